This is an optimization exercise on Yosys and OpenROAD, whose aim is small area and a short achievable clock period, not a production implementation. At most, simulation tests tie the RTL to the original design; equivalence was not proved. Order is by start time. A run may have started before the one above it ended, and the first run may already hold edits. Not every run is shown, and edits may drop behaviour that the tests do not exercise. Function not checked in runs 2 to 4: the RTL went through the layout flow alone. Power is estimated from default activity; no workload was simulated.

File: config.mk
export PLATFORM = sky130hd
export DESIGN_NAME = alu_imm_dq_mw
export DESIGN_NICKNAME = alu_imm_dq_mw
export VERILOG_FILES = /design/flow/design.v
export SDC_FILE = /design/flow/constraint.sdc
export NUM_CORES = 4
export LEC_CHECK = 0
export CAP_MARGIN = 20
export CORE_MARGIN = 2
export CORE_UTILIZATION = 30
export SLEW_MARGIN = 20
File: constraint.sdc
create_clock -name core_clock -period 8.0 [get_ports {CLK}]
set_input_delay 1.6000 -clock core_clock [delete_from_list [all_inputs] [get_ports {CLK}]]
set_output_delay 1.6000 -clock core_clock [all_outputs]
set_load 0.01 [all_outputs]
File: design.v
package alu_imm_dq_mw_pkg;
  localparam int LOG_PR_COUNT = 7;
  localparam int LOG_PRF_BANK_COUNT = 2;
  localparam int PRF_BANK_COUNT = 1 << LOG_PRF_BANK_COUNT;
  localparam int LOG_ROB_ENTRIES = 7;
  localparam int UPPER_W = LOG_PR_COUNT - LOG_PRF_BANK_COUNT;
  localparam int E_ROB = 0;
  localparam int E_DEST = E_ROB + LOG_ROB_ENTRIES;
  localparam int E_ZERO = E_DEST + LOG_PR_COUNT;
  localparam int E_RDY = E_ZERO + 1;
  localparam int E_APR = E_RDY + 1;
  localparam int E_IMM = E_APR + LOG_PR_COUNT;
  localparam int E_OP = E_IMM + 12;
  localparam int ENTRY_W = E_OP + 4;
endpackage
import alu_imm_dq_mw_pkg::*;
module rob_age_cmp
(
  input  logic [LOG_ROB_ENTRIES-1:0] idx,
  input  logic [LOG_ROB_ENTRIES-1:0] ref_idx,
  input  logic [LOG_ROB_ENTRIES-1:0] head,
  output logic younger_eq
);
  logic [LOG_ROB_ENTRIES-1:0] idx_age, ref_age;
  assign idx_age = idx - head;
  assign ref_age = ref_idx - head;
  assign younger_eq = idx_age >= ref_age;
endmodule
import alu_imm_dq_mw_pkg::*;
module alu_imm_dq_mw
#(
  parameter int ENTRIES = 8,
  parameter int DISPATCH_WAYS = 4,
  parameter int LAUNCH_WAYS = 2,
  parameter int OCC_W = $clog2(ENTRIES + 1)
) (
  input logic CLK,
  input logic RST,
  input  logic [DISPATCH_WAYS-1:0] dispatch_attempt_by_way,
  input  logic [DISPATCH_WAYS-1:0] dispatch_valid_by_way,
  input  logic [DISPATCH_WAYS*4-1:0] dispatch_op_by_way,
  input  logic [DISPATCH_WAYS*12-1:0] dispatch_imm12_by_way,
  input  logic [DISPATCH_WAYS*LOG_PR_COUNT-1:0] dispatch_A_PR_by_way,
  input  logic [DISPATCH_WAYS-1:0] dispatch_A_ready_by_way,
  input  logic [DISPATCH_WAYS-1:0] dispatch_A_is_zero_by_way,
  input  logic [DISPATCH_WAYS*LOG_PR_COUNT-1:0] dispatch_dest_PR_by_way,
  input  logic [DISPATCH_WAYS*LOG_ROB_ENTRIES-1:0] dispatch_ROB_index_by_way,
  output logic [DISPATCH_WAYS-1:0] dispatch_ack_by_way,
  input  logic [PRF_BANK_COUNT-1:0] WB_bus_valid_by_bank,
  input  logic [PRF_BANK_COUNT*UPPER_W-1:0] WB_bus_upper_PR_by_bank,
  input  logic kill_valid,
  input  logic [LOG_ROB_ENTRIES-1:0] kill_ROB_index,
  input  logic [LOG_ROB_ENTRIES-1:0] rob_head_index,
  output logic [LAUNCH_WAYS-1:0] iq_enq_valid,
  output logic [LAUNCH_WAYS*4-1:0] iq_enq_op,
  output logic [LAUNCH_WAYS*12-1:0] iq_enq_imm12,
  output logic [LAUNCH_WAYS*LOG_PR_COUNT-1:0] iq_enq_A_PR,
  output logic [LAUNCH_WAYS-1:0] iq_enq_A_ready,
  output logic [LAUNCH_WAYS-1:0] iq_enq_A_is_zero,
  output logic [LAUNCH_WAYS*LOG_PR_COUNT-1:0] iq_enq_dest_PR,
  output logic [LAUNCH_WAYS*LOG_ROB_ENTRIES-1:0] iq_enq_ROB_index,
  input  logic [LAUNCH_WAYS-1:0] iq_enq_ready,
  output logic [OCC_W-1:0] occupancy
);
  logic [PRF_BANK_COUNT*UPPER_W-1:0] wb_upper;
  assign wb_upper = WB_bus_upper_PR_by_bank;
  logic [ENTRIES-1:0][ENTRY_W-1:0] ent_q, ent_n, held;
  logic [DISPATCH_WAYS-1:0][ENTRY_W-1:0] disp;
  logic [ENTRIES-1:0] valid_q, valid_n, wake, younger;
  logic [DISPATCH_WAYS-1:0] disp_wake;
  logic [OCC_W-1:0] occ_q;
  logic [LAUNCH_WAYS-1:0] launch;
  logic [DISPATCH_WAYS-1:0] ack;
  logic go, run;
  int n_launch, n_att, n_placed, n_valid;
  assign go = ~RST & ~kill_valid;
  for (genvar i = 0; i < ENTRIES; i++) begin : g_ent
    rob_age_cmp u_age (
      .idx(ent_q[i][E_ROB +: LOG_ROB_ENTRIES]),
      .ref_idx(kill_ROB_index),
      .head(rob_head_index),
      .younger_eq(younger[i])
    );
    assign wake[i] = WB_bus_valid_by_bank[ent_q[i][E_APR +: LOG_PRF_BANK_COUNT]] &&
                     wb_upper[ent_q[i][E_APR +: LOG_PRF_BANK_COUNT]*UPPER_W +: UPPER_W] ==
                     ent_q[i][E_APR + LOG_PRF_BANK_COUNT +: UPPER_W];
  end
  for (genvar w = 0; w < DISPATCH_WAYS; w++) begin : g_disp_wake
    assign disp_wake[w] = WB_bus_valid_by_bank[dispatch_A_PR_by_way[w*LOG_PR_COUNT +: LOG_PRF_BANK_COUNT]] &&
                          wb_upper[dispatch_A_PR_by_way[w*LOG_PR_COUNT +: LOG_PRF_BANK_COUNT]*UPPER_W +: UPPER_W] ==
                          dispatch_A_PR_by_way[w*LOG_PR_COUNT + LOG_PRF_BANK_COUNT +: UPPER_W];
  end
  always_comb begin
    held = ent_q;
    for (int i = 0; i < ENTRIES; i++) held[i][E_RDY] = ent_q[i][E_RDY] | wake[i];
    launch = '0;
    run = go;
    n_launch = 0;
    for (int k = 0; k < LAUNCH_WAYS; k++) begin
      run = run & valid_q[k] & iq_enq_ready[k];
      launch[k] = run;
      n_launch += run ? 1 : 0;
    end
    ack = '0;
    n_att = 0;
    for (int w = 0; w < DISPATCH_WAYS; w++) begin
      disp[w][E_OP +: 4] = dispatch_op_by_way[w*4 +: 4];
      disp[w][E_IMM +: 12] = dispatch_imm12_by_way[w*12 +: 12];
      disp[w][E_APR +: LOG_PR_COUNT] = dispatch_A_PR_by_way[w*LOG_PR_COUNT +: LOG_PR_COUNT];
      disp[w][E_RDY] = dispatch_A_ready_by_way[w] | disp_wake[w];
      disp[w][E_ZERO] = dispatch_A_is_zero_by_way[w];
      disp[w][E_DEST +: LOG_PR_COUNT] = dispatch_dest_PR_by_way[w*LOG_PR_COUNT +: LOG_PR_COUNT];
      disp[w][E_ROB +: LOG_ROB_ENTRIES] = dispatch_ROB_index_by_way[w*LOG_ROB_ENTRIES +: LOG_ROB_ENTRIES];
      ack[w] = dispatch_attempt_by_way[w] & go & (n_att < ENTRIES - int'(occ_q));
      n_att += dispatch_attempt_by_way[w] ? 1 : 0;
    end
    ent_n = '0;
    valid_n = '0;
    for (int i = 0; i < ENTRIES; i++)
      for (int s = i; s < ENTRIES; s++)
        if (s == (kill_valid ? i : i + n_launch) && valid_q[s] && !(kill_valid && younger[s])) begin
          ent_n[i] = held[s];
          valid_n[i] = 1'b1;
        end
    n_placed = 0;
    for (int w = 0; w < DISPATCH_WAYS; w++)
      if (ack[w] && dispatch_valid_by_way[w]) begin
        for (int i = 0; i < ENTRIES; i++)
          if (i == int'(occ_q) - n_launch + n_placed) begin
            ent_n[i] = disp[w];
            valid_n[i] = 1'b1;
          end
        n_placed++;
      end
    n_valid = 0;
    for (int i = 0; i < ENTRIES; i++) n_valid += valid_n[i] ? 1 : 0;
  end
  always_ff @(posedge CLK) begin
    if (RST) begin
      ent_q <= '0;
      valid_q <= '0;
      occ_q <= '0;
    end else begin
      ent_q <= ent_n;
      valid_q <= valid_n;
      occ_q <= OCC_W'(n_valid);
    end
  end
  assign dispatch_ack_by_way = ack;
  assign iq_enq_valid = launch;
  assign occupancy = occ_q;
  for (genvar k = 0; k < LAUNCH_WAYS; k++) begin : g_out
    assign iq_enq_op[k*4 +: 4] = held[k][E_OP +: 4];
    assign iq_enq_imm12[k*12 +: 12] = held[k][E_IMM +: 12];
    assign iq_enq_A_PR[k*LOG_PR_COUNT +: LOG_PR_COUNT] = held[k][E_APR +: LOG_PR_COUNT];
    assign iq_enq_A_ready[k] = held[k][E_RDY];
    assign iq_enq_A_is_zero[k] = held[k][E_ZERO];
    assign iq_enq_dest_PR[k*LOG_PR_COUNT +: LOG_PR_COUNT] = held[k][E_DEST +: LOG_PR_COUNT];
    assign iq_enq_ROB_index[k*LOG_ROB_ENTRIES +: LOG_ROB_ENTRIES] = held[k][E_ROB +: LOG_ROB_ENTRIES];
  end
endmodule
File: run.sh
#!/bin/bash
# synth_recipe.tcl (not shown) runs the flow's synth.tcl, then flattens the netlist and writes it again
# the make line also repeats each setting of config.mk as NAME=value (left out here)
make -C /OpenROAD-flow-scripts/flow DESIGN_CONFIG=/design/flow/config.mk WORK_HOME=/design/flow/orfs CLKGATE_MAP_FILE= SYNTH_SCRIPT=/design/flow/synth_recipe.tcl finish
==> summary.md, run 1 <==
| Metric | Value |
|---|---|
| FILL cells | `11,992` |
| DPL Wire Length | `124,500 µm` |
| P_int | `3.470 mW` |
| Critical path capture point type | `flip-flop` |
| Total Nets Final | `5,107` |
| DR WL met2 | `83,560 µm` |
| Horiz. Die Dim | `343.9 µm` |
| Drt drc | `0` |
| NetSw | `2.075 mW` |
| Seq/Total Area, Yosys | `18.71%` |
| Compound-gate portion of the synthesized area | `35.35%` |
| Yosys reg bits | `324` |
| Vias per inst | `7.014` |
| Io pins | `295` |
| Final min period | `7.819 ns` |
| Clock-pin slew on the worst setup and hold paths | `0.06 ns` |
| Highest metal layer with signal wires | `met5` |
| Initial antenna violation count | `21` |
| Std cell rows | `124` |
| Gr usage total | `33.90%` |
| Avg Cell Area, Syn | `7.208 µm²` |
| Largest net degree at the start of global routing | `81` |
| Root buffer cell | `clkbuf_16` |
| CP peak stage delay | `0.52 ns` |
| Pre-CTS setup slack | `-0.8170 ns` |
| Post-Synthesis Cells | `4,809` |
| Cell Pwr Density | `136.5 nW/µm²` |
| Setup ws final | `0.1814 ns` |
| Clock sinks | `324` |
| Yosys warning total | `1` |
| Fin crit share | `97.73%` |
| CTS Buffer Depth | `3` |
| Ys flop type | `dfxtp_1` |
| Tightest Pin Transition | `1.296 ns` |
| Met3 Wirelength | `35,600 µm` |
| Share of layout cells above drive strength 1 | `11.64%` |
| 1st-pass router iterations | `20` |
| Final setup vio count | `0` |
| Max VDD drop | `0.1427 mV` |
| WP data arrival | `8.27 ns` |
| Commonest non-fill, non-tap cell in the layout | `nand2_1` |
| Port buffer count | `294` |
| EDFF count, synth | `0` |
| Final hold vios | `0` |
| Net Count, Synth | `5,169` |
| Xor/xnor share of the synthesized area | `2.429%` |
| Switching Share | `37.43%` |
| Final setup skew | `0.02718 ns` |
| Detailed-route via count | `44,244` |
| Cell area after synthesis | `34,660 µm²` |
| DRT met1 WL | `72,240 µm` |
| Status | `finished clean` |
| CTS Buf Count | `41` |
| P_leak | `14.75 nW` |
| Worst Hold Class | `reg2reg` |
| Multiplexer share of the synthesized area | `4.840%` |
| Critical Path Slowest Stage Cell | `or4b_4` |
| Cell mode on critical path | `ha_4` |
| Clock latency on the worst-skew pair | `0.62 ns` |
| First-pass GRT wire length | `293,900 µm` |
| Die height | `343.9 µm` |
| Main combinational cell family by area after synthesis | `compound AO/OA/AOI/OAI gates` |
| Final wirelength | `209,700 µm` |
| Async SR Flop Fraction | `0%` |
| Synth cell types | `105` |
| Htree depth | `2` |
| Most frequent cells in the layout | `nand2_1, nor2_1, dfxtp_1` |
| WL/cell | `33.25 µm` |
| Startpoint class of the critical path | `input port` |
| Post-synthesis adder-cell area fraction | `5.948%` |
| Fin. max-slew vios | `0` |
| Worst endpoint required time | `8.46 ns` |
| Slew Limit Headroom | `13.63%` |
| Grt ovf | `0` |
| Total power | `5.545 mW` |
| Syn-to-layout area delta | `17.19%` |
| Gpl congestion | `0.9791` |
| Vias in the first global route | `40,830` |
| DR iter-0 viols | `8,133` |
| Fmax | `127.9 MHz` |
| Logic pwr share | `32.3%` |
| Worst Hold Slack | `0.5456 ns` |
| Max cap viols | `0` |
| Post-synthesis simple-gate area fraction | `23.21%` |
| CTS tree | `done` |
| CP max FO | `3` |
| Initial Util | `30.27%` |
| Antenna Violating Nets Remaining | `0` |
| Setup CP Type | `in2reg` |
| Core area | `114,500 µm²` |
| Full die area | `118,300 µm²` |
| Sequential Power Share | `31.8%` |
| Clock power frac | `35.9%` |
[worst max-delay path: cells and delay by family]
| kind | cells | cell delay, ns |
|---|---|---|
| XOR/XNOR | 1 | 0.17 |
| adder cells (fa/ha/maj) | 10 | 3.21 |
| buffers and inverters | 5 | 0.37 |
| AO/OA/AOI/OAI | 1 | 0.13 |
| AND/OR/NAND/NOR | 13 | 2.78 |
[repair_timing]
item                                    4_1_cts  5_1_grt
endpoints found under the setup margin        3        3
gates resized for setup                       5       33
pin swaps                                     6       31
hold buffers                                  0        0
hold endpoints to repair                      0        0
setup buffers                                 1        8
[final cells by class]
class	count	area (µm²)	area share, %
Antenna cell	20	50.05	0.1232
Clock inverter	8	96.34	0.2372
Sequential cell	324	6486	15.97
Clock buffer	64	1245	3.065
Timing Repair Buffer	557	5091	12.53
Multi-Input combinational cell	3739	25440	62.63
Inverter	84	320.3	0.7885
Tap cell	1512	1892	4.657
[path summary, 6_finish.rpt]
check	from	endpoint	slack, ns	cells after the start
setup / recovery	kill_valid	occ_q[1]	0.18	30
hold / removal	ent_q[7]	ent_q[7]	0.55	2
setup reg to reg	occ_q[0]	occ_q[1]	0.44	31
hold reg to reg	ent_q[7]	ent_q[7]	0.55	2
[cells in the mapped netlist, types with 31 or more instances]
library cell / instances / area, µm²
a211o_1: 49 / 429.2
a211oi_1: 54 / 405.4
a21o_1: 32 / 240.2
a21oi_1: 285 / 1426
a221o_1: 69 / 690.7
a221oi_1: 108 / 945.9
a222oi_1: 70 / 700.7
a22oi_1: 89 / 668.1
a31oi_1: 110 / 688.2
and3_1: 95 / 594.3
buf_2: 82 / 410.4
buf_4: 87 / 653.1
clkbuf_1: 455 / 1708
dfxtp_1: 324 / 6486
ha_1: 136 / 1702
inv_1: 81 / 304.0
mux4_2: 59 / 1329
nand2_1: 527 / 1978
nand2b_1: 31 / 193.9
nand3_1: 144 / 720.7
nor2_1: 436 / 1637
nor2b_1: 69 / 431.7
nor3_1: 104 / 520.5
nor4_1: 55 / 344.1
o2111ai_1: 78 / 683.2
o211ai_1: 216 / 1622
o21a_1: 74 / 555.5
o21ai_0: 236 / 1181
o22ai_1: 72 / 450.4
or3_1: 100 / 625.6
xnor2_1: 44 / 385.4
xor2_1: 42 / 367.9
[flip-flops by register name, summed over array words and instances (netlist names)]
signal	flops
ent_q	312
valid_q	8
occ_q	4
[metrics by stage]
| step | utilization [%] | std cells | instance area [µm²] | setup TNS [ns] |
|---|---|---|---|---|
| 6_report | 35.48 | 6308 | 40620 | 0 |
| 5_1_grt | 35.45 | 6293 | 40590 | -0.01683 |
| 4_1_cts | 35.25 | 6278 | 40360 | 0 |
| 3_5_place_dp | 34.06 | 6205 | 39000 | -2.753 |
| 3_3_place_gp | 34.05 | 6205 | 38990 | -2.586 |
| 2_1_floorplan | - | 4809 | 34800 | -1.342 |
[metal layers]
layer,up-vias,global-route usage [%]
met5,-,0.08013
met4,14,23.22
met3,1332,15.65
met2,4395,48.11
met1,20497,40.48
li1,18006,-
[cell families after synthesis]
group / after synthesis
compound gates: 1721
simple gates: 1680
flops: 324
buf+inv: 746
xor+xnor: 90
mux: 93
fa+ha+maj: 155
[power by group through the flow]
stage                     Sequential (mW)  Combinational, mW  Clock [mW]
after global routing                 1.76               1.86        2.03
final                                1.76               1.79        1.99
after floorplan                      1.73              0.965           0
after detailed placement             1.79               1.68           0
after CTS                            1.75               1.69        1.96
after global placement               1.79               1.66           0
==> inputs of run 2 (changes only) <==
==> design.v (replaced) <==
package alu_imm_dq_mw_pkg;
  localparam int LOG_PR_COUNT = 7;
  localparam int LOG_PRF_BANK_COUNT = 2;
  localparam int PRF_BANK_COUNT = 1 << LOG_PRF_BANK_COUNT;
  localparam int LOG_ROB_ENTRIES = 7;
  localparam int UPPER_W = LOG_PR_COUNT - LOG_PRF_BANK_COUNT;
  localparam int E_ROB = 0;
  localparam int E_DEST = E_ROB + LOG_ROB_ENTRIES;
  localparam int E_ZERO = E_DEST + LOG_PR_COUNT;
  localparam int E_RDY = E_ZERO + 1;
  localparam int E_APR = E_RDY + 1;
  localparam int E_IMM = E_APR + LOG_PR_COUNT;
  localparam int E_OP = E_IMM + 12;
  localparam int ENTRY_W = E_OP + 4;
endpackage
import alu_imm_dq_mw_pkg::*;
module rob_age_cmp
(
  input  logic [LOG_ROB_ENTRIES-1:0] idx,
  input  logic [LOG_ROB_ENTRIES-1:0] ref_idx,
  input  logic [LOG_ROB_ENTRIES-1:0] head,
  output logic younger_eq
);
  logic [LOG_ROB_ENTRIES-1:0] idx_age, ref_age;
  assign idx_age = idx - head;
  assign ref_age = ref_idx - head;
  assign younger_eq = idx_age >= ref_age;
endmodule
import alu_imm_dq_mw_pkg::*;
module alu_imm_dq_mw
#(
  parameter int ENTRIES = 8,
  parameter int DISPATCH_WAYS = 4,
  parameter int LAUNCH_WAYS = 2,
  parameter int OCC_W = $clog2(ENTRIES + 1)
) (
  input logic CLK,
  input logic RST,
  input  logic [DISPATCH_WAYS-1:0] dispatch_attempt_by_way,
  input  logic [DISPATCH_WAYS-1:0] dispatch_valid_by_way,
  input  logic [DISPATCH_WAYS*4-1:0] dispatch_op_by_way,
  input  logic [DISPATCH_WAYS*12-1:0] dispatch_imm12_by_way,
  input  logic [DISPATCH_WAYS*LOG_PR_COUNT-1:0] dispatch_A_PR_by_way,
  input  logic [DISPATCH_WAYS-1:0] dispatch_A_ready_by_way,
  input  logic [DISPATCH_WAYS-1:0] dispatch_A_is_zero_by_way,
  input  logic [DISPATCH_WAYS*LOG_PR_COUNT-1:0] dispatch_dest_PR_by_way,
  input  logic [DISPATCH_WAYS*LOG_ROB_ENTRIES-1:0] dispatch_ROB_index_by_way,
  output logic [DISPATCH_WAYS-1:0] dispatch_ack_by_way,
  input  logic [PRF_BANK_COUNT-1:0] WB_bus_valid_by_bank,
  input  logic [PRF_BANK_COUNT*UPPER_W-1:0] WB_bus_upper_PR_by_bank,
  input  logic kill_valid,
  input  logic [LOG_ROB_ENTRIES-1:0] kill_ROB_index,
  input  logic [LOG_ROB_ENTRIES-1:0] rob_head_index,
  output logic [LAUNCH_WAYS-1:0] iq_enq_valid,
  output logic [LAUNCH_WAYS*4-1:0] iq_enq_op,
  output logic [LAUNCH_WAYS*12-1:0] iq_enq_imm12,
  output logic [LAUNCH_WAYS*LOG_PR_COUNT-1:0] iq_enq_A_PR,
  output logic [LAUNCH_WAYS-1:0] iq_enq_A_ready,
  output logic [LAUNCH_WAYS-1:0] iq_enq_A_is_zero,
  output logic [LAUNCH_WAYS*LOG_PR_COUNT-1:0] iq_enq_dest_PR,
  output logic [LAUNCH_WAYS*LOG_ROB_ENTRIES-1:0] iq_enq_ROB_index,
  input  logic [LAUNCH_WAYS-1:0] iq_enq_ready,
  output logic [OCC_W-1:0] occupancy
);
  localparam int NB = 4;   
  logic [ENTRIES-1:0][ENTRY_W-1:0] ent_q;
  logic [ENTRIES-1:0] rdy_q, wake, younger, valid, we, rdy_cur;
  logic [DISPATCH_WAYS-1:0][ENTRY_W-1:0] disp;
  logic [DISPATCH_WAYS-1:0] disp_wake, ack, wr;
  logic [DISPATCH_WAYS-1:0][2:0] pos;
  logic [NB-1:0][ENTRY_W-1:0] bus;
  logic [OCC_W-1:0] occ_q, occ_n;
  logic [2:0] head_q, head_n, tail;
  logic [ENTRIES-1:0] hsel0, hsel1;
  logic [LAUNCH_WAYS-1:0] launch;
  logic go;
  logic [2:0] n_att, n_wr;
  logic [OCC_W-1:0] n_keep;
  assign go = ~RST & ~kill_valid;
  function automatic logic pr_match(input logic [LOG_PR_COUNT-1:0] p,
                                    input logic [PRF_BANK_COUNT-1:0] v,
                                    input logic [PRF_BANK_COUNT*UPPER_W-1:0] u);
    pr_match = v[p[1:0]] && u[p[1:0]*UPPER_W +: UPPER_W] == p[LOG_PR_COUNT-1:2];
  endfunction
  for (genvar i = 0; i < ENTRIES; i++) begin : g_ent
    rob_age_cmp u_age (
      .idx(ent_q[i][E_ROB +: LOG_ROB_ENTRIES]),
      .ref_idx(kill_ROB_index),
      .head(rob_head_index),
      .younger_eq(younger[i])
    );
    assign wake[i] = pr_match(ent_q[i][E_APR +: LOG_PR_COUNT], WB_bus_valid_by_bank, WB_bus_upper_PR_by_bank);
    assign rdy_cur[i] = rdy_q[i] | wake[i];
    logic [2:0] hdist;
    assign hdist = 3'(i) - head_q;
    assign valid[i] = {1'b0, hdist} < occ_q;
    assign hsel0[i] = head_q == 3'(i);
    assign hsel1[i] = head_q == 3'(i - 1);
  end
  for (genvar w = 0; w < DISPATCH_WAYS; w++) begin : g_disp
    assign disp_wake[w] = pr_match(dispatch_A_PR_by_way[w*LOG_PR_COUNT +: LOG_PR_COUNT], WB_bus_valid_by_bank, WB_bus_upper_PR_by_bank);
    always_comb begin
      disp[w] = '0;
      disp[w][E_OP +: 4] = dispatch_op_by_way[w*4 +: 4];
      disp[w][E_IMM +: 12] = dispatch_imm12_by_way[w*12 +: 12];
      disp[w][E_APR +: LOG_PR_COUNT] = dispatch_A_PR_by_way[w*LOG_PR_COUNT +: LOG_PR_COUNT];
      disp[w][E_RDY] = dispatch_A_ready_by_way[w] | disp_wake[w];
      disp[w][E_ZERO] = dispatch_A_is_zero_by_way[w];
      disp[w][E_DEST +: LOG_PR_COUNT] = dispatch_dest_PR_by_way[w*LOG_PR_COUNT +: LOG_PR_COUNT];
      disp[w][E_ROB +: LOG_ROB_ENTRIES] = dispatch_ROB_index_by_way[w*LOG_ROB_ENTRIES +: LOG_ROB_ENTRIES];
    end
  end
  assign tail = head_q + occ_q[2:0];
  always_comb begin
    launch[0] = go & (occ_q != 0) & iq_enq_ready[0];
    launch[1] = launch[0] & (occ_q > 1) & iq_enq_ready[1];
    n_att = '0;
    n_wr = '0;
    for (int w = 0; w < DISPATCH_WAYS; w++) begin
      ack[w] = dispatch_attempt_by_way[w] & go & (4'(n_att) + occ_q < 4'(ENTRIES));
      wr[w] = ack[w] & dispatch_valid_by_way[w];
      pos[w] = tail + n_wr;
      n_att += 3'(dispatch_attempt_by_way[w]);
      n_wr += 3'(wr[w]);
    end
    for (int b = 0; b < NB; b++) begin
      bus[b] = '0;
      for (int w = 0; w < DISPATCH_WAYS; w++)
        bus[b] |= {ENTRY_W{wr[w] & (pos[w][1:0] == 2'(b))}} & disp[w];
    end
    for (int j = 0; j < ENTRIES; j++) begin
      we[j] = 1'b0;
      for (int w = 0; w < DISPATCH_WAYS; w++) we[j] |= wr[w] & (pos[w] == 3'(j));
    end
    n_keep = '0;
    for (int j = 0; j < ENTRIES; j++) n_keep += 4'(valid[j] & ~younger[j]);
    if (RST) occ_n = '0;
    else if (kill_valid) occ_n = n_keep;
    else occ_n = occ_q - 4'(launch[0]) - 4'(launch[1]) + 4'(n_wr);
    head_n = RST ? 3'd0 : head_q + 3'(launch[0]) + 3'(launch[1]);
  end
  always_ff @(posedge CLK) begin
    occ_q <= occ_n;
    head_q <= head_n;
    for (int j = 0; j < ENTRIES; j++) begin
      if (we[j]) ent_q[j] <= bus[j % NB];
      rdy_q[j] <= we[j] ? bus[j % NB][E_RDY] : rdy_cur[j];
    end
  end
  logic [LAUNCH_WAYS-1:0][ENTRY_W-1:0] rd;
  logic [LAUNCH_WAYS-1:0] rd_rdy;
  always_comb begin
    rd = '0;
    rd_rdy = '0;
    for (int j = 0; j < ENTRIES; j++) begin
      rd[0] |= {ENTRY_W{hsel0[j]}} & ent_q[j];
      rd[1] |= {ENTRY_W{hsel1[j]}} & ent_q[j];
      rd_rdy[0] |= hsel0[j] & rdy_cur[j];
      rd_rdy[1] |= hsel1[j] & rdy_cur[j];
    end
  end
  assign dispatch_ack_by_way = ack;
  assign iq_enq_valid = launch;
  assign occupancy = occ_q;
  for (genvar k = 0; k < LAUNCH_WAYS; k++) begin : g_out
    assign iq_enq_op[k*4 +: 4] = rd[k][E_OP +: 4];
    assign iq_enq_imm12[k*12 +: 12] = rd[k][E_IMM +: 12];
    assign iq_enq_A_PR[k*LOG_PR_COUNT +: LOG_PR_COUNT] = rd[k][E_APR +: LOG_PR_COUNT];
    assign iq_enq_A_ready[k] = rd_rdy[k];
    assign iq_enq_A_is_zero[k] = rd[k][E_ZERO];
    assign iq_enq_dest_PR[k*LOG_PR_COUNT +: LOG_PR_COUNT] = rd[k][E_DEST +: LOG_PR_COUNT];
    assign iq_enq_ROB_index[k*LOG_ROB_ENTRIES +: LOG_ROB_ENTRIES] = rd[k][E_ROB +: LOG_ROB_ENTRIES];
  end
endmodule
==> summary.md, run 2 <==
| Metric | Value |
|---|---|
| Status | `finished clean` |
| DP Area | `28,220 µm² (-28%)` |
| CTS Buf Count | `35 (-15%)` |
| Max reg flops | `304 (-2.6%)` |
| Multiplexer share of the synthesized area | `9.997% (+5.2 points)` |
| DPL Wire Length | `69,930 µm (-44%)` |
| WP buf/inv | `3 (-2)` |
| Switching Share | `32.33% (-5.1 points)` |
| Share of layout cells above drive strength 1 | `10.25% (-1.4 points)` |
| Setup CP Type | `in2reg` |
| Avg Cell Area, Syn | `10.43 µm² (+45%)` |
| Seq/Total Area, Yosys | `38.81% (+20 points)` |
| Final hold vios | `0 (unchanged)` |
| NetSw | `1.718 mW (-17%)` |
| Top-count cell post-synth | `edfxtp_1` |
| Post-synthesis adder-cell area fraction | `8.756% (+2.8 points)` |
| Ys flop type | `edfxtp_1` |
| Clock sinks | `319 (-1.5%)` |
| Top post-synthesis cells by area | `edfxtp_1, a22oi_1, ha_1` |
| Slew Limit Headroom | `21.85% (+8.2 points)` |
| Post-Synthesis Cells | `2,329 (-52%)` |
| Post-CTS setup buffer count | `0 (-1)` |
| Critical Path Slowest Stage Cell | `fa_1` |
| Clock power frac | `29.6% (-6.3 points)` |
| Gpl congestion | `0.9702 (-0.91%)` |
| DR iter-0 viols | `3,222 (-60%)` |
| Cell Count, Final, Fillers Out | `3,593 (-43%)` |
| Antenna Violating Nets Remaining | `0 (unchanged)` |
| Std cell rows | `104 (-16%)` |
| Synth cell types | `84 (-20%)` |
| Final setup vio count | `0 (unchanged)` |
| Grt ovf | `0 (unchanged)` |
| Placed cell count | `3,526 (-43%)` |
| Worst endpoint required time | `8.40 ns (-0.06 ns)` |
| Synth area leader | `edfxtp_1` |
| CP max FO | `3 (unchanged)` |
| Post-CTS resize count | `0 (-5)` |
| Worst-path cell chain | `clkdlybuf4s50_1 > ha_1 > fa_1 > nor2b_1 > o21ai_0 > a21boi_0 > nor2_1 > ha_1 > a21oi_1 > a21oi_1 > maj3_1 > maj3_1 > o21bai_1 > fa_1 > fa_1 > inv_1 > fa_1 > ha_1 > inv_1 > fa_1 > xnor2_1 > a21oi_1 > nor2_1` |
| Gr usage total | `23.91% (-10 points)` |
| Net Count, Synth | `2,689 (-48%)` |
| Io pins | `295 (unchanged)` |
| Cell Pwr Density | `180.9 nW/µm² (+33%)` |
| Worst Hold Class | `reg2reg` |
| Fin. max-slew vios | `0 (unchanged)` |
| Yosys top cell area share | `37.58% (+19 points)` |
| CTS tree | `done` |
| Biggest register | `ent_q` |
| Htree depth | `2 (unchanged)` |
| Largest net degree at the start of global routing | `80 (-1.2%)` |
| Worst Hold Slack | `0.5274 ns (-0.01821 ns)` |
| Xor/xnor share of the synthesized area | `4.321% (+1.9 points)` |
| Initial antenna violation count | `6 (-71%)` |
| Post-layout instance area | `29,370 µm² (-28%)` |
| Main combinational cell family by area after synthesis | `compound AO/OA/AOI/OAI gates` |
| First-pass GRT wire length | `148,200 µm (-50%)` |
| Logic pwr share | `31.7% (-0.6 points)` |
| Max cap viols | `0 (unchanged)` |
| Sequential Power Share | `38.7% (+6.9 points)` |
| Yosys reg bits | `319 (-1.5%)` |
| Total Nets Final | `2,865 (-44%)` |
| Clock-pin slew on the worst setup and hold paths | `0.06 ns (about the same)` |
| EDFF count, synth | `304 (+304)` |
| Unrepaired setup endpoints after global routing | `false` |
| Root buffer cell | `clkbuf_16` |
| Compound-gate portion of the synthesized area | `21.35% (-14 points)` |
| P_int | `3.596 mW (+3.6%)` |
| Final wirelength | `103,100 µm (-51%)` |
| Core area | `80,290 µm² (-30%)` |
| Clock latency on the worst-skew pair | `0.52 ns (-0.10 ns)` |
| Total negative slack | `0 ns (unchanged)` |
| Horiz. Die Dim | `288.6 µm (-16%)` |
| Vias in the first global route | `22,398 (-45%)` |
| List of most frequent post-synthesis cells | `edfxtp_1, nand2_1, a22oi_1` |
| Hold buffer count at CTS | `0 (unchanged)` |
| WP data arrival | `7.37 ns (-0.90 ns)` |
| WL/cell | `28.70 µm (-14%)` |
| Most frequent cells in the layout | `edfxtp_1, clkdlybuf4s50_1, nand2_1` |
| Syn-to-layout area delta | `20.91%` |
| Startpoint class of the critical path | `input port` |
| Cell area after synthesis | `24,290 µm² (-30%)` |
| P_leak | `10.55 nW (-29%)` |
| 1st-pass router iterations | `10 (-50%)` |
| Yosys warning total | `1 (unchanged)` |
| Die height | `288.6 µm (-16%)` |
| Full die area | `83,270 µm² (-30%)` |
| Tightest Pin Transition | `1.172 ns (-0.1233 ns)` |
| Post-synthesis simple-gate area fraction | `11.71% (-11 points)` |
| Final setup skew | `0.01187 ns (-0.01531 ns)` |
| Cell mode on critical path | `fa_1` |
| Critical path capture point type | `flip-flop` |
| Vias per inst | `6.287 (-10%)` |
| Fmax | `143.3 MHz (+12%)` |
| Fin crit share | `87.22% (-11 points)` |
| Commonest non-fill, non-tap cell in the layout | `edfxtp_1` |
| Drt drc | `0 (unchanged)` |
| Port buffer count | `294 (unchanged)` |
| Max VDD drop | `0.1129 mV (-21%)` |
| Setup ws final | `1.022 ns (+0.8407 ns)` |
| Initial Util | `30.26% (about the same)` |
| Largest regs | `ent_q x304, rdy_q x8, occ_q x4` |
| Final min period | `6.978 ns (-0.8407 ns)` |
| Detailed-route via count | `22,588 (-49%)` |
| Critical path's top delay family | `adder cells` |
| Async SR Flop Fraction | `0% (unchanged)` |
| CTS Buffer Depth | `3 (unchanged)` |
| Pre-CTS setup slack | `0.5181 ns (+1.335 ns)` |
| CP peak stage delay | `0.52 ns (about the same)` |
-- run 2: cell count changes after synthesis, moves of 202 or more --
cell	delta
dfxtp_1	-309
nand2_1	-266
o211ai_1	-202
edfxtp_1	+304
nor2_1	-375
a21oi_1	-243
clkbuf_1	-308
-- run 2: logic make-up after synthesis --
family / count (synthesis)
mux: 176
xor+xnor: 119
flops: 319
simple gates: 610
fa+ha+maj: 157
buf+inv: 298
compound gates: 650
-- run 2: per-layer routing --
layer  global-route usage [%]  up-vias  part of all wire (%)
met5                        0        -                 0.011
met1                    30.66    11133                    38
met2                    39.83     1578                    47
li1                         -     9563                     -
met3                    3.910      312                    10
met4                    10.18        2                   4.6
-- run 2: final cells by class --
cell class                      count  area [µm²]
Inverter                           92       345.3
Timing Repair Buffer              345        3416
Clock buffer                       41       898.4
Antenna cell                        5       12.51
Multi-Input combinational cell   1712       13750
Clock inverter                     19       187.7
Fill cell                        7808       50910
Sequential cell                   319        9433
Tap cell                         1060        1326
-- run 2: worst paths after layout --
| kind | cells past startpoint | end | slack [ns] | from |
|---|---|---|---|---|
| min | 2 | rdy_q[5] | 0.53 | rdy_q[5] |
| max | 23 | occ_q[2] | 1.02 | rob_head_index[0] |
| max reg2reg | 23 | occ_q[2] | 2.09 | ent_q[0] |
| min reg2reg | 2 | rdy_q[5] | 0.53 | rdy_q[5] |
-- run 2: power by group through the flow --
| stage | Clock (mW) | Sequential [mW] | Combinational (mW) |
|---|---|---|---|
| floorplan | 0 | 2.04 | 0.926 |
| global placement | 0 | 2.08 | 1.63 |
| detailed placement | 0 | 2.08 | 1.66 |
| CTS | 1.59 | 2.05 | 1.67 |
| global route | 1.65 | 2.06 | 1.81 |
| finish | 1.57 | 2.05 | 1.69 |
-- run 2: worst min-delay path: cells and delay by family, from the launching register on --
kind          cells  cell delay [ns]
flops             1             0.32
mux               1             0.06
simple gates      1             0.10
-- run 2: metrics by stage --
stage	total power [mW]	utilization (%)
floorplan	2.967	-
global placement	3.707	35.15
detailed placement	3.742	35.15
CTS	5.304	36.50
global route	5.528	36.58
finish	5.314	36.59
==> inputs of run 3 (changes only) <==
--- a/design.v
+++ b/design.v
@@ -22,8 +22,12 @@
   output logic younger_eq
 );
-  logic [LOG_ROB_ENTRIES-1:0] idx_age, ref_age;
-  assign idx_age = idx - head;
-  assign ref_age = ref_idx - head;
-  assign younger_eq = idx_age >= ref_age;
+  function automatic logic less(input logic [LOG_ROB_ENTRIES-1:0] a, input logic [LOG_ROB_ENTRIES-1:0] b);
+    less = 1'b0;
+    for (int i = 0; i < LOG_ROB_ENTRIES; i++) less = b[i] ? (~a[i] | less) : (~a[i] & less);
+  endfunction
+  logic idx_wrap, ref_wrap;
+  assign idx_wrap = less(idx, head);
+  assign ref_wrap = less(ref_idx, head);
+  assign younger_eq = idx_wrap == ref_wrap ? ~less(idx, ref_idx) : idx_wrap;
 endmodule
 import alu_imm_dq_mw_pkg::*;
@@ -65,16 +69,15 @@
   localparam int NB = 4;   
   logic [ENTRIES-1:0][ENTRY_W-1:0] ent_q;
-  logic [ENTRIES-1:0] rdy_q, wake, younger, valid, we, rdy_cur;
+  logic [ENTRIES-1:0] rdy_q, vs_q, vs_n, hd_q, hd_n, younger, we, rdy_cur, hd1, tl, therm;
   logic [DISPATCH_WAYS-1:0][ENTRY_W-1:0] disp;
   logic [DISPATCH_WAYS-1:0] disp_wake, ack, wr;
-  logic [DISPATCH_WAYS-1:0][2:0] pos;
+  logic [DISPATCH_WAYS-1:0][DISPATCH_WAYS-1:0] rank;   
+  logic [DISPATCH_WAYS:0] nw_gt;                       
+  logic [NB-1:0][DISPATCH_WAYS-1:0] bsel;              
+  logic [NB-1:0] tl4;
   logic [NB-1:0][ENTRY_W-1:0] bus;
-  logic [OCC_W-1:0] occ_q, occ_n;
-  logic [2:0] head_q, head_n, tail;
-  logic [ENTRIES-1:0] hsel0, hsel1;
+  logic [OCC_W-1:0] occ;
   logic [LAUNCH_WAYS-1:0] launch;
-  logic go;
-  logic [2:0] n_att, n_wr;
-  logic [OCC_W-1:0] n_keep;
+  logic go, full;
   assign go = ~RST & ~kill_valid;
   function automatic logic pr_match(input logic [LOG_PR_COUNT-1:0] p,
@@ -83,4 +86,5 @@
     pr_match = v[p[1:0]] && u[p[1:0]*UPPER_W +: UPPER_W] == p[LOG_PR_COUNT-1:2];
   endfunction
+  assign full = &vs_q;
   for (genvar i = 0; i < ENTRIES; i++) begin : g_ent
     rob_age_cmp u_age (
@@ -90,11 +94,14 @@
       .younger_eq(younger[i])
     );
-    assign wake[i] = pr_match(ent_q[i][E_APR +: LOG_PR_COUNT], WB_bus_valid_by_bank, WB_bus_upper_PR_by_bank);
-    assign rdy_cur[i] = rdy_q[i] | wake[i];
-    logic [2:0] hdist;
-    assign hdist = 3'(i) - head_q;
-    assign valid[i] = {1'b0, hdist} < occ_q;
-    assign hsel0[i] = head_q == 3'(i);
-    assign hsel1[i] = head_q == 3'(i - 1);
+    assign rdy_cur[i] = rdy_q[i] | pr_match(ent_q[i][E_APR +: LOG_PR_COUNT], WB_bus_valid_by_bank, WB_bus_upper_PR_by_bank);
+    assign hd1[i] = hd_q[(i + ENTRIES - 1) % ENTRIES];
+    assign tl[i] = (~vs_q[i] & vs_q[(i + ENTRIES - 1) % ENTRIES]) | (hd_q[i] & (~vs_q[i] | full));
+    always_comb begin
+      therm[i] = 1'b0;
+      for (int j = 0; j < ENTRIES; j++) therm[i] |= hd_q[j] & vs_q[(j + i) % ENTRIES];
+    end
+  end
+  for (genvar b = 0; b < NB; b++) begin : g_tl4
+    assign tl4[b] = tl[b] | tl[b + NB];
   end
   for (genvar w = 0; w < DISPATCH_WAYS; w++) begin : g_disp
@@ -111,36 +118,50 @@
     end
   end
-  assign tail = head_q + occ_q[2:0];
+  assign occ[3] = therm[7];
+  assign occ[2] = therm[3] & ~therm[7];
+  assign occ[1] = (therm[1] & ~therm[3]) | (therm[5] & ~therm[7]);
+  assign occ[0] = (therm[0] & ~therm[1]) | (therm[2] & ~therm[3]) | (therm[4] & ~therm[5]) | (therm[6] & ~therm[7]);
   always_comb begin
-    launch[0] = go & (occ_q != 0) & iq_enq_ready[0];
-    launch[1] = launch[0] & (occ_q > 1) & iq_enq_ready[1];
-    n_att = '0;
-    n_wr = '0;
+    logic [DISPATCH_WAYS:0] att_before, wr_before;   
+    launch[0] = go & therm[0] & iq_enq_ready[0];
+    launch[1] = launch[0] & therm[1] & iq_enq_ready[1];
+    att_before = 5'b00001;
+    wr_before = 5'b00001;
     for (int w = 0; w < DISPATCH_WAYS; w++) begin
-      ack[w] = dispatch_attempt_by_way[w] & go & (4'(n_att) + occ_q < 4'(ENTRIES));
+      ack[w] = 1'b0;
+      for (int n = 0; n <= w; n++) ack[w] |= att_before[n] & ~therm[ENTRIES - 1 - n];
+      ack[w] &= dispatch_attempt_by_way[w] & go;
       wr[w] = ack[w] & dispatch_valid_by_way[w];
-      pos[w] = tail + n_wr;
-      n_att += 3'(dispatch_attempt_by_way[w]);
-      n_wr += 3'(wr[w]);
+      rank[w] = wr[w] ? wr_before[DISPATCH_WAYS-1:0] : '0;
+      if (dispatch_attempt_by_way[w]) att_before = att_before << 1;
+      if (wr[w]) wr_before = wr_before << 1;
     end
+    nw_gt = '0;
+    for (int r = 0; r <= DISPATCH_WAYS; r++)
+      for (int n = r + 1; n <= DISPATCH_WAYS; n++) nw_gt[r] |= wr_before[n];
+    for (int b = 0; b < NB; b++)
+      for (int w = 0; w < DISPATCH_WAYS; w++) begin
+        bsel[b][w] = 1'b0;
+        for (int r = 0; r < DISPATCH_WAYS; r++) bsel[b][w] |= rank[w][r] & tl4[(b - r + NB) % NB];
+      end
     for (int b = 0; b < NB; b++) begin
       bus[b] = '0;
-      for (int w = 0; w < DISPATCH_WAYS; w++)
-        bus[b] |= {ENTRY_W{wr[w] & (pos[w][1:0] == 2'(b))}} & disp[w];
+      for (int w = 0; w < DISPATCH_WAYS; w++) bus[b] |= {ENTRY_W{bsel[b][w]}} & disp[w];
     end
     for (int j = 0; j < ENTRIES; j++) begin
       we[j] = 1'b0;
-      for (int w = 0; w < DISPATCH_WAYS; w++) we[j] |= wr[w] & (pos[w] == 3'(j));
+      for (int r = 0; r < DISPATCH_WAYS; r++) we[j] |= nw_gt[r] & tl[(j - r + ENTRIES) % ENTRIES];
     end
-    n_keep = '0;
-    for (int j = 0; j < ENTRIES; j++) n_keep += 4'(valid[j] & ~younger[j]);
-    if (RST) occ_n = '0;
-    else if (kill_valid) occ_n = n_keep;
-    else occ_n = occ_q - 4'(launch[0]) - 4'(launch[1]) + 4'(n_wr);
-    head_n = RST ? 3'd0 : head_q + 3'(launch[0]) + 3'(launch[1]);
+    if (RST) vs_n = '0;
+    else if (kill_valid) vs_n = vs_q & ~younger;
+    else vs_n = (vs_q & ~(hd_q & {ENTRIES{launch[0]}}) & ~(hd1 & {ENTRIES{launch[1]}})) | we;
+    if (RST) hd_n = ENTRIES'(1);
+    else if (launch[1]) hd_n = {hd_q[ENTRIES-3:0], hd_q[ENTRIES-1:ENTRIES-2]};
+    else if (launch[0]) hd_n = {hd_q[ENTRIES-2:0], hd_q[ENTRIES-1]};
+    else hd_n = hd_q;
   end
   always_ff @(posedge CLK) begin
-    occ_q <= occ_n;
-    head_q <= head_n;
+    vs_q <= vs_n;
+    hd_q <= hd_n;
     for (int j = 0; j < ENTRIES; j++) begin
       if (we[j]) ent_q[j] <= bus[j % NB];
@@ -154,18 +175,18 @@
     rd_rdy = '0;
     for (int j = 0; j < ENTRIES; j++) begin
-      rd[0] |= {ENTRY_W{hsel0[j]}} & ent_q[j];
-      rd[1] |= {ENTRY_W{hsel1[j]}} & ent_q[j];
-      rd_rdy[0] |= hsel0[j] & rdy_cur[j];
-      rd_rdy[1] |= hsel1[j] & rdy_cur[j];
+      rd[0] |= {ENTRY_W{hd_q[j]}} & ent_q[j];
+      rd[1] |= {ENTRY_W{hd1[j]}} & ent_q[j];
+      rd_rdy[0] |= hd_q[j] & rdy_q[j];
+      rd_rdy[1] |= hd1[j] & rdy_q[j];
     end
   end
   assign dispatch_ack_by_way = ack;
   assign iq_enq_valid = launch;
-  assign occupancy = occ_q;
+  assign occupancy = occ;
   for (genvar k = 0; k < LAUNCH_WAYS; k++) begin : g_out
     assign iq_enq_op[k*4 +: 4] = rd[k][E_OP +: 4];
     assign iq_enq_imm12[k*12 +: 12] = rd[k][E_IMM +: 12];
     assign iq_enq_A_PR[k*LOG_PR_COUNT +: LOG_PR_COUNT] = rd[k][E_APR +: LOG_PR_COUNT];
-    assign iq_enq_A_ready[k] = rd_rdy[k];
+    assign iq_enq_A_ready[k] = rd_rdy[k] | pr_match(rd[k][E_APR +: LOG_PR_COUNT], WB_bus_valid_by_bank, WB_bus_upper_PR_by_bank);
     assign iq_enq_A_is_zero[k] = rd[k][E_ZERO];
     assign iq_enq_dest_PR[k*LOG_PR_COUNT +: LOG_PR_COUNT] = rd[k][E_DEST +: LOG_PR_COUNT];
==> summary.md, run 3 <==
| Metric | Value |
|---|---|
| Horiz. Die Dim | `280.4 µm (-2.8%)` |
| Post-Synthesis Cells | `2,162 (-7.2%)` |
| Largest net degree at the start of global routing | `70 (-13%)` |
| Clock latency on the worst-skew pair | `0.58 ns (+0.06 ns)` |
| Worst Hold Slack | `0.6318 ns (+0.1044 ns)` |
| Antenna Violating Nets Remaining | `0 (unchanged)` |
| Worst Hold Depth | `2 (unchanged)` |
| Initial Util | `30.24% (about the same)` |
| Biggest register | `ent_q` |
| Fin crit share | `80.27% (-7.0 points)` |
| WP buf/inv | `5 (+2)` |
| Vias in the first global route | `22,010 (-1.7%)` |
| Setup ws final | `1.579 ns (+0.5566 ns)` |
| Final hold vios | `0 (unchanged)` |
| Critical Path Slowest Stage Cell | `clkdlybuf4s50_1` |
| Layout Utilization | `36.82% (+0.24 points)` |
| Max cap viols | `0 (unchanged)` |
| Tightest Pin Transition | `1.083 ns (-0.08918 ns)` |
| Std cell rows | `101 (-2.9%)` |
| DPL Wire Length | `71,410 µm (+2.1%)` |
| FF-to-FF path depth | `13 (-43%)` |
| DR iter-0 viols | `4,243 (+32%)` |
| Clock-pin slew on the worst setup and hold paths | `0.06 ns (about the same)` |
| CTS Buf Count | `37 (+5.7%)` |
| First-pass GRT wire length | `152,300 µm (+2.8%)` |
| Seq/Total Area, Yosys | `41.91% (+3.1 points)` |
| Critical R2R Launch | `hd_q[4]` |
| Final min period | `6.421 ns (-0.5566 ns)` |
| Max VDD drop | `0.1363 mV (+21%)` |
| WP depth | `14 (-39%)` |
| Slew Limit Headroom | `27.62% (+5.8 points)` |
| Ys flop type | `edfxtp_1` |
| Synth cell types | `83 (-1.2%)` |
| Fin. max-slew vios | `0 (unchanged)` |
| Full die area | `78,650 µm² (-5.5%)` |
| Hold buffer count at CTS | `0 (unchanged)` |
| Most frequent cells in the layout | `a22oi_1, edfxtp_1, clkdlybuf4s50_1` |
| Reg-to-reg setup timing slack | `2.79 ns (+0.70 ns)` |
| Hold EP | `rdy_q[7]` |
| Commonest non-fill, non-tap cell in the layout | `a22oi_1` |
| Placed cell count | `3,241 (-8.1%)` |
| CTS tree | `done` |
| Final setup vio count | `0 (unchanged)` |
| Worst Hold Class | `reg2reg` |
| Die height | `280.4 µm (-2.8%)` |
| WP data arrival | `6.89 ns (-0.48 ns)` |
| Final wirelength | `106,200 µm (+3.0%)` |
| Post-CTS resize count | `0 (unchanged)` |
| Yosys top cell area share | `39.82% (+2.2 points)` |
| Share of layout cells above drive strength 1 | `10.17% (-0.074 points)` |
| Io pins | `295 (unchanged)` |
| Max reg flops | `304 (unchanged)` |
| Net Count, Synth | `2,373 (-12%)` |
| Cell Count, Final, Fillers Out | `3,308 (-7.9%)` |
| 1st-pass router iterations | `10 (unchanged)` |
| Initial antenna violation count | `1 (-5)` |
| WL/cell | `32.11 µm (+12%)` |
| CTS Buffer Depth | `3 (unchanged)` |
| Yosys warning total | `2 (+1)` |
| Cell mode on critical path | `nor2_1` |
| Top-count cell post-synth | `a22oi_1` |
| Grt ovf | `0 (unchanged)` |
| Reg-to-reg endpoint | `rdy_q[5]` |
| Top post-synthesis cells by area | `edfxtp_1, a22oi_1, mux4_2` |
| EDFF count, synth | `304 (unchanged)` |
| Htree depth | `2 (unchanged)` |
| Detailed-route via count | `22,864 (+1.2%)` |
| Cell area after synthesis | `22,930 µm² (-5.6%)` |
| Worst endpoint required time | `8.47 ns (+0.07 ns)` |
| Critical path's top delay family | `simple AND/OR/NAND/NOR gates` |
| P_leak | `9.043 nW (-14%)` |
| Vias per inst | `6.912 (+9.9%)` |
| CP peak stage delay | `0.69 ns (+0.17 ns)` |
| Setup CP Type | `in2reg` |
| Pre-CTS setup slack | `1.199 ns (+0.6810 ns)` |
| Drt drc | `0 (unchanged)` |
| Async SR Flop Fraction | `0% (unchanged)` |
| Worst-path cell chain | `clkdlybuf4s50_1 > nor2_1 > buf_4 > nand3_1 > nor2_1 > clkinv_1 > ha_1 > inv_1 > nor3_1 > nor2_1 > a21oi_1 > or3_2 > buf_4 > mux2_1` |
| Critical path capture point type | `flip-flop` |
| Ant diodes | `0 (-5)` |
| Post-CTS setup buffer count | `0 (unchanged)` |
| Gr usage total | `25.98% (+2.1 points)` |
| Fmax | `155.7 MHz (+8.7%)` |
| Port buffer count | `294 (unchanged)` |
| Worst hold path startpoint | `rdy_q[7]` |
| Total Nets Final | `2,513 (-12%)` |
| List of most frequent post-synthesis cells | `a22oi_1, edfxtp_1, nand2_1` |
| Final setup skew | `0.02037 ns (+0.008506 ns)` |
| Root buffer cell | `clkbuf_16` |
| Gpl congestion | `0.9435 (-2.8%)` |
| Core area | `75,820 µm² (-5.6%)` |
| Synth area leader | `edfxtp_1` |
| Total negative slack | `0 ns (unchanged)` |
| Startpoint class of the critical path | `input port` |
| Syn-to-layout area delta | `21.78%` |
| Unrepaired setup endpoints after global routing | `false` |
| Yosys reg bits | `328 (+2.8%)` |
| Status | `finished clean` |
| FILL cells | `7,331 (-6.1%)` |
| Cell Pwr Density | `162.6 nW/µm² (-10%)` |
| Avg Cell Area, Syn | `10.60 µm² (+1.7%)` |
| CP max FO | `15 (+12)` |
| Clock sinks | `328 (+2.8%)` |
==> run 3: cell types whose count changed in the layout (fill, tap and decap cells not counted), sizes merged, moves of 28 or more <==
cell	previous run	this run
xnor2	74	18
nand4	8	83
ha	130	4
nand2b	2	37
a22o	50	84
inv	94	38
mux2	78	12
mux4	44	72
nand2	261	216
a22oi	234	351
a221o	51	79
nand3	170	18
==> run 3: worst max path at each step <==
stage	start	to	slack (ns)
global placement	RST	rdy_q[5]	1.24
global route	RST	rdy_q[4]	1.31
CTS	RST	rdy_q[5]	1.75
detailed placement	RST	rdy_q[4]	1.20
finish	RST	rdy_q[5]	1.58
floorplan	RST	rdy_q[4]	2.59
==> run 3: metal layers <==
metal / routed length, µm / up-vias / GRT usage (%)
met4: 6234 / 2 / 14.00
met1: 38860 / 11210 / 32.99
met5: 10 / - / 0
met2: 48820 / 1966 / 41.39
met3: 12310 / 373 / 5.446
li1: - / 9313 / -
==> run 3: power by group <==
part | internal (mW) | switching, mW | total [mW] | leakage (nW)
Sequential | 1.90 | 0.0609 | 1.96 | 3.02
Clock | 1.09 | 0.737 | 1.83 | 0.628
Combinational | 0.332 | 0.417 | 0.749 | 5.39
Total | 3.33 | 1.21 | 4.54 | 9.04
==> run 3: worst reg2reg max path, cell delays in order, from the launching register on <==
cell and delay (ns):
dfxtp_4 0.56, a22oi_1 0.29, and4_4 0.28, inv_2 0.11
nor2_1 0.39, clkinv_1 0.46, ha_1 0.61, inv_1 0.20
nor3_1 0.54, nor2_1 0.25, a21oi_1 0.24, or3_2 0.49
buf_4 0.34, mux2_1 0.35
==> run 3: cell type report <==
cell class | count | area, µm² | share of cell area [%]
clock buffer | 43 | 948.4 | 3.397
clock inverter | 24 | 354.1 | 1.268
inverter | 44 | 165.2 | 0.5915
multi-input combinational | 1559 | 12360 | 44.28
sequential | 328 | 9639 | 34.52
tap | 978 | 1224 | 4.383
timing repair buffer | 332 | 3228 | 11.56
==> run 3: metrics by stage <==
| stage | total power, mW | cell area (µm²) |
|---|---|---|
| final | 4.541 | 27920 |
| after global routing | 4.666 | 27920 |
| after CTS | 4.536 | 27910 |
| after detailed placement | 2.726 | 26600 |
| after global placement | 2.718 | 26600 |
| after floorplan | 2.328 | 22930 |
==> run 3: kinds of logic after synthesis <==
group / after synthesis / share of synthesized area, %
and+or+nand+nor: 486 / 10.47
AOI/OAI and AO/OA: 865 / 29.96
muxes: 114 / 9.005
adders and majority gates: 23 / 1.048
DFF: 328 / 41.91
xor gates and xnor gates: 71 / 2.712
buffers and inverters: 275 / 4.895
==> inputs of run 4 (changes only) <==
--- a/design.v
+++ b/design.v
@@ -71,5 +71,5 @@
   logic [ENTRIES-1:0] rdy_q, vs_q, vs_n, hd_q, hd_n, younger, we, rdy_cur, hd1, tl, therm;
   logic [DISPATCH_WAYS-1:0][ENTRY_W-1:0] disp;
-  logic [DISPATCH_WAYS-1:0] disp_wake, ack, wr;
+  logic [DISPATCH_WAYS-1:0] disp_wake, room, ack, wr;
   logic [DISPATCH_WAYS-1:0][DISPATCH_WAYS-1:0] rank;   
   logic [DISPATCH_WAYS:0] nw_gt;                       
@@ -129,8 +129,9 @@
     wr_before = 5'b00001;
     for (int w = 0; w < DISPATCH_WAYS; w++) begin
-      ack[w] = 1'b0;
-      for (int n = 0; n <= w; n++) ack[w] |= att_before[n] & ~therm[ENTRIES - 1 - n];
-      ack[w] &= dispatch_attempt_by_way[w] & go;
-      wr[w] = ack[w] & dispatch_valid_by_way[w];
+      room[w] = 1'b0;
+      for (int n = 0; n <= w; n++) room[w] |= att_before[n] & ~therm[ENTRIES - 1 - n];
+      room[w] &= dispatch_attempt_by_way[w];
+      ack[w] = room[w] & go;
+      wr[w] = room[w] & dispatch_valid_by_way[w];
       rank[w] = wr[w] ? wr_before[DISPATCH_WAYS-1:0] : '0;
       if (dispatch_attempt_by_way[w]) att_before = att_before << 1;
==> flow/run.sh (new file) <==
#!/bin/bash
# Own layout flow: the standard ORFS flow, with the port buffers made of buf_1 cells
# instead of the resizer's default pick. Every other step is the standard flow.
set -euo pipefail
bash standard.sh "BUFFER_PORTS_ARGS=-buffer_cell sky130_fd_sc_hd__buf_1" finish > standard.log 2>&1
==> standard.sh (new file) <==
#!/bin/bash
# synth_recipe.tcl (not shown) runs the flow's synth.tcl, then flattens the netlist and writes it again
# the make line also repeats each setting of config.mk as NAME=value (left out here)
make -C /OpenROAD-flow-scripts/flow DESIGN_CONFIG=/design/flow/config.mk WORK_HOME=/design/flow/orfs CLKGATE_MAP_FILE= SYNTH_SCRIPT=/design/flow/synth_recipe.tcl "${@:-finish}"
--- a/config.mk
+++ b/config.mk
@@ -9,3 +9,4 @@
 export CORE_MARGIN = 2
 export CORE_UTILIZATION = 30
+export SETUP_SLACK_MARGIN = 3.2
 export SLEW_MARGIN = 20
removed: run.sh
==> summary.md, run 4 <==
| Metric | Value |
|---|---|
| Status | `finished clean` |
| Vias in the first global route | `22,657 (+2.9%)` |
| NetSw | `2.039 mW (+68%)` |
| Yosys warning total | `2 (unchanged)` |
| Max cap viols | `0 (unchanged)` |
| Yosys reg bits | `328 (unchanged)` |
| Final setup vio count | `0 (unchanged)` |
| Biggest register | `ent_q` |
| Clock latency on the worst-skew pair | `0.56 ns (-0.02 ns)` |
| Unrepaired setup endpoints after global routing | `true` |
| Post-Synthesis Cells | `2,234 (+3.3%)` |
| CTS tree | `done` |
| Vias per inst | `6.836 (-1.1%)` |
| Logic pwr share | `28.8% (+12 points)` |
| Switching Share | `34.66% (+7.9 points)` |
| Critical Path Slowest Stage Cell | `dfxtp_4` |
| Gpl congestion | `0.9473 (+0.40%)` |
| Synth area leader | `edfxtp_1` |
| Seq/Total Area, Yosys | `42.03% (+0.11 points)` |
| Final min period | `4.853 ns (-1.568 ns)` |
| Sequential Power Share | `39.9% (-3.3 points)` |
| CP max FO | `71 (+56)` |
| Most frequent cells in the layout | `nand2_1, a22oi_1, edfxtp_1` |
| Io pins | `295 (unchanged)` |
| Ys flop type | `edfxtp_1` |
| Max reg flops | `304 (unchanged)` |
| Total negative slack | `0 ns (unchanged)` |
| Layout Utilization | `35.55% (-1.3 points)` |
| Fin. max-slew vios | `0 (unchanged)` |
| Horiz. Die Dim | `280.1 µm (-0.13%)` |
| Core area | `75,700 µm² (-0.17%)` |
| Clock power frac | `31.2% (-9.1 points)` |
| CTS Buf Count | `38 (+2.7%)` |
| Tightest Pin Transition | `1.048 ns (-0.03509 ns)` |
| Net Count, Synth | `2,445 (+3.0%)` |
| Final wirelength | `107,100 µm (+0.81%)` |
| Syn-to-layout area delta | `17.70%` |
| EDFF count, synth | `304 (unchanged)` |
| Cell area after synthesis | `22,860 µm² (-0.27%)` |
| Cell mode on critical path | `nand4_1` |
| Cell Pwr Density | `218.6 nW/µm² (+34%)` |
| Antenna Violating Nets Remaining | `0 (unchanged)` |
| Post-layout instance area | `26,910 µm² (-3.6%)` |
| DPL Wire Length | `66,940 µm (-6.2%)` |
| Initial antenna violation count | `14 (+13)` |
| Initial Util | `30.21% (-0.032 points)` |
| Startpoint class of the critical path | `flip-flop` |
| Avg Cell Area, Syn | `10.23 µm² (-3.5%)` |
| Critical path capture point type | `output port` |
| Final setup skew | `0.01666 ns (-0.003716 ns)` |
| Final hold vios | `0 (unchanged)` |
| Max VDD drop | `0.1335 mV (-2.1%)` |
| P_int | `3.844 mW (+16%)` |
| Fin crit share | `60.66% (-20 points)` |
| Full die area | `78,440 µm² (-0.27%)` |
| CP peak stage delay | `0.45 ns (-0.24 ns)` |
| Hold buffer count at CTS | `0 (unchanged)` |
| Largest net degree at the start of global routing | `75 (+7.1%)` |
| Grt ovf | `0 (unchanged)` |
| Yosys top cell area share | `39.93% (+0.11 points)` |
| Fmax | `206.1 MHz (+32%)` |
| Setup CP Type | `reg2out` |
| Worst Hold Class | `reg2reg` |
| Top-count cell post-synth | `nand2_1` |
| List of most frequent post-synthesis cells | `nand2_1, a22oi_1, edfxtp_1` |
| Die height | `280.1 µm (-0.13%)` |
| CTS Buffer Depth | `3 (unchanged)` |
| Htree depth | `2 (unchanged)` |
| Drt drc | `0 (unchanged)` |
| Root buffer cell | `clkbuf_16` |
| Slew Limit Headroom | `29.99% (+2.4 points)` |
| First-pass GRT wire length | `152,600 µm (+0.18%)` |
| Gr usage total | `25.98% (about the same)` |
| Commonest non-fill, non-tap cell in the layout | `nand2_1` |
| DR iter-0 viols | `4,755 (+12%)` |
| Port buffer count | `294 (unchanged)` |
| P_leak | `8.923 nW (-1.3%)` |
| Share of layout cells above drive strength 1 | `14.25% (+4.1 points)` |
| DP Area | `24,690 µm² (-7.2%)` |
| Worst Hold Slack | `0.6919 ns (+0.06004 ns)` |
| WP data arrival | `3.25 ns (-3.64 ns)` |
| Worst endpoint required time | `6.40 ns (-2.07 ns)` |
| Total Nets Final | `2,644 (+5.2%)` |
| Synth cell types | `77 (-7.2%)` |
| 1st-pass router iterations | `14 (+4)` |
| Clock sinks | `328 (unchanged)` |
| Top post-synthesis cells by area | `edfxtp_1, a22oi_1, a222oi_1` |
| Total power | `5.883 mW (+30%)` |
| WL/cell | `31.12 µm (-3.1%)` |
| Clock-pin slew on the worst setup and hold paths | `0.07 ns (about the same)` |
| Detailed-route via count | `23,522 (+2.9%)` |
| Worst-path cell chain | `buf_12 > a22oi_1 > nand4_1 > xor2_1 > nor4_2 > nand3_1 > nand4_1 > buf_2` |
| Async SR Flop Fraction | `0% (unchanged)` |
| Std cell rows | `101 (unchanged)` |
[run 4: worst max-delay path, delay by kind of cell, from the launching register on]
kind	cells	cell delay, ns
buf+inv	2	0.42
simple gates	4	1.12
xor+xnor	1	0.30
compound gates	1	0.26
flops	1	0.45
[run 4: final cells by class]
type | count | area, µm²
fillers | 7380 | 48790
multi-input cells | 1615 | 12340
flip-flops and latches | 328 | 9639
repair buffers | 399 | 2195
well taps | 978 | 1224
clock buffers | 43 | 991.0
clock inverters | 21 | 282.8
inverters | 51 | 222.7
diodes | 6 | 15.01
[run 4: power groups by stage]
stage	logic (mW)	registers (mW)	clock network, mW
final	1.70	2.35	1.84
after global routing	1.79	2.36	1.91
after CTS	1.60	2.34	1.84
after detailed placement	1.53	2.38	0
after global placement	1.50	2.38	0
after floorplan	0.973	2.27	0
[run 4: worst paths after layout]
path         startpoint                 to  slack [ns]  cells past startpoint
max reg2reg     vs_q[7]         ent_q[238]        3.39                     11
max             hd_q[6]  iq_enq_A_ready[1]        3.15                      8
min reg2reg    rdy_q[5]           rdy_q[5]        0.69                      2
min            rdy_q[5]           rdy_q[5]        0.69                      2
[run 4: logic make-up (layout without fill, tap and decap cells)]
kind of cell             Yosys count  in the layout  share of synthesized area (%)
adder cells (fa/ha/maj)           33             33                          1.488
buffers and inverters            292            514                          5.231
multiplexers                     117            117                          8.985
AND/OR/NAND/NOR                  628            629                          12.73
AO/OA/AOI/OAI                    768            768                          26.93
other                              0              6                              0
XOR/XNOR                          68             68                          2.605
flip-flops                       328            328                          42.03
[run 4: per-stage QoR]
stage	instances	setup WS, ns
finish	3441	3.147
global placement	3298	2.117
global route	3440	3.111
detailed placement	3298	2.253
CTS	3397	3.060
floorplan	2234	2.776
[run 4: timing repair]
item                       4_1_cts  5_1_grt
resized for setup               78       34
gates cloned                     1        0
setup buffers                   34       38
pin swaps                       12       10
setup endpoints to repair      314      359
[run 4: layer usage]
metal	GRT usage, %	wire length (µm)	up-vias
li1	-	-	9573
met5	0	86	-
met4	14.14	6451	12
met2	41.10	48700	2013
met1	32.30	38400	11489
met3	6.845	13450	435
==> inputs of run 5 (changes only) <==
--- a/design.v
+++ b/design.v
@@ -26,8 +26,9 @@
     for (int i = 0; i < LOG_ROB_ENTRIES; i++) less = b[i] ? (~a[i] | less) : (~a[i] & less);
   endfunction
-  logic idx_wrap, ref_wrap;
-  assign idx_wrap = less(idx, head);
-  assign ref_wrap = less(ref_idx, head);
-  assign younger_eq = idx_wrap == ref_wrap ? ~less(idx, ref_idx) : idx_wrap;
+  logic ge_ref, lt_head, ref_wraps;
+  assign ge_ref = ~less(idx, ref_idx);
+  assign lt_head = less(idx, head);
+  assign ref_wraps = ~less(ref_idx, head);
+  assign younger_eq = ref_wraps ? (ge_ref | lt_head) : (ge_ref & lt_head);
 endmodule
 import alu_imm_dq_mw_pkg::*;
@@ -124,5 +125,5 @@
   always_comb begin
     logic [DISPATCH_WAYS:0] att_before, wr_before;   
-    launch[0] = go & therm[0] & iq_enq_ready[0];
+    launch[0] = ~kill_valid & therm[0] & iq_enq_ready[0];
     launch[1] = launch[0] & therm[1] & iq_enq_ready[1];
     att_before = 5'b00001;
@@ -166,6 +167,6 @@
     hd_q <= hd_n;
     for (int j = 0; j < ENTRIES; j++) begin
-      if (we[j]) ent_q[j] <= bus[j % NB];
-      rdy_q[j] <= we[j] ? bus[j % NB][E_RDY] : rdy_cur[j];
+      if (~vs_q[j]) ent_q[j] <= bus[j % NB];
+      rdy_q[j] <= ~vs_q[j] ? bus[j % NB][E_RDY] : rdy_cur[j];
     end
   end
@@ -183,5 +184,5 @@
   end
   assign dispatch_ack_by_way = ack;
-  assign iq_enq_valid = launch;
+  assign iq_enq_valid = launch & {LAUNCH_WAYS{~RST}};
   assign occupancy = occ;
   for (genvar k = 0; k < LAUNCH_WAYS; k++) begin : g_out
@@ -189,5 +190,10 @@
     assign iq_enq_imm12[k*12 +: 12] = rd[k][E_IMM +: 12];
     assign iq_enq_A_PR[k*LOG_PR_COUNT +: LOG_PR_COUNT] = rd[k][E_APR +: LOG_PR_COUNT];
-    assign iq_enq_A_ready[k] = rd_rdy[k] | pr_match(rd[k][E_APR +: LOG_PR_COUNT], WB_bus_valid_by_bank, WB_bus_upper_PR_by_bank);
+    always_comb begin
+      iq_enq_A_ready[k] = rd_rdy[k];
+      for (int b = 0; b < PRF_BANK_COUNT; b++)
+        iq_enq_A_ready[k] |= (rd[k][E_APR +: LOG_PRF_BANK_COUNT] == LOG_PRF_BANK_COUNT'(b)) & WB_bus_valid_by_bank[b] &
+                             (WB_bus_upper_PR_by_bank[b*UPPER_W +: UPPER_W] == rd[k][E_APR + LOG_PRF_BANK_COUNT +: UPPER_W]);
+    end
     assign iq_enq_A_is_zero[k] = rd[k][E_ZERO];
     assign iq_enq_dest_PR[k*LOG_PR_COUNT +: LOG_PR_COUNT] = rd[k][E_DEST +: LOG_PR_COUNT];
==> flow/run.sh (replaced) <==
#!/bin/bash
# Own layout flow: the standard ORFS flow (standard.sh) with two changes:
#  - the port buffers are buf_1 cells instead of the resizer's default pick;
#  - clock tree synthesis uses clkbuf_8/16 with larger sink clusters and no dummy loads.
# Every other step, including synthesis, is the standard flow.
set -euo pipefail
bash standard.sh \
  "BUFFER_PORTS_ARGS=-buffer_cell sky130_fd_sc_hd__buf_1" \
  "CTS_ARGS=-sink_clustering_enable -repair_clock_nets -dont_use_dummy_load -sink_clustering_size 25 -sink_clustering_max_diameter 80 -buf_list {sky130_fd_sc_hd__clkbuf_8 sky130_fd_sc_hd__clkbuf_16}" \
  finish > standard.log 2>&1
--- a/config.mk
+++ b/config.mk
@@ -9,4 +9,4 @@
 export CORE_MARGIN = 2
 export CORE_UTILIZATION = 30
-export SETUP_SLACK_MARGIN = 3.2
+export SETUP_SLACK_MARGIN = 3.7
 export SLEW_MARGIN = 20
==> summary.md, run 5 <==
| Metric | Value |
|---|---|
| CP max FO | `7 (-90%)` |
| Share of layout cells above drive strength 1 | `12.11% (-2.1 points)` |
| Most frequent cells in the layout | `a22oi_1, edfxtp_1, buf_1` |
| Final wirelength | `109,800 µm (+2.5%)` |
| Biggest register | `ent_q` |
| DPL Wire Length | `67,240 µm (+0.44%)` |
| Slew Limit Headroom | `26.97% (-3.0 points)` |
| Initial antenna violation count | `13 (-1)` |
| CTS tree | `done` |
| Cell Count, Final, Fillers Out | `3,375 (-1.9%)` |
| Reg-to-reg endpoint | `ent_q[274]` |
| Cell area after synthesis | `22,880 µm² (about the same)` |
| Htree depth | `1 (-1)` |
| FF-to-FF path depth | `14 (+3)` |
| Async SR Flop Fraction | `0% (unchanged)` |
| Main combinational cell family by area after synthesis | `compound AO/OA/AOI/OAI gates` |
| Hold buffer count at CTS | `0 (unchanged)` |
| Die height | `280.2 µm (about the same)` |
| Yosys warning total | `2 (unchanged)` |
| Gr usage total | `26.54% (+0.56 points)` |
| Post-synthesis adder-cell area fraction | `1.559% (+0.070 points)` |
| Unrepaired setup endpoints after global routing | `true` |
| Cell Pwr Density | `200.8 nW/µm² (-8.1%)` |
| Final setup vio count | `0 (unchanged)` |
| Antenna Violating Nets Remaining | `0 (unchanged)` |
| Critical R2R Launch | `hd_q[1]` |
| CTS Buffer Depth | `3 (unchanged)` |
| CP endpoint | `iq_enq_A_ready[0]` |
| EDFF count, synth | `304 (unchanged)` |
| Clock latency on the worst-skew pair | `0.58 ns (+0.02 ns)` |
| Setup CP Type | `in2out` |
| Horiz. Die Dim | `280.2 µm (about the same)` |
| Total Nets Final | `2,599 (-1.7%)` |
| Top post-synthesis cells by area | `edfxtp_1, a22oi_1, mux4_2` |
| Vias per inst | `6.884 (+0.71%)` |
| Setup crit start | `WB_bus_upper_PR_by_bank[10]` |
| Full die area | `78,490 µm² (about the same)` |
| Fin. max-slew vios | `0 (unchanged)` |
| Max VDD drop | `0.1290 mV (-3.4%)` |
| Core area | `75,700 µm² (unchanged)` |
| Post-synthesis simple-gate area fraction | `10.47% (-2.3 points)` |
| Synth area leader | `edfxtp_1` |
| Total negative slack | `0 ns (unchanged)` |
| Clock sinks | `328 (unchanged)` |
| Worst Hold Depth | `1 (-1)` |
| Max reg flops | `304 (unchanged)` |
| Post-Synthesis Cells | `2,210 (-1.1%)` |
| Top-count cell post-synth | `a22oi_1` |
| 1st-pass router iterations | `13 (-1)` |
| Port buffer count | `294 (unchanged)` |
| Syn-to-layout area delta | `14.30%` |
| Root buffer cell | `clkbuf_16` |
| Critical path capture point type | `output port` |
| Synth cell types | `86 (+12%)` |
| Yosys reg bits | `328 (unchanged)` |
| Drt drc | `0 (unchanged)` |
| Vias in the first global route | `23,006 (+1.5%)` |
| Tightest Pin Transition | `1.086 ns (+0.03840 ns)` |
| Seq/Total Area, Yosys | `42.00% (about the same)` |
| Multiplexer share of the synthesized area | `7.558% (-1.4 points)` |
| Fmax | `230.1 MHz (+12%)` |
| Status | `finished clean` |
| CTS Buf Count | `23 (-39%)` |
| Final hold vios | `0 (unchanged)` |
| Startpoint class of the critical path | `input port` |
| Avg Cell Area, Syn | `10.35 µm² (+1.1%)` |
| DR iter-0 viols | `4,023 (-15%)` |
| Worst Hold Class | `reg2reg` |
| Compound-gate portion of the synthesized area | `29.20% (+2.3 points)` |
| Ys flop type | `edfxtp_1` |
| Initial Util | `30.22% (about the same)` |
| Detailed-route via count | `23,234 (-1.2%)` |
| Clock-pin slew on the worst setup and hold paths | `0.06 ns (about the same)` |
| Xor/xnor share of the synthesized area | `3.675% (+1.1 points)` |
| Net Count, Synth | `2,421 (-0.98%)` |
| P_leak | `9.076 nW (+1.7%)` |
| Gpl congestion | `0.9460 (-0.14%)` |
| WL/cell | `32.52 µm (+4.5%)` |
| Largest net degree at the start of global routing | `77 (+2.7%)` |
| Io pins | `295 (unchanged)` |
| Placed cell count | `3,296 (-0.061%)` |
| Grt ovf | `0 (unchanged)` |
| List of most frequent post-synthesis cells | `a22oi_1, edfxtp_1, nand2_1` |
| WP data arrival | `2.75 ns (-0.50 ns)` |
| Commonest non-fill, non-tap cell in the layout | `a22oi_1` |
| Fin crit share | `54.33% (-6.3 points)` |
| Final min period | `4.346 ns (-0.5071 ns)` |
| Worst endpoint required time | `6.40 ns (about the same)` |
| Max cap viols | `0 (unchanged)` |
| First-pass GRT wire length | `155,500 µm (+1.9%)` |
| Yosys top cell area share | `39.90% (about the same)` |
| Reg-to-reg setup timing slack | `3.87 ns (+0.48 ns)` |
| Std cell rows | `101 (unchanged)` |
| Final setup skew | `0.07181 ns (+0.05515 ns)` |
==> run 5: cell type report <==
class,count,area (µm²)
Fill cell,7572,49550
Multi-Input combinational cell,1563,12250
Sequential cell,328,9643
Timing Repair Buffer,383,2092
Tap cell,978,1224
Clock buffer,23,575.6
Inverter,89,336.6
Antenna cell,11,27.53
==> run 5: cell families (layout without fill, tap and decap cells) <==
kind of cell	after synthesis	in the layout
compound gates	859	859
simple gates	488	489
flops	328	328
buf+inv	320	495
xor+xnor	96	96
mux	85	85
fa+ha+maj	34	34
other cells	0	11
==> run 5: metrics by stage <==
step	instance area, µm²	utilization, %	power, mW	setup WS (ns)	hold slack, ns
6_report	26150	34.55	5.252	3.654	0.6216
3_5_place_dp	24760	32.70	4.062	2.826	0.5997
5_1_grt	26130	34.52	5.431	3.641	0.6521
2_1_floorplan	22880	-	3.394	3.836	0.5567
4_1_cts	25770	34.05	5.165	3.586	0.6193
3_3_place_gp	24760	32.70	4.025	2.988	0.5951
==> run 5: repair_timing <==
action                                  CTS  global route
resized for setup                        53            43
endpoints found under the setup margin  248           284
cloned                                    1             1
pin swaps                                20            15
setup buffers                            25            18
==> run 5: per-layer routing <==
layer / global-route usage (%) / vias up / routed length (µm)
li1: - / 9465 / -
met1: 32.41 / 11451 / 37860
met2: 43.74 / 1917 / 51580
met3: 6.345 / 395 / 14240
met4: 13.25 / 6 / 6050
met5: 0 / - / 41
==> run 5: power by group <==
group	switching [mW]	total, mW	internal (mW)
Combinational	0.996	1.63	0.630
Sequential	0.323	2.55	2.23
Clock	0.567	1.07	0.508
Total	1.89	5.25	3.37
==> run 5: worst max-delay path: stages <==
cell and delay (ns):
buf_6 0.09, buf_6 0.13, xor2_1 0.17, nor4_2 0.35, a31oi_1 0.15, nand2_1 0.12
buf_2 0.13
==> run 5: how the worst min path moves through the flow <==
| stage | startpoint | endpoint | slack [ns] |
|---|---|---|---|
| 2_1_floorplan | rdy_q[5] | rdy_q[5] | 0.56 |
| 3_3_place_gp | vs_q[0] | ent_q[21] | 0.60 |
| 3_5_place_dp | vs_q[0] | ent_q[21] | 0.60 |
| 4_1_cts | rdy_q[1] | rdy_q[1] | 0.62 |
| 5_1_grt | vs_q[0] | ent_q[21] | 0.65 |
| 6_report | vs_q[0] | ent_q[21] | 0.62 |
==> inputs of run 6 (changes only) <==
--- a/design.v
+++ b/design.v
@@ -70,4 +70,5 @@
   localparam int NB = 4;   
   logic [ENTRIES-1:0][ENTRY_W-1:0] ent_q;
+  logic [ENTRIES-1:0] therm_q, therm_n, yrot, launched;
   logic [ENTRIES-1:0] rdy_q, vs_q, vs_n, hd_q, hd_n, younger, we, rdy_cur, hd1, tl, therm;
   logic [DISPATCH_WAYS-1:0][ENTRY_W-1:0] disp;
@@ -99,6 +100,6 @@
     assign tl[i] = (~vs_q[i] & vs_q[(i + ENTRIES - 1) % ENTRIES]) | (hd_q[i] & (~vs_q[i] | full));
     always_comb begin
-      therm[i] = 1'b0;
-      for (int j = 0; j < ENTRIES; j++) therm[i] |= hd_q[j] & vs_q[(j + i) % ENTRIES];
+      yrot[i] = 1'b0;
+      for (int j = 0; j < ENTRIES; j++) yrot[i] |= hd_q[j] & younger[(j + i) % ENTRIES];
     end
   end
@@ -119,4 +120,5 @@
     end
   end
+  assign therm = therm_q;
   assign occ[3] = therm[7];
   assign occ[2] = therm[3] & ~therm[7];
@@ -158,4 +160,14 @@
     else if (kill_valid) vs_n = vs_q & ~younger;
     else vs_n = (vs_q & ~(hd_q & {ENTRIES{launch[0]}}) & ~(hd1 & {ENTRIES{launch[1]}})) | we;
+    for (int i = 0; i < ENTRIES; i++)
+      launched[i] = launch[1] ? (i + 2 < ENTRIES && therm_q[(i + 2) % ENTRIES]) :
+                    launch[0] ? (i + 1 < ENTRIES && therm_q[(i + 1) % ENTRIES]) : therm_q[i];
+    for (int i = 0; i < ENTRIES; i++) begin
+      therm_n[i] = 1'b0;
+      for (int n = 0; n <= DISPATCH_WAYS; n++)
+        if (wr_before[n]) therm_n[i] = i < n || launched[(i - n + ENTRIES) % ENTRIES];
+    end
+    if (RST) therm_n = '0;
+    else if (kill_valid) therm_n = therm_q & ~yrot;
     if (RST) hd_n = ENTRIES'(1);
     else if (launch[1]) hd_n = {hd_q[ENTRIES-3:0], hd_q[ENTRIES-1:ENTRIES-2]};
@@ -166,4 +178,5 @@
     vs_q <= vs_n;
     hd_q <= hd_n;
+    therm_q <= therm_n;
     for (int j = 0; j < ENTRIES; j++) begin
       if (~vs_q[j]) ent_q[j] <= bus[j % NB];
--- a/config.mk
+++ b/config.mk
@@ -9,4 +9,4 @@
 export CORE_MARGIN = 2
 export CORE_UTILIZATION = 30
-export SETUP_SLACK_MARGIN = 3.7
+export SETUP_SLACK_MARGIN = 3.8
 export SLEW_MARGIN = 20
==> summary.md, run 6 <==
| Metric | Value |
|---|---|
| CTS Buf Count | `22 (-4.3%)` |
| Vias per inst | `6.644 (-3.5%)` |
| Net Count, Synth | `2,551 (+5.4%)` |
| Htree depth | `1 (unchanged)` |
| Die height | `282.0 µm (+0.64%)` |
| Setup CP Type | `reg2out` |
| Top-count cell post-synth | `nand2_1` |
| Final wirelength | `106,700 µm (-2.8%)` |
| CTS tree | `done` |
| Async SR Flop Fraction | `0% (unchanged)` |
| WL/cell | `29.80 µm (-8.4%)` |
| Hold buffer count at CTS | `0 (unchanged)` |
| Yosys warning total | `2 (unchanged)` |
| Final setup skew | `0.05769 ns (-0.01412 ns)` |
| Commonest non-fill, non-tap cell in the layout | `nand2_1` |
| Yosys top cell area share | `39.39% (-0.51 points)` |
| Initial antenna violation count | `14 (+1)` |
| DPL Wire Length | `63,740 µm (-5.2%)` |
| Cell area after synthesis | `23,180 µm² (+1.3%)` |
| Slew Limit Headroom | `38.57% (+12 points)` |
| Final setup vio count | `0 (unchanged)` |
| Tightest Pin Transition | `0.9215 ns (-0.1649 ns)` |
| Synth cell types | `78 (-9.3%)` |
| Total Nets Final | `2,756 (+6.0%)` |
| Antenna Violating Nets Remaining | `0 (unchanged)` |
| Avg Cell Area, Syn | `9.909 µm² (-4.3%)` |
| Detailed-route via count | `23,793 (+2.4%)` |
| Critical R2R Launch | `hd_q[4]` |
| Startpoint class of the critical path | `flip-flop` |
| First-pass GRT wire length | `150,000 µm (-3.5%)` |
| Full die area | `79,500 µm² (+1.3%)` |
| Fin. max-slew vios | `0 (unchanged)` |
| Syn-to-layout area delta | `17.65%` |
| Fin crit share | `57.86% (+3.5 points)` |
| DP Area | `25,060 µm² (+1.2%)` |
| DR WL met2 | `47,120 µm (-8.6%)` |
| Post-layout instance area | `27,270 µm² (+4.3%)` |
| Met3 Wirelength | `14,760 µm (+3.7%)` |
| Initial Util | `30.42% (+0.19 points)` |
| Yosys reg bits | `336 (+2.4%)` |
| Total negative slack | `0 ns (unchanged)` |
| Biggest register | `ent_q` |
| Ys flop type | `edfxtp_1` |
| CTS Buffer Depth | `3 (unchanged)` |
| Worst hold path startpoint | `vs_q[0]` |
| Largest net degree at the start of global routing | `75 (-2.6%)` |
| CP max FO | `8 (+1)` |
| Max reg flops | `304 (unchanged)` |
| EDFF count, synth | `304 (unchanged)` |
| Cell Pwr Density | `196.4 nW/µm² (-2.2%)` |
| Worst Hold Class | `reg2reg` |
| DR iter-0 viols | `4,456 (+11%)` |
| Horiz. Die Dim | `282.0 µm (+0.64%)` |
| Std cell rows | `101 (unchanged)` |
| Layout Utilization | `35.78% (+1.2 points)` |
| FILL cells | `7,607 (+0.46%)` |
| Clock latency on the worst-skew pair | `0.57 ns (about the same)` |
| Unrepaired setup endpoints after global routing | `true` |
| Status | `finished clean` |
| DRT met1 WL | `38,820 µm (+2.5%)` |
| Vias in the first global route | `22,057 (-4.1%)` |
| Fmax | `216.0 MHz (-6.1%)` |
| Io pins | `295 (unchanged)` |
| Top post-synthesis cells by area | `edfxtp_1, a22oi_1, mux4_2` |
| Setup crit start | `ent_q[212]` |
| Post-Synthesis Cells | `2,339 (+5.8%)` |
| Core area | `76,200 µm² (+0.67%)` |
| List of most frequent post-synthesis cells | `nand2_1, a22oi_1, edfxtp_1` |
| Worst endpoint required time | `6.40 ns (about the same)` |
| Port buffer count | `294 (unchanged)` |
| Total power | `5.355 mW (+2.0%)` |
| Drt drc | `0 (unchanged)` |
| Synth area leader | `edfxtp_1` |
| Final min period | `4.629 ns (+0.2830 ns)` |
| Clock sinks | `336 (+2.4%)` |
| Gpl congestion | `0.9580 (+1.3%)` |
| Most frequent cells in the layout | `nand2_1, a22oi_1, edfxtp_1` |
| Root buffer cell | `clkbuf_16` |
| Critical path capture point type | `output port` |
| Clock-pin slew on the worst setup and hold paths | `0.10 ns (+0.04 ns)` |
| Max cap viols | `0 (unchanged)` |
| Gr usage total | `25.32% (-1.2 points)` |
| P_leak | `9.404 nW (+3.6%)` |
| 1st-pass router iterations | `11 (-2)` |
| Share of layout cells above drive strength 1 | `14.44% (+2.3 points)` |
| Grt ovf | `0 (unchanged)` |
| Max VDD drop | `0.1279 mV (-0.81%)` |
| Seq/Total Area, Yosys | `42.15% (+0.15 points)` |
| WP data arrival | `3.03 ns (+0.28 ns)` |
| Final hold vios | `0 (unchanged)` |
| Highest metal layer with signal wires | `met5` |
## run 6: changes by cell type in the layout (fill, tap and decap cells not counted), moves of 10 or more
| cell | before | now |
|---|---|---|
| a221o_1 | 41 | 6 |
| buf_1 | 269 | 258 |
| a222oi_1 | 120 | 157 |
| a22oi_1 | 345 | 325 |
| o21ai_0 | 72 | 42 |
| nand2_1 | 215 | 414 |
| buf_4 | 72 | 106 |
| mux2i_1 | 13 | 3 |
| inv_1 | 72 | 49 |
| dfxtp_1 | 13 | 24 |
| a31oi_1 | 13 | 29 |
| a21oi_1 | 62 | 48 |
| a22o_1 | 41 | 13 |
## run 6: through the flow
| step | setup WS (ns) | hold slack [ns] | instances |
|---|---|---|---|
| detailed placement | 2.661 | 0.5676 | 3462 |
| global route | 3.284 | 0.6037 | 3579 |
| global placement | 2.752 | 0.5548 | 3462 |
| finish | 3.371 | 0.5893 | 3581 |
| CTS | 3.429 | 0.5719 | 3537 |
| floorplan | 3.820 | 0.4787 | 2339 |
## run 6: report_power, final
group          total, mW  internal (mW)  switching (mW)
sequential          2.58           2.27           0.305
combinational       1.71          0.655            1.06
clock               1.06          0.487           0.575
## run 6: per-layer routing
layer	global-route usage [%]	up-vias
met3	6.198	390
met5	0	-
met2	39.21	2129
met1	32.89	11400
li1	-	9864
met4	12.71	10
## run 6: kinds of logic (layout without fill, tap and decap cells)
logic type	after synthesis	count (layout)	share of synthesized area (%)
xor gates and xnor gates	101	101	3.817
other	0	9	0
DFF	336	336	42.15
muxes	75	75	7.126
and+or+nand+nor	706	707	13.81
adders and majority gates	32	32	1.452
AOI/OAI and AO/OA	790	793	26.61
buffers and inverters	299	498	5.031
## run 6: final timing paths
kind,end,slack [ns],cells past startpoint
min reg2reg,rdy_q[0],0.59,1
max reg2reg,rdy_q[3],4.18,11
min,rdy_q[0],0.59,1
max,iq_enq_A_ready[0],3.37,6
## run 6: area by class of cell
type | count | area [µm²] | area share, %
multi-input combinational | 1708 | 12930 | 47.41
tap | 1030 | 1289 | 4.726
sequential | 336 | 9799 | 35.94
clock buffer | 22 | 550.5 | 2.019
inverter | 64 | 244.0 | 0.8947
timing repair buffer | 412 | 2436 | 8.934
antenna | 9 | 22.52 | 0.08259
## run 6: repair_timing
action                     in CTS  in global routing
pin swaps                      36                 17
gates cloned                    5                  2
resized for setup             138                 54
setup endpoints to repair     188                219
setup buffers                  48                 32
## run 6: critical path, cell delays in order, from the launching register on
cell	delay (ns)
edfxtp_1	0.64
a22oi_1	0.28
nand4_1	0.34
nor4bb_2	0.32
a211oi_4	0.35
nand4_1	0.29
buf_2	0.23
==> inputs of run 7 (changes only) <==
--- a/config.mk
+++ b/config.mk
@@ -8,5 +8,5 @@
 export CAP_MARGIN = 20
 export CORE_MARGIN = 2
-export CORE_UTILIZATION = 30
+export CORE_UTILIZATION = 60
 export SETUP_SLACK_MARGIN = 3.8
 export SLEW_MARGIN = 20
==> summary.md, run 7 <==
| Metric | Value |
|---|---|
| Most frequent cells in the layout | `nand2_1, a22oi_1, edfxtp_1` |
| Horiz. Die Dim | `200.5 µm (-29%)` |
| Drt drc | `0 (unchanged)` |
| Final setup vio count | `0 (unchanged)` |
| Antenna Violating Nets Remaining | `0 (unchanged)` |
| CP max FO | `39 (+31)` |
| Seq/Total Area, Yosys | `42.15% (unchanged)` |
| Tightest Pin Transition | `1.040 ns (+0.1185 ns)` |
| Fmax | `226.9 MHz (+5.0%)` |
| Initial Util | `61.24% (+31 points)` |
| Yosys warning total | `2 (unchanged)` |
| Reg area | `9799 µm² (unchanged)` |
| Yosys reg bits | `336 (unchanged)` |
| CTS Buf Count | `19 (-14%)` |
| Full die area | `40,220 µm² (-49%)` |
| 1st-pass router iterations | `14 (+3)` |
| Htree depth | `1 (unchanged)` |
| Synth area leader | `edfxtp_1` |
| Core area | `37,840 µm² (-50%)` |
| Clock-pin slew on the worst setup and hold paths | `0.10 ns (about the same)` |
| Biggest register | `ent_q` |
| P_leak | `9.037 nW (-3.9%)` |
| Final hold vios | `0 (unchanged)` |
| Root buffer cell | `clkbuf_16` |
| Met3 usage | `12.73% (+6.5 points)` |
| Clock power frac | `18.7% (-1.1 points)` |
| CTS Buffer Depth | `3 (unchanged)` |
| Max VDD drop | `0.1977 mV (+55%)` |
| Clock sinks | `336 (unchanged)` |
| Std cell rows | `71 (-30%)` |
| Top post-synthesis cells by area | `edfxtp_1, a22oi_1, mux4_2` |
| Max cap viols | `0 (unchanged)` |
| Commonest non-fill, non-tap cell in the layout | `nand2_1` |
| Layout Utilization | `68.25% (+32 points)` |
| Top-count cell post-synth | `nand2_1` |
| CTS tree | `done` |
| Vias per inst | `7.988 (+20%)` |
| Total power | `5.165 mW (-3.5%)` |
| Yosys top cell area share | `39.39% (unchanged)` |
| Grt ovf | `0 (unchanged)` |
| NetSw | `1.860 mW (-4.1%)` |
| Total negative slack | `0 ns (unchanged)` |
| First-pass GRT wire length | `139,200 µm (-7.3%)` |
| Clock latency on the worst-skew pair | `0.54 ns (-0.03 ns)` |
| Status | `finished clean` |
| Footprint of the multi-input gates | `12,690 µm² (-1.9%)` |
| Max reg flops | `304 (unchanged)` |
| DR iter-0 viols | `4,885 (+9.6%)` |
| Gpl congestion | `1.005 (+4.9%)` |
| Worst Hold Class | `reg2reg` |
| Final min period | `4.408 ns (-0.2209 ns)` |
| WL/cell | `32.07 µm (+7.6%)` |
| Gr usage total | `45.25% (+20 points)` |
| Final setup skew | `0.06204 ns (+0.004345 ns)` |
| Logic pwr share | `31.1% (-0.9 points)` |
| Worst endpoint required time | `6.40 ns (about the same)` |
| Unrepaired setup endpoints after global routing | `true` |
| Slew Limit Headroom | `30.03% (-8.5 points)` |
| Die height | `200.5 µm (-29%)` |
| WP data arrival | `2.81 ns (-0.22 ns)` |
| FILL cells | `2,982 (-61%)` |
| Ys flop type | `edfxtp_1` |
| Switching Share | `36.01% (-0.20 points)` |
| Busiest grt layer | `met2` |
| Critical path capture point type | `output port` |
| Port buffer count | `294 (unchanged)` |
| Cell area after synthesis | `23,180 µm² (unchanged)` |
| Fin. max-slew vios | `0 (unchanged)` |
| Final wirelength | `96,480 µm (-9.6%)` |
| Initial antenna violation count | `11 (-3)` |
| Io pins | `295 (unchanged)` |
| EDFF count, synth | `304 (unchanged)` |
| P_int | `3.305 mW (-3.2%)` |
| Detailed-route via count | `24,029 (+0.99%)` |
| Startpoint class of the critical path | `flip-flop` |
| DPL Wire Length | `58,450 µm (-8.3%)` |
| Cell Pwr Density | `200.0 nW/µm² (+1.8%)` |
| Worst Hold Slack | `0.5629 ns (-0.02636 ns)` |
| Async SR Flop Fraction | `0% (unchanged)` |
| Setup CP Type | `reg2out` |
| Share of layout cells above drive strength 1 | `11.75% (-2.7 points)` |
| List of most frequent post-synthesis cells | `nand2_1, a22oi_1, edfxtp_1` |
| Vias in the first global route | `22,596 (+2.4%)` |
| Largest net degree at the start of global routing | `78 (+4.0%)` |
| Net Count, Synth | `2,551 (unchanged)` |
| Syn-to-layout area delta | `11.44%` |
| Fin crit share | `55.10% (-2.8 points)` |
| Hold buffer count at CTS | `0 (unchanged)` |
| Sequential Power Share | `50.2% (+2.0 points)` |
| Met1 Use GR | `57.27% (+24 points)` |
| Avg Cell Area, Syn | `9.909 µm² (unchanged)` |
| Post-Synthesis Cells | `2,339 (unchanged)` |
| Synth cell types | `78 (unchanged)` |
| Met2 Use GR | `70.31% (+31 points)` |
| Total Nets Final | `2,707 (-1.8%)` |
==> run 7: cell counts after synthesis <==
Identical to the previous run, type by type.
==> run 7: area by class of cell <==
type | count | share of cell area [%]
well taps | 511 | 2.475
inverters | 64 | 0.9300
flip-flops and latches | 336 | 37.94
diodes | 4 | 0.03875
clock buffers | 19 | 1.841
multi-input cells | 1705 | 49.12
repair buffers | 369 | 7.658
==> run 7: layer usage <==
metal  share of wire (%)  up-vias
met5               0.085        -
met4                 7.1       14
met3                  16      567
met2                  44     2401
met1                  32    11291
li1                    -     9756
==> run 7: cell families (layout without fill, tap and decap cells) <==
group	count (synthesis)	count (layout)	share of synthesized area, %
buffers and inverters	299	452	5.031
flip-flops	336	336	42.15
XOR/XNOR	101	101	3.817
multiplexers	75	75	7.126
other	0	4	0
AND/OR/NAND/NOR	706	707	13.81
adder cells (fa/ha/maj)	32	32	1.452
AO/OA/AOI/OAI	790	790	26.61
==> run 7: path summary, 6_finish.rpt <==
kind           start                 to  slack (ns)  cells after the start
min reg2reg  vs_q[5]           rdy_q[5]        0.56                      1
min          vs_q[5]           rdy_q[5]        0.56                      1
max          hd_q[2]  iq_enq_A_ready[0]        3.59                      7
max reg2reg  hd_q[6]         ent_q[131]        4.02                      8
==> run 7: what timing repair did <==
item	CTS	global route
gates resized for setup	85	79
pin swaps	23	26
cloned	1	1
setup buffers	20	21
setup endpoints to repair	50	323
==> run 7: power by group through the flow <==
stage	combinational [mW]	sequential [mW]	clock [mW]
after floorplan	0.990	2.46	0
after global placement	1.41	2.59	0
after detailed placement	1.44	2.61	0
after CTS	1.48	2.57	0.957
after global routing	1.68	2.62	1.02
final	1.61	2.59	0.966
==> run 7: worst max-delay path: stages (launching register included) <==
cell	delay [ns]
dfxtp_4	0.47
buf_16	0.25
a22oi_1	0.22
nand4_1	0.37
nor4bb_2	0.33
a211oi_2	0.29
nand4_1	0.16
buf_2	0.17
==> run 7: through the flow <==
step / cell area (µm²) / worst slack [ns] / std cells
global placement: 24410 / 2.914 / 2942
global route: 25820 / 3.613 / 3005
CTS: 25270 / 3.668 / 2982
detailed placement: 24410 / 2.710 / 2942
floorplan: 23180 / 3.820 / 2339
finish: 25830 / 3.592 / 3008
==> inputs of run 8 (changes only) <==
--- a/design.v
+++ b/design.v
@@ -75,5 +75,5 @@
   logic [DISPATCH_WAYS-1:0] disp_wake, room, ack, wr;
   logic [DISPATCH_WAYS-1:0][DISPATCH_WAYS-1:0] rank;   
-  logic [DISPATCH_WAYS:0] nw_gt;                       
+  logic [DISPATCH_WAYS:0] nw_gt, wr_cnt;
   logic [NB-1:0][DISPATCH_WAYS-1:0] bsel;              
   logic [NB-1:0] tl4;
@@ -125,23 +125,30 @@
   assign occ[1] = (therm[1] & ~therm[3]) | (therm[5] & ~therm[7]);
   assign occ[0] = (therm[0] & ~therm[1]) | (therm[2] & ~therm[3]) | (therm[4] & ~therm[5]) | (therm[6] & ~therm[7]);
+  function automatic logic at_least(input logic [DISPATCH_WAYS-1:0] v, input int n);
+    logic [DISPATCH_WAYS:0] ge;   
+    ge = '0;
+    ge[0] = 1'b1;
+    for (int i = 0; i < DISPATCH_WAYS; i++)
+      for (int m = DISPATCH_WAYS; m >= 1; m--) ge[m] = ge[m] | (ge[m-1] & v[i]);
+    at_least = n <= DISPATCH_WAYS ? ge[n] : 1'b0;
+  endfunction
   always_comb begin
-    logic [DISPATCH_WAYS:0] att_before, wr_before;   
+    logic [DISPATCH_WAYS-1:0] att_m, wr_m;   
     launch[0] = ~kill_valid & therm[0] & iq_enq_ready[0];
     launch[1] = launch[0] & therm[1] & iq_enq_ready[1];
-    att_before = 5'b00001;
-    wr_before = 5'b00001;
     for (int w = 0; w < DISPATCH_WAYS; w++) begin
-      room[w] = 1'b0;
-      for (int n = 0; n <= w; n++) room[w] |= att_before[n] & ~therm[ENTRIES - 1 - n];
-      room[w] &= dispatch_attempt_by_way[w];
+      att_m = dispatch_attempt_by_way & DISPATCH_WAYS'((1 << w) - 1);
+      room[w] = dispatch_attempt_by_way[w];
+      for (int n = 0; n <= w; n++) room[w] &= ~at_least(att_m, n) | ~therm[ENTRIES - 1 - n];
       ack[w] = room[w] & go;
       wr[w] = room[w] & dispatch_valid_by_way[w];
-      rank[w] = wr[w] ? wr_before[DISPATCH_WAYS-1:0] : '0;
-      if (dispatch_attempt_by_way[w]) att_before = att_before << 1;
-      if (wr[w]) wr_before = wr_before << 1;
-    end
-    nw_gt = '0;
-    for (int r = 0; r <= DISPATCH_WAYS; r++)
-      for (int n = r + 1; n <= DISPATCH_WAYS; n++) nw_gt[r] |= wr_before[n];
+    end
+    for (int w = 0; w < DISPATCH_WAYS; w++) begin
+      wr_m = wr & DISPATCH_WAYS'((1 << w) - 1);
+      for (int r = 0; r < DISPATCH_WAYS; r++)
+        rank[w][r] = wr[w] & at_least(wr_m, r) & ~at_least(wr_m, r + 1);
+    end
+    for (int r = 0; r <= DISPATCH_WAYS; r++) nw_gt[r] = at_least(wr, r + 1);
+    for (int n = 0; n <= DISPATCH_WAYS; n++) wr_cnt[n] = at_least(wr, n) & ~at_least(wr, n + 1);
     for (int b = 0; b < NB; b++)
       for (int w = 0; w < DISPATCH_WAYS; w++) begin
@@ -166,5 +173,5 @@
       therm_n[i] = 1'b0;
       for (int n = 0; n <= DISPATCH_WAYS; n++)
-        if (wr_before[n]) therm_n[i] = i < n || launched[(i - n + ENTRIES) % ENTRIES];
+        if (wr_cnt[n]) therm_n[i] = i < n || launched[(i - n + ENTRIES) % ENTRIES];
     end
     if (RST) therm_n = '0;
--- a/config.mk
+++ b/config.mk
@@ -8,5 +8,5 @@
 export CAP_MARGIN = 20
 export CORE_MARGIN = 2
-export CORE_UTILIZATION = 60
+export CORE_UTILIZATION = 65
 export SETUP_SLACK_MARGIN = 3.8
 export SLEW_MARGIN = 20
==> summary.md, run 8 <==
| Metric | Value |
|---|---|
| Fin. max-slew vios | `0 (unchanged)` |
| Avg Cell Area, Syn | `9.988 µm² (+0.80%)` |
| Net Count, Synth | `2,548 (-0.12%)` |
| Max cap viols | `0 (unchanged)` |
| Horiz. Die Dim | `193.7 µm (-3.4%)` |
| Vias per inst | `8.411 (+5.3%)` |
| Cell area after synthesis | `23,380 µm² (+0.89%)` |
| P_int | `3.317 mW (+0.37%)` |
| Gr usage total | `49.99% (+4.7 points)` |
| CTS tree | `done` |
| Share of layout cells above drive strength 1 | `12.69% (+0.93 points)` |
| Io pins | `295 (unchanged)` |
| Total power | `5.173 mW (+0.15%)` |
| Tightest Pin Transition | `1.009 ns (-0.03064 ns)` |
| Status | `finished clean` |
| CTS Buffer Depth | `3 (unchanged)` |
| Antenna Violating Nets Remaining | `0 (unchanged)` |
| Final min period | `4.376 ns (-0.03220 ns)` |
| DR iter-0 viols | `5,458 (+12%)` |
| Total Nets Final | `2,708 (+0.037%)` |
| Largest net degree at the start of global routing | `66 (-15%)` |
| DPL Wire Length | `57,580 µm (-1.5%)` |
| Synth cell types | `87 (+12%)` |
| Worst Hold Slack | `0.5735 ns (+0.01060 ns)` |
| Ys flop type | `edfxtp_1` |
| Final setup skew | `0.08552 ns (+0.02349 ns)` |
| Die height | `193.7 µm (-3.4%)` |
| Max reg flops | `304 (unchanged)` |
| Layout Utilization | `73.63% (+5.4 points)` |
| Final setup vio count | `0 (unchanged)` |
| Port buffer count | `294 (unchanged)` |
| Grt ovf | `0 (unchanged)` |
| Htree depth | `1 (unchanged)` |
| Syn-to-layout area delta | `11.73%` |
| Commonest non-fill, non-tap cell in the layout | `nand2_1` |
| CTS Buf Count | `21 (+2)` |
| Seq/Total Area, Yosys | `41.78% (-0.37 points)` |
| Hold buffer count at CTS | `0 (unchanged)` |
| Reg area | `9799 µm² (unchanged)` |
| Yosys top cell area share | `39.04% (-0.35 points)` |
| Core area | `35,480 µm² (-6.2%)` |
| Clock-pin slew on the worst setup and hold paths | `0.09 ns (about the same)` |
| Max VDD drop | `0.2005 mV (+1.4%)` |
| Sequential Power Share | `49.3% (-0.9 points)` |
| Switching Share | `35.87% (-0.14 points)` |
| Footprint of the multi-input gates | `12,760 µm² (+0.59%)` |
| Yosys reg bits | `336 (unchanged)` |
| Full die area | `37,510 µm² (-6.7%)` |
| Worst endpoint required time | `6.40 ns (about the same)` |
| Cell Count, Final, Fillers Out | `2,969 (-1.3%)` |
| Logic pwr share | `30.7% (-0.4 points)` |
| Initial Util | `65.90% (+4.7 points)` |
| Clock latency on the worst-skew pair | `0.58 ns (+0.04 ns)` |
| Slew Limit Headroom | `32.63% (+2.6 points)` |
| Total negative slack | `0 ns (unchanged)` |
| Critical path capture point type | `output port` |
| List of most frequent post-synthesis cells | `nand2_1, a22oi_1, edfxtp_1` |
| Detailed-route via count | `24,971 (+3.9%)` |
| Clock power frac | `20.0% (+1.3 points)` |
| Final wirelength | `99,330 µm (+3.0%)` |
| CP max FO | `9 (-77%)` |
| Async SR Flop Fraction | `0% (unchanged)` |
| Drt drc | `0 (unchanged)` |
| Biggest register | `ent_q` |
| P_leak | `9.335 nW (+3.3%)` |
| Gpl congestion | `1.049 (+4.4%)` |
| Fmax | `228.5 MHz (+0.74%)` |
| First-pass GRT wire length | `143,000 µm (+2.8%)` |
| Placed cell count | `2,889 (-1.8%)` |
| Final hold vios | `0 (unchanged)` |
| Setup CP Type | `reg2out` |
| WL/cell | `33.46 µm (+4.3%)` |
| Synth area leader | `edfxtp_1` |
| WP data arrival | `2.78 ns (-0.03 ns)` |
| Most frequent cells in the layout | `nand2_1, a22oi_1, edfxtp_1` |
| Initial antenna violation count | `15 (+4)` |
| Fin crit share | `54.70% (-0.40 points)` |
| Top-count cell post-synth | `nand2_1` |
| Clock sinks | `336 (unchanged)` |
| Startpoint class of the critical path | `flip-flop` |
| Cell Pwr Density | `198.0 nW/µm² (-0.98%)` |
| Unrepaired setup endpoints after global routing | `true` |
| Root buffer cell | `clkbuf_16` |
| Worst Hold Class | `reg2reg` |
| Vias in the first global route | `23,362 (+3.4%)` |
| Yosys warning total | `2 (unchanged)` |
| Top post-synthesis cells by area | `edfxtp_1, a22oi_1, mux4_2` |
| Post-Synthesis Cells | `2,341 (+0.086%)` |
| Std cell rows | `69 (-2.8%)` |
| EDFF count, synth | `304 (unchanged)` |
| 1st-pass router iterations | `14 (unchanged)` |
| FILL cells | `2,502 (-16%)` |
| NetSw | `1.856 mW (-0.23%)` |
==> run 8: worst max-delay path, stage by stage (launching register included) <==
cell and delay [ns]:
dfxtp_4 0.44, buf_16 0.19, a22oi_2 0.16, nand4_1 0.25, buf_4 0.24, xnor2_2 0.13, nand4_1 0.12, or4_4 0.53
nand3_2 0.08, buf_6 0.11
==> run 8: final cells by class <==
cell class                 count  area share [%]
antenna                        9         0.08621
clock buffer                  21           2.011
inverter                      61          0.9100
multi-input combinational   1700           48.85
sequential                   336           37.51
tap                          461           2.208
timing repair buffer         381           8.424
==> run 8: final timing paths <==
path,start,to,slack [ns],cells past startpoint
hold / removal,rdy_q[0],rdy_q[0],0.57,2
setup / recovery,hd_q[6],iq_enq_A_ready[0],3.62,9
hold reg to reg,rdy_q[0],rdy_q[0],0.57,2
setup reg to reg,hd_q[6],ent_q[213],4.01,10
==> run 8: timing repair <==
| action | in CTS | in global routing |
|---|---|---|
| resized for setup | 63 | 68 |
| pin swaps | 19 | 22 |
| cloned | 2 | 2 |
| setup endpoints to repair | 108 | 255 |
| setup buffers | 26 | 20 |
==> run 8: stage by stage <==
step                area (µm²)  setup WS, ns
floorplan                23390         3.802
global placement         24530         3.237
detailed placement       24530         3.154
CTS                      25560         3.691
global route             26100         3.614
finish                   26130         3.624
==> run 8: logic make-up (layout without fill, tap and decap cells) <==
| group | after synthesis | in the layout | share of synthesized area, % |
|---|---|---|---|
| adder cells (fa/ha/maj) | 32 | 32 | 1.434 |
| flip-flops | 336 | 336 | 41.78 |
| multiplexers | 79 | 79 | 7.235 |
| buffers and inverters | 305 | 463 | 5.191 |
| XOR/XNOR | 101 | 101 | 3.783 |
| other | 0 | 9 | 0 |
| AO/OA/AOI/OAI | 791 | 791 | 26.86 |
| AND/OR/NAND/NOR | 697 | 697 | 13.71 |
==> run 8: power groups by stage <==
stage | sequential (mW) | clock [mW] | combinational, mW
after floorplan | 2.41 | 0 | 0.977
after CTS | 2.53 | 1.01 | 1.46
final | 2.55 | 1.03 | 1.59
after global placement | 2.55 | 0 | 1.38
after global routing | 2.57 | 1.07 | 1.65
after detailed placement | 2.57 | 0 | 1.40
==> run 8: routing by layer <==
layer | part of all wire, % | track usage [%] | vias to the layer above
met1 | 30 | 62.74 | 11512
met4 | 8.1 | 31.18 | 18
li1 | - | - | 9834
met3 | 19 | 17.93 | 704
met5 | 0.16 | 0 | -
met2 | 42 | 73.98 | 2903
==> inputs of run 9 (changes only) <==
--- a/design.v
+++ b/design.v
@@ -70,10 +70,9 @@
   localparam int NB = 4;   
   logic [ENTRIES-1:0][ENTRY_W-1:0] ent_q;
-  logic [ENTRIES-1:0] therm_q, therm_n, yrot, launched;
   logic [ENTRIES-1:0] rdy_q, vs_q, vs_n, hd_q, hd_n, younger, we, rdy_cur, hd1, tl, therm;
   logic [DISPATCH_WAYS-1:0][ENTRY_W-1:0] disp;
   logic [DISPATCH_WAYS-1:0] disp_wake, room, ack, wr;
   logic [DISPATCH_WAYS-1:0][DISPATCH_WAYS-1:0] rank;   
-  logic [DISPATCH_WAYS:0] nw_gt, wr_cnt;
+  logic [DISPATCH_WAYS:0] nw_gt;
   logic [NB-1:0][DISPATCH_WAYS-1:0] bsel;              
   logic [NB-1:0] tl4;
@@ -100,6 +99,6 @@
     assign tl[i] = (~vs_q[i] & vs_q[(i + ENTRIES - 1) % ENTRIES]) | (hd_q[i] & (~vs_q[i] | full));
     always_comb begin
-      yrot[i] = 1'b0;
-      for (int j = 0; j < ENTRIES; j++) yrot[i] |= hd_q[j] & younger[(j + i) % ENTRIES];
+      therm[i] = 1'b0;
+      for (int j = 0; j < ENTRIES; j++) therm[i] |= hd_q[j] & vs_q[(j + i) % ENTRIES];
     end
   end
@@ -120,5 +119,4 @@
     end
   end
-  assign therm = therm_q;
   assign occ[3] = therm[7];
   assign occ[2] = therm[3] & ~therm[7];
@@ -150,5 +148,4 @@
     end
     for (int r = 0; r <= DISPATCH_WAYS; r++) nw_gt[r] = at_least(wr, r + 1);
-    for (int n = 0; n <= DISPATCH_WAYS; n++) wr_cnt[n] = at_least(wr, n) & ~at_least(wr, n + 1);
     for (int b = 0; b < NB; b++)
       for (int w = 0; w < DISPATCH_WAYS; w++) begin
@@ -167,14 +164,4 @@
     else if (kill_valid) vs_n = vs_q & ~younger;
     else vs_n = (vs_q & ~(hd_q & {ENTRIES{launch[0]}}) & ~(hd1 & {ENTRIES{launch[1]}})) | we;
-    for (int i = 0; i < ENTRIES; i++)
-      launched[i] = launch[1] ? (i + 2 < ENTRIES && therm_q[(i + 2) % ENTRIES]) :
-                    launch[0] ? (i + 1 < ENTRIES && therm_q[(i + 1) % ENTRIES]) : therm_q[i];
-    for (int i = 0; i < ENTRIES; i++) begin
-      therm_n[i] = 1'b0;
-      for (int n = 0; n <= DISPATCH_WAYS; n++)
-        if (wr_cnt[n]) therm_n[i] = i < n || launched[(i - n + ENTRIES) % ENTRIES];
-    end
-    if (RST) therm_n = '0;
-    else if (kill_valid) therm_n = therm_q & ~yrot;
     if (RST) hd_n = ENTRIES'(1);
     else if (launch[1]) hd_n = {hd_q[ENTRIES-3:0], hd_q[ENTRIES-1:ENTRIES-2]};
@@ -185,5 +172,4 @@
     vs_q <= vs_n;
     hd_q <= hd_n;
-    therm_q <= therm_n;
     for (int j = 0; j < ENTRIES; j++) begin
       if (~vs_q[j]) ent_q[j] <= bus[j % NB];
==> summary.md, run 9 <==
| Metric | Value |
|---|---|
| Io pins | `295 (unchanged)` |
| Net Count, Synth | `2,322 (-8.9%)` |
| Tightest Pin Transition | `0.8214 ns (-0.1879 ns)` |
| CP endpoint | `iq_enq_A_ready[0]` |
| Initial Util | `66.39% (+0.49 points)` |
| WL/cell | `34.05 µm (+1.8%)` |
| Seq/Total Area, Yosys | `41.69% (-0.087 points)` |
| Share of layout cells above drive strength 1 | `12.84% (+0.15 points)` |
| Core area | `34,710 µm² (-2.2%)` |
| Post-Synthesis Cells | `2,115 (-9.7%)` |
| CTS Buffer Depth | `3 (unchanged)` |
| Avg Cell Area, Syn | `10.90 µm² (+9.1%)` |
| Post-layout instance area | `25,560 µm² (-2.2%)` |
| Antenna Violating Nets Remaining | `0 (unchanged)` |
| Top-count cell post-synth | `a22oi_1` |
| Drt drc | `0 (unchanged)` |
| WP data arrival | `2.61 ns (-0.17 ns)` |
| Layout Utilization | `73.63% (about the same)` |
| Worst-path cell chain | `buf_4 > xnor2_1 > nand4_1 > nor4_2 > a311oi_1 > nand2_1 > buf_2` |
| Vias per inst | `8.468 (+0.69%)` |
| Hold buffer count at CTS | `0 (unchanged)` |
| Xor/xnor share of the synthesized area | `3.762% (-0.021 points)` |
| Die height | `192.3 µm (-0.70%)` |
| Gpl congestion | `1.039 (-0.98%)` |
| Most frequent cells in the layout | `a22oi_1, edfxtp_1, buf_1` |
| Initial antenna violation count | `8 (-7)` |
| Clock sinks | `328 (-2.4%)` |
| Final setup vio count | `0 (unchanged)` |
| Syn-to-layout area delta | `10.90%` |
| Htree depth | `1 (unchanged)` |
| Unrepaired setup endpoints after global routing | `false` |
| Biggest register | `ent_q` |
| Post-synthesis adder-cell area fraction | `0.9989% (-0.44 points)` |
| Startpoint class of the critical path | `input port` |
| DR iter-0 viols | `3,736 (-32%)` |
| Slew Limit Headroom | `44.82% (+12 points)` |
| Max VDD drop | `0.1818 mV (-9.4%)` |
| List of most frequent post-synthesis cells | `a22oi_1, edfxtp_1, a22o_1` |
| Yosys warning total | `2 (unchanged)` |
| Total Nets Final | `2,476 (-8.6%)` |
| Worst Hold Class | `reg2reg` |
| Final setup skew | `0.04876 ns (-0.03676 ns)` |
| Cell Count, Final, Fillers Out | `2,729 (-8.1%)` |
| 1st-pass router iterations | `8 (-6)` |
| CP peak stage delay | `0.21 ns (-0.32 ns)` |
| Fmax | `237.5 MHz (+3.9%)` |
| Largest net degree at the start of global routing | `68 (+3.0%)` |
| Critical Path Slowest Stage Cell | `nor4_2` |
| Total negative slack | `0 ns (unchanged)` |
| Worst endpoint required time | `6.40 ns (about the same)` |
| Std cell rows | `68 (-1.4%)` |
| Setup CP Type | `in2out` |
| Final wirelength | `92,920 µm (-6.5%)` |
| Placed cell count | `2,657 (-8.0%)` |
| Critical R2R Launch | `hd_q[0]` |
| Max reg flops | `304 (unchanged)` |
| First-pass GRT wire length | `131,500 µm (-8.1%)` |
| Final hold vios | `0 (unchanged)` |
| Status | `finished clean` |
| P_leak | `8.817 nW (-5.5%)` |
| Fin. max-slew vios | `0 (unchanged)` |
| Root buffer cell | `clkbuf_16` |
| Async SR Flop Fraction | `0% (unchanged)` |
| CP max FO | `14 (+5)` |
| Reg-to-reg setup timing slack | `4.09 ns (+0.08 ns)` |
| Top post-synthesis cells by area | `edfxtp_1, a22oi_1, mux4_2` |
| Post-synthesis simple-gate area fraction | `9.191% (-4.5 points)` |
| Horiz. Die Dim | `192.3 µm (-0.70%)` |
| Main combinational cell family by area after synthesis | `compound AO/OA/AOI/OAI gates` |
| Ys flop type | `edfxtp_1` |
| Synth cell types | `82 (-5.7%)` |
| Commonest non-fill, non-tap cell in the layout | `a22oi_1` |
| Full die area | `36,980 µm² (-1.4%)` |
| Fin crit share | `52.64% (-2.1 points)` |
| Detailed-route via count | `23,110 (-7.5%)` |
| Worst Hold Slack | `0.5642 ns (-0.009374 ns)` |
| CTS tree | `done` |
| Total power | `4.885 mW (-5.6%)` |
| Cell Pwr Density | `191.1 nW/µm² (-3.5%)` |
| Final min period | `4.211 ns (-0.1648 ns)` |
| Multiplexer share of the synthesized area | `7.150% (-0.085 points)` |
| EDFF count, synth | `304 (unchanged)` |
| Setup crit start | `WB_bus_upper_PR_by_bank[6]` |
| Port buffer count | `294 (unchanged)` |
| Synth area leader | `edfxtp_1` |
| Cell area after synthesis | `23,050 µm² (-1.4%)` |
| DPL Wire Length | `54,060 µm (-6.1%)` |
| Gr usage total | `48.11% (-1.9 points)` |
| Yosys top cell area share | `39.61% (+0.57 points)` |
| Grt ovf | `0 (unchanged)` |
| Yosys reg bits | `328 (-2.4%)` |
| Critical path capture point type | `output port` |
| FF-to-FF path depth | `10 (unchanged)` |
| Max cap viols | `0 (unchanged)` |
| Clock latency on the worst-skew pair | `0.55 ns (-0.03 ns)` |
| Setup ws final | `3.789 ns (+0.1648 ns)` |
| Clock-pin slew on the worst setup and hold paths | `0.07 ns (-0.02 ns)` |
| Pre-CTS setup slack | `3.317 ns (+0.1630 ns)` |
| Vias in the first global route | `21,640 (-7.4%)` |
| DP Area | `24,110 µm² (-1.7%)` |
| Compound-gate portion of the synthesized area | `31.93% (+5.1 points)` |
| CTS Buf Count | `19 (-9.5%)` |
| Reg-to-reg endpoint | `ent_q[84]` |
## run 9: cell types whose count changed in the layout (fill, tap and decap cells not counted), moves of 9 or more
cell / change
buf_6: -10
a31oi_1: -11
a222oi_1: -159
a221o_1: +145
o22ai_1: -14
nand2_1: -335
nand2b_1: +11
a22o_1: +157
dfxtp_1: -16
a22oi_1: +23
a211oi_1: -14
maj3_2: -9
## run 9: layout make-up
type / instances / area, µm²
fillers: 2437 / 9155
multi-input cells: 1501 / 12530
well taps: 455 / 569.3
inverters: 47 / 176.4
repair buffers: 372 / 2138
flip-flops and latches: 328 / 9649
clock buffers: 19 / 475.5
diodes: 7 / 17.52
## run 9: logic make-up (layout without fill, tap and decap cells)
family | Yosys count | in the layout
flops | 328 | 328
simple gates | 385 | 386
mux | 77 | 77
compound gates | 916 | 916
buf+inv | 287 | 438
other cells | 0 | 7
xor+xnor | 99 | 99
fa+ha+maj | 23 | 23
## run 9: worst min-delay path by stage
stage,start,endpoint,slack (ns),depth (start not counted)
2_1_floorplan,rdy_q[2],rdy_q[2],0.50,2
3_3_place_gp,rdy_q[2],rdy_q[2],0.54,2
3_5_place_dp,rdy_q[2],rdy_q[2],0.55,2
4_1_cts,rdy_q[2],rdy_q[2],0.56,2
5_1_grt,rdy_q[2],rdy_q[2],0.63,2
6_report,rdy_q[2],rdy_q[2],0.56,2
## run 9: critical path: cells and delay by family
family / cells / cell delay, ns
xor+xnor: 1 / 0.18
compound gates: 1 / 0.08
simple gates: 3 / 0.45
buf+inv: 2 / 0.30
## run 9: report_power, final
group          internal [mW]  switching (mW)
Sequential              2.20           0.296
Clock                  0.424           0.520
Combinational          0.587           0.860
Total                   3.21            1.68
## run 9: timing repair
action / 4_1_cts / 5_1_grt
setup buffers: 14 / 26
gates resized for setup: 77 / 59
pin swaps: 17 / 17
setup endpoints to repair: 317 / 20
gates cloned: 5 / 1
## run 9: per-layer routing
| layer | up-vias | wire, µm | track usage, % |
|---|---|---|---|
| met5 | - | 43 | 0 |
| met4 | 6 | 7140 | 28.80 |
| met3 | 625 | 15780 | 15.89 |
| met2 | 2405 | 40810 | 74.39 |
| met1 | 10854 | 29140 | 58.87 |
| li1 | 9220 | - | - |
==> inputs of run 10 (changes only) <==
--- a/config.mk
+++ b/config.mk
@@ -8,5 +8,5 @@
 export CAP_MARGIN = 20
 export CORE_MARGIN = 2
-export CORE_UTILIZATION = 65
+export CORE_UTILIZATION = 45
 export SETUP_SLACK_MARGIN = 3.8
 export SLEW_MARGIN = 20
==> summary.md, run 10 <==
| Metric | Value |
|---|---|
| Worst Hold Class | `reg2reg` |
| Yosys top cell area share | `39.61% (unchanged)` |
| Setup CP Type | `in2out` |
| Port buffer count | `294 (unchanged)` |
| P_leak | `8.695 nW (-1.4%)` |
| DRT met1 WL | `35,720 µm (+23%)` |
| Cell Count, Final, Fillers Out | `2,943 (+7.8%)` |
| Worst endpoint required time | `6.40 ns (about the same)` |
| Top post-synthesis cells by area | `edfxtp_1, a22oi_1, mux4_2` |
| Final setup skew | `0.04172 ns (-0.007044 ns)` |
| Clock power frac | `20.1% (+0.8 points)` |
| CTS tree | `done` |
| Net Count, Synth | `2,322 (unchanged)` |
| Fin crit share | `53.77% (+1.1 points)` |
| Total power | `4.928 mW (+0.86%)` |
| Antenna Violating Nets Remaining | `0 (unchanged)` |
| CTS Buffer Depth | `3 (unchanged)` |
| Seq/Total Area, Yosys | `41.69% (unchanged)` |
| Drt drc | `0 (unchanged)` |
| Yosys reg bits | `328 (unchanged)` |
| Vias per inst | `7.659 (-9.6%)` |
| First-pass GRT wire length | `140,300 µm (+6.7%)` |
| Highest metal layer with signal wires | `met5` |
| Setup ws final | `3.699 ns (-0.09025 ns)` |
| Placed cell count | `2,878 (+8.3%)` |
| Final hold vios | `0 (unchanged)` |
| Root buffer cell | `clkbuf_16` |
| Most frequent cells in the layout | `a22oi_1, edfxtp_1, buf_1` |
| Final wirelength | `98,220 µm (+5.7%)` |
| Share of layout cells above drive strength 1 | `11.89% (-0.94 points)` |
| Gpl congestion | `0.9672 (-6.9%)` |
| Clock sinks | `328 (unchanged)` |
| Slew Limit Headroom | `41.73% (-3.1 points)` |
| Full die area | `53,040 µm² (+43%)` |
| Total negative slack | `0 ns (unchanged)` |
| Synth cell types | `82 (unchanged)` |
| NetSw | `1.707 mW (+1.8%)` |
| Sequential Power Share | `50.6% (-0.5 points)` |
| Async SR Flop Fraction | `0% (unchanged)` |
| Max cap viols | `0 (unchanged)` |
| Avg Cell Area, Syn | `10.90 µm² (unchanged)` |
| Detailed-route via count | `22,539 (-2.5%)` |
| Cell Pwr Density | `193.0 nW/µm² (+0.96%)` |
| Std cell rows | `82 (+21%)` |
| Yosys warning total | `2 (unchanged)` |
| Largest net degree at the start of global routing | `66 (-2.9%)` |
| Max VDD drop | `0.1368 mV (-25%)` |
| CP max FO | `14 (unchanged)` |
| Gr usage total | `35.32% (-13 points)` |
| Htree depth | `1 (unchanged)` |
| List of most frequent post-synthesis cells | `a22oi_1, edfxtp_1, a22o_1` |
| Cell area after synthesis | `23,050 µm² (unchanged)` |
| Critical path capture point type | `output port` |
| Post-layout instance area | `25,530 µm² (about the same)` |
| Total Nets Final | `2,471 (-0.20%)` |
| Vias in the first global route | `21,216 (-2.0%)` |
| Final min period | `4.301 ns (+0.09025 ns)` |
| Tightest Pin Transition | `0.8741 ns (+0.05265 ns)` |
| Commonest non-fill, non-tap cell in the layout | `a22oi_1` |
| Pre-CTS setup slack | `3.310 ns (-0.007630 ns)` |
| 1st-pass router iterations | `8 (unchanged)` |
| Grt ovf | `0 (unchanged)` |
| Fin. max-slew vios | `0 (unchanged)` |
| Switching Share | `34.64% (+0.32 points)` |
| Met3 Wirelength | `13,050 µm (-17%)` |
| DPL Wire Length | `58,190 µm (+7.6%)` |
| Post-Synthesis Cells | `2,115 (unchanged)` |
| Top-count cell post-synth | `a22oi_1` |
| DR WL met2 | `44,300 µm (+8.5%)` |
| P_int | `3.221 mW (+0.37%)` |
| Horiz. Die Dim | `230.3 µm (+20%)` |
| Synth area leader | `edfxtp_1` |
| Syn-to-layout area delta | `10.79% (about the same)` |
| Initial antenna violation count | `15 (+7)` |
| Hold buffer count at CTS | `0 (unchanged)` |
| EDFF count, synth | `304 (unchanged)` |
| Unrepaired setup endpoints after global routing | `true` |
| Die height | `230.3 µm (+20%)` |
| WL/cell | `33.38 µm (-2.0%)` |
| Ys flop type | `edfxtp_1` |
| Startpoint class of the critical path | `input port` |
| Clock-pin slew on the worst setup and hold paths | `0.07 ns (about the same)` |
| Final setup vio count | `0 (unchanged)` |
| Logic pwr share | `29.3% (-0.3 points)` |
| Clock latency on the worst-skew pair | `0.56 ns (about the same)` |
| DP Area | `24,410 µm² (+1.3%)` |
| FILL cells | `4,523 (+86%)` |
| Initial Util | `45.75% (-21 points)` |
| Io pins | `295 (unchanged)` |
| CTS Buf Count | `20 (+1)` |
| Core area | `50,380 µm² (+45%)` |
| Max reg flops | `304 (unchanged)` |
| Biggest register | `ent_q` |
| WP data arrival | `2.70 ns (+0.09 ns)` |
| Status | `finished clean` |
| DR iter-0 viols | `3,556 (-4.8%)` |
| Fmax | `232.5 MHz (-2.1%)` |
==> run 10: kinds of logic (layout without fill, tap and decap cells) <==
group | Yosys count | count (layout) | synth area share, %
AOI/OAI and AO/OA | 916 | 916 | 31.93
adders and majority gates | 23 | 23 | 0.9989
buffers and inverters | 287 | 433 | 5.271
muxes | 77 | 77 | 7.150
and+or+nand+nor | 385 | 386 | 9.191
xor gates and xnor gates | 99 | 99 | 3.762
other | 0 | 9 | 0
DFF | 328 | 328 | 41.69
==> run 10: path summary, 6_finish.rpt <==
kind / startpoint / endpoint / slack [ns] / cells past startpoint
hold / removal: rdy_q[6] / rdy_q[6] / 0.57 / 2
setup reg to reg: vs_q[0] / ent_q[142] / 3.94 / 9
hold reg to reg: rdy_q[6] / rdy_q[6] / 0.57 / 2
setup / recovery: WB_bus_upper_PR_by_bank[19] / iq_enq_A_ready[1] / 3.70 / 6
==> run 10: metal layers <==
metal,GRT usage (%),vias up
met5,0,-
met1,45.66,11085
met4,15.60,18
li1,-,9193
met3,9.722,380
met2,55.49,1863
==> run 10: area by class of cell <==
type	count	area [µm²]	share of cell area (%)
Inverter	47	176.4	0.6909
Tap cell	672	840.8	3.293
Sequential cell	328	9647	37.78
Multi-Input combinational cell	1501	12480	48.87
Timing Repair Buffer	366	1868	7.316
Clock buffer	20	500.5	1.960
Antenna cell	9	22.52	0.08821
==> run 10: what timing repair did <==
action / in CTS / in global routing
endpoints found under the setup margin: 73 / 140
setup buffers: 19 / 14
gates cloned: 2 / 1
pin swaps: 18 / 18
gates resized for setup: 45 / 41
==> run 10: power groups by stage <==
stage          registers (mW)  logic (mW)  clock network (mW)
5_1_grt                  2.52        1.52                1.06
3_3_place_gp             2.51        1.32                   0
6_report                 2.49        1.44               0.992
2_1_floorplan            2.36       0.924                   0
4_1_cts                  2.48        1.37               0.999
3_5_place_dp             2.51        1.34                   0
==> run 10: worst max-delay path: stages <==
cell	delay, ns
buf_4	0.17
xor2_1	0.19
nor4_2	0.37
nand3_1	0.13
nand4_1	0.09
buf_2	0.14
==> run 10: metrics by stage <==
| stage | hold slack, ns | util (%) |
|---|---|---|
| 3_5_place_dp | 0.5477 | 48.45 |
| 3_3_place_gp | 0.5470 | 48.45 |
| 6_report | 0.5654 | 50.69 |
| 2_1_floorplan | 0.4953 | - |
| 5_1_grt | 0.6168 | 50.66 |
| 4_1_cts | 0.5663 | 50.07 |

separate check: timing with driven ports:
The results above use ideal ports. As a check the final layouts listed here were re-extracted and re-timed, cells and wires unchanged. Step 1 assumes that a clkbuf_16 drives the clock port and a buf_2 every other input. Step 2 adds t to the input delays and takes it off the output delays; t is the mean of the earliest and latest rising clock arrival at the registers after step 1. Input paths then give back, and output paths get back, about the clock's delay inside the block. Slacks: ideal / step 1 / step 2; pairs: ideal / step 1.
run | shift t [ns] | setup WS [ns] | worst setup path after step 2 | latest minus earliest clock arrival (ns) | cell pins on the clock port's net
run 1 | 0.677 | 0.181 / 0.219 / -0.458 | input to register | 0.030 / 0.030 | 1
run 2 | 0.583 | 1.022 / 1.060 / 0.477 | input to register | 0.014 / 0.014 | 1
run 3 | 0.635 | 1.579 / 1.608 / 0.973 | input to register | 0.029 / 0.028 | 1
run 4 | 0.621 | 3.147 / 3.084 / 2.715 | input to register | 0.020 / 0.019 | 1
run 5 | 0.604 | 3.654 / 3.621 / 3.319 | input to register | 0.078 / 0.078 | 1
run 6 | 0.606 | 3.371 / 3.307 / 3.332 | input to output | 0.058 / 0.058 | 1
run 7 | 0.563 | 3.592 / 3.537 / 3.349 | input to register | 0.062 / 0.062 | 1
run 8 | 0.592 | 3.624 / 3.564 / 3.265 | input to register | 0.085 / 0.086 | 1
run 9 | 0.573 | 3.789 / 3.757 / 3.376 | input to register | 0.065 / 0.065 | 1
run 10 | 0.595 | 3.699 / 3.657 / 3.494 | input to register | 0.042 / 0.041 | 1
Met with ideal ports but missed after step 2: setup timing in run 1. The setup slack of run 1, which loses most, moves by +0.038 ns with the drivers and by -0.639 ns with both steps.
